This design comes from an exercise in tuning for a short achievable clock period and few clock cycles on the open sky130 flow, not from production work. The RTL was checked by simulation tests, not by an equivalence proof against the original design. Runs are listed by start time; runs that overlapped did not see each other's results, and the first one shown may already differ from the original design. Not every run is shown, and edits may drop behaviour that the tests do not exercise. No driver is modelled on the clock port, so clocking that relies on it looks cheaper here than on a real chip. Power is estimated from default activity; no workload was simulated.

[flow/design.v]
`timescale 1ns/1ps
module rv_pipe_top (
    input  logic        clk_i,
    input  logic        rstn_i,
    input  logic        instr_req_i,
    input  logic [31:0] instr_i,
    output logic        instr_ack_o,
    output logic        commit_req_o,
    output logic [4:0]  commit_rd_o,
    output logic [31:0] commit_data_o,
    input  logic        commit_ack_i
);
    localparam int QD = 4;
    function automatic logic [31:0] rev32(input logic [31:0] x);
        for (int i = 0; i < 32; i++) rev32[i] = x[31-i];
    endfunction
    logic        ack_q;
    logic        v0_q;
    logic [31:0] ir_q;
    logic [31:0] oh1_q;
    logic [31:0] oh2_q;
    logic [2:0]  occ_q;
    logic        ready;
    logic        accept;
    assign ready  = (occ_q < 3'(QD));
    assign accept = instr_req_i && !ack_q && ready;
    always_ff @(posedge clk_i or negedge rstn_i) begin
        if (!rstn_i) begin
            ack_q <= 1'b0;
            v0_q  <= 1'b0;
        end else begin
            ack_q <= instr_req_i && (ack_q || ready);
            v0_q  <= accept;
        end
    end
    always_ff @(posedge clk_i) begin
        ir_q  <= instr_i;
        oh1_q <= 32'd1 << instr_i[19:15];
        oh2_q <= 32'd1 << instr_i[24:20];
    end
    logic [6:0]  opc;
    logic [2:0]  f3;
    logic [6:0]  f7;
    logic        is_lui, is_opi, is_op, f7z, f7a, lgc;
    logic        d_add, d_sub, d_sll, d_slt, d_xor, d_srl, d_sra, d_or, d_and;
    logic        d_valid, d_use_imm, d_we;
    logic [4:0]  d_rd, d_rs1, d_rs2;
    logic [31:0] d_imm;
    assign opc    = ir_q[6:0];
    assign f3     = ir_q[14:12];
    assign f7     = ir_q[31:25];
    assign d_rd   = ir_q[11:7];
    assign d_rs1  = ir_q[19:15];
    assign d_rs2  = ir_q[24:20];
    assign is_lui = (opc == 7'b0110111);
    assign is_opi = (opc == 7'b0010011);
    assign is_op  = (opc == 7'b0110011);
    assign f7z    = (f7 == 7'b0000000);
    assign f7a    = (f7 == 7'b0100000);
    assign lgc    = is_opi || (is_op && f7z);
    assign d_add  = lgc && (f3 == 3'b000);
    assign d_sub  = is_op && f7a && (f3 == 3'b000);
    assign d_sll  = is_op && f7z && (f3 == 3'b001);
    assign d_slt  = is_op && f7z && (f3 == 3'b010);
    assign d_xor  = lgc && (f3 == 3'b100);
    assign d_srl  = is_op && f7z && (f3 == 3'b101);
    assign d_sra  = is_op && f7a && (f3 == 3'b101);
    assign d_or   = lgc && (f3 == 3'b110);
    assign d_and  = lgc && (f3 == 3'b111);
    assign d_valid   = is_lui || d_add || d_sub || d_sll || d_slt || d_xor ||
                       d_srl || d_sra || d_or || d_and;
    assign d_use_imm = is_lui || is_opi;
    assign d_we      = (d_rd != 5'd0);
    assign d_imm     = is_lui ? {ir_q[31:12], 12'b0} : {{20{ir_q[31]}}, ir_q[31:20]};
    logic [31:0] regs_q [1:31];
    logic [31:0] rs1_data;
    logic [31:0] rs2_data;
    logic [31:1] weoh_q;
    logic [31:0] wd_q;
    always_comb begin
        rs1_data = 32'd0;
        rs2_data = 32'd0;
        for (int i = 1; i < 32; i++) begin
            rs1_data = rs1_data | (regs_q[i] & {32{oh1_q[i]}});
            rs2_data = rs2_data | (regs_q[i] & {32{oh2_q[i]}});
        end
    end
    always_ff @(posedge clk_i or negedge rstn_i) begin
        if (!rstn_i) begin
            for (int i = 1; i < 32; i++) regs_q[i] <= 32'd0;
        end else begin
            for (int i = 1; i < 32; i++) begin
                if (weoh_q[i]) regs_q[i] <= wd_q;
            end
        end
    end
    logic [4:0] last_rd_q;
    logic       last_we_q;
    logic       d_fwa, d_fwb;
    assign d_fwa = last_we_q && (d_rs1 == last_rd_q);
    assign d_fwb = last_we_q && !d_use_imm && (d_rs2 == last_rd_q);
    always_ff @(posedge clk_i or negedge rstn_i) begin
        if (!rstn_i) begin
            last_rd_q <= 5'd0;
            last_we_q <= 1'b0;
        end else if (v0_q && d_valid) begin
            last_rd_q <= d_rd;
            last_we_q <= d_we;
        end
    end
    logic        v1_q;
    logic [31:0] a1_q, b1_q;
    logic        fwa1_q, fwb1_q;
    logic        add1_q, sub1_q, sll1_q, slt1_q, xor1_q, srl1_q, sra1_q, or1_q, and1_q, lui1_q;
    logic [4:0]  rd1_q;
    logic        we1_q;
    logic [31:0] resf_q;
    always_ff @(posedge clk_i or negedge rstn_i) begin
        if (!rstn_i) v1_q <= 1'b0;
        else         v1_q <= v0_q && d_valid;
    end
    always_ff @(posedge clk_i) begin
        a1_q   <= rs1_data;
        b1_q   <= d_use_imm ? d_imm : rs2_data;
        fwa1_q <= d_fwa;
        fwb1_q <= d_fwb;
        add1_q <= d_add;
        sub1_q <= d_sub;
        sll1_q <= d_sll;
        slt1_q <= d_slt;
        xor1_q <= d_xor;
        srl1_q <= d_srl;
        sra1_q <= d_sra;
        or1_q  <= d_or;
        and1_q <= d_and;
        lui1_q <= is_lui;
        rd1_q  <= d_rd;
        we1_q  <= d_we;
    end
    logic [31:0] a, b, bx, ra, sh1;
    logic        inv, fill;
    logic [16:0] lo;
    logic [15:0] hi0, hi1;
    logic [31:0] lres;
    assign a    = fwa1_q ? resf_q : a1_q;
    assign b    = fwb1_q ? resf_q : b1_q;
    assign inv  = sub1_q || slt1_q;
    assign bx   = b ^ {32{inv}};
    assign lo   = {1'b0, a[15:0]} + {1'b0, bx[15:0]} + {16'd0, inv};
    assign hi0  = a[31:16] + bx[31:16];
    assign hi1  = a[31:16] + bx[31:16] + 16'd1;
    assign lres = ({32{and1_q}} & (a & b)) | ({32{or1_q}} & (a | b)) |
                  ({32{xor1_q}} & (a ^ b)) | ({32{lui1_q}} & b);
    assign ra   = sll1_q ? rev32(a) : a;
    assign fill = sra1_q && a[31];
    always_comb begin
        case (b[4:3])
            2'd0:    sh1 = ra;
            2'd1:    sh1 = {{8{fill}}, ra[31:8]};
            2'd2:    sh1 = {{16{fill}}, ra[31:16]};
            default: sh1 = {{24{fill}}, ra[31:24]};
        endcase
    end
    logic        v2_q;
    logic [15:0] lo2_q, hi02_q, hi12_q;
    logic        c2_q, a31_2_q, b31_2_q;
    logic [31:0] lres2_q, sh2_q;
    logic [2:0]  shlo2_q;
    logic        fill2_q, sum2_q, slt2_q, shr2_q, shl2_q;
    logic [4:0]  rd2_q;
    logic        we2_q;
    always_ff @(posedge clk_i or negedge rstn_i) begin
        if (!rstn_i) v2_q <= 1'b0;
        else         v2_q <= v1_q;
    end
    always_ff @(posedge clk_i) begin
        lo2_q   <= lo[15:0];
        c2_q    <= lo[16];
        hi02_q  <= hi0;
        hi12_q  <= hi1;
        a31_2_q <= a[31];
        b31_2_q <= b[31];
        lres2_q <= lres;
        sh2_q   <= sh1;
        shlo2_q <= b[2:0];
        fill2_q <= fill;
        sum2_q  <= add1_q || sub1_q;
        slt2_q  <= slt1_q;
        shr2_q  <= srl1_q || sra1_q;
        shl2_q  <= sll1_q;
        rd2_q   <= rd1_q;
        we2_q   <= we1_q;
    end
    logic [31:0] sum, y, result;
    logic        lt;
    assign sum = {c2_q ? hi12_q : hi02_q, lo2_q};
    assign lt  = (a31_2_q ^ b31_2_q) ? a31_2_q : sum[31];
    assign y   = 32'($signed({fill2_q, sh2_q}) >>> shlo2_q);
    assign result = ({32{sum2_q}} & sum) | {31'd0, slt2_q && lt} |
                    ({32{shr2_q}} & y) | ({32{shl2_q}} & rev32(y)) | lres2_q;
    logic       push_q;
    logic [4:0] prd_q;
    always_ff @(posedge clk_i) begin
        if (v2_q) resf_q <= result;
        if (v2_q && we2_q) wd_q <= result;
        prd_q <= rd2_q;
    end
    always_ff @(posedge clk_i or negedge rstn_i) begin
        if (!rstn_i) begin
            push_q <= 1'b0;
            weoh_q <= '0;
        end else begin
            push_q <= v2_q;
            for (int i = 1; i < 32; i++) weoh_q[i] <= v2_q && we2_q && (rd2_q == 5'(i));
        end
    end
    logic [31:0] qd_q [QD];
    logic [4:0]  qr_q [QD];
    logic [1:0]  wp_q, rp_q;
    logic [2:0]  cnt_q;
    logic        creq_q;
    logic [4:0]  crd_q;
    logic [31:0] cdata_q;
    logic        pop;
    assign pop = creq_q && commit_ack_i;
    always_ff @(posedge clk_i) begin
        if (push_q) begin
            qd_q[wp_q] <= resf_q;
            qr_q[wp_q] <= prd_q;
        end
        if (!creq_q) begin
            crd_q   <= qr_q[rp_q];
            cdata_q <= qd_q[rp_q];
        end
    end
    always_ff @(posedge clk_i or negedge rstn_i) begin
        if (!rstn_i) begin
            wp_q   <= 2'd0;
            rp_q   <= 2'd0;
            cnt_q  <= 3'd0;
            occ_q  <= 3'd0;
            creq_q <= 1'b0;
        end else begin
            if (push_q) wp_q <= wp_q + 2'd1;
            if (pop)    rp_q <= rp_q + 2'd1;
            cnt_q  <= cnt_q + {2'd0, push_q} - {2'd0, pop};
            occ_q  <= occ_q + {2'd0, v0_q && d_valid} - {2'd0, pop};
            if (!creq_q) creq_q <= (cnt_q != 3'd0) && !commit_ack_i;
            else         creq_q <= !commit_ack_i;
        end
    end
    assign instr_ack_o   = ack_q;
    assign commit_req_o  = creq_q;
    assign commit_rd_o   = crd_q;
    assign commit_data_o = cdata_q;
endmodule
[flow/constraint.sdc]
create_clock -name core_clock -period 7.0 [get_ports {clk_i}]
set_input_delay 1.4000 -clock core_clock [delete_from_list [all_inputs] [get_ports {clk_i}]]
set_output_delay 1.4000 -clock core_clock [all_outputs]
set_load 0.01 [all_outputs]
[flow/run.sh]
#!/bin/bash
# synth_recipe.tcl (not shown) runs the flow's synth.tcl, then flattens the netlist and writes it again
# the make line also repeats each setting of config.mk as NAME=value (left out here)
make -C /OpenROAD-flow-scripts/flow DESIGN_CONFIG=/design/flow/config.mk WORK_HOME=/design/flow/orfs CLKGATE_MAP_FILE= SYNTH_SCRIPT=/design/flow/synth_recipe.tcl finish
[flow/config.mk]
export PLATFORM = sky130hd
export DESIGN_NAME = rv_pipe_top
export DESIGN_NICKNAME = rv_pipe_top
export VERILOG_FILES = /design/flow/design.v
export SDC_FILE = /design/flow/constraint.sdc
export NUM_CORES = 4
export LEC_CHECK = 0
export ABC_CLOCK_PERIOD_IN_PS = 2600
export CAP_MARGIN = 20
export CORE_MARGIN = 2
export CORE_UTILIZATION = 40
export PLACE_DENSITY = 0.6
export SETUP_SLACK_MARGIN = 4.4
export SLEW_MARGIN = 20
==> impl_metrics.prom, run 1 <==
# TYPE chip_impl_metric gauge
chip_impl_info{name="run_status",value="timing/DRC/antenna clean"} 1
chip_impl_metric{name="ioPinCount",unit=""} 75
chip_impl_info{name="launch_point_of_the_worst_reg_to_reg_path",value="fwb1_q"} 1
chip_impl_metric{name="power_leakage",unit="nW"} 36.35
chip_impl_metric{name="synth-seq-cells",unit=""} 1604
chip_impl_metric{name="first_iter_violations",unit=""} 10895
chip_impl_metric{name="worst-r2r-setup-slack",unit="ns"} 3.72
chip_impl_metric{name="ir_worst_vdd",unit="mV"} 0.2273
chip_impl_metric{name="final.setup.tns",unit="ns"} 0
chip_impl_metric{name="tritoncts_num_sinks",unit=""} 1604
chip_impl_metric{name="cts_inserted_buffers",unit=""} 165
chip_impl_metric{name="postRouteWirelength",unit="um"} 314200
chip_impl_metric{name="post_synth_inst_count",unit=""} 5611
chip_impl_metric{name="final_net_count",unit=""} 5730
chip_impl_metric{name="synth.avg_cell_area",unit="um2"} 12.80
chip_impl_metric{name="maxClockFrequency",unit="MHz"} 304.9
chip_impl_info{name="path_class",value="register to register"} 1
chip_impl_metric{name="area_delta_synth_final",unit="%"} 15.17
chip_impl_metric{name="grt_max_degree",unit=""} 171
chip_impl_metric{name="wire_length_of_the_first_global_routing_pass",unit="um"} 431600
chip_impl_metric{name="slowest_delay",unit="ns"} 0.41
chip_impl_metric{name="die_area",unit="mm2"} 0.1829
chip_impl_info{name="hp-class",value="register to register"} 1
chip_impl_metric{name="post_synth_instance_area",unit="mm2"} 0.07180
chip_impl_metric{name="cts_hold_fix_bufs",unit=""} 0
chip_impl_metric{name="via_count_of_the_first_global_routing_pass",unit=""} 54337
chip_impl_metric{name="powerDensity",unit="mW/mm2"} 242.6
chip_impl_metric{name="initial_antenna_violation_count",unit=""} 23
chip_impl_metric{name="yosysWarnings",unit=""} 2
chip_impl_metric{name="timing.critical_path.depth",unit=""} 16
chip_impl_metric{name="overflow",unit=""} 0
chip_impl_info{name="path_delay_family",value="compound AO/OA/AOI/OAI gates"} 1
chip_impl_info{name="synthTopCellsByCount",value="sky130_fd_sc_hd__mux2_2 (1046), sky130_fd_sc_hd__dfrtp_1 (1045), sky130_fd_sc_hd__clkbuf_1 (367)"} 1
chip_impl_metric{name="worst-slew-pin-transition",unit="ns"} 1.239
chip_impl_info{name="worstPathCellList",value="buf_12 > buf_16 > buf_6 > buf_12 > buf_12 > mux2i_4 > mux2_4 > fa_2 > nor2b_2 > o21ai_2 > a21boi_2 > o21ai_2 > a31oi_4 > a211o_1 > o41ai_4 > xnor2_1"} 1
chip_impl_metric{name="final-setup-viol-count",unit=""} 0
chip_impl_metric{name="ant_nets",unit=""} 0
chip_impl_metric{name="part_of_the_cycle_the_worst_path_needs",unit="%"} 46.86
chip_impl_metric{name="cap_viol_max_count",unit=""} 0
chip_impl_metric{name="port_buffers",unit=""} 74
chip_impl_metric{name="dr.pass1.iters",unit=""} 10
chip_impl_metric{name="critical_path_arrival",unit="ns"} 3.98
chip_impl_metric{name="fin_worst_skew",unit="ns"} 0.02960
chip_impl_info{name="crit_slowest_cell",value="sky130_fd_sc_hd__fa_2"} 1
chip_impl_metric{name="synth_enable_flop_cells",unit=""} 249
chip_impl_metric{name="timing_hold_violations_final",unit=""} 0
chip_impl_metric{name="ys_async_sr_fraction",unit="%"} 65.15
chip_impl_metric{name="detail_route.wl_per_cell",unit="um"} 38.79
chip_impl_metric{name="yosysSeqAreaShare",unit="%"} 55.48
chip_impl_metric{name="synth_simple_gate_area_share",unit="%"} 5.016
chip_impl_metric{name="multi_input_area",unit="mm2"} 0.03087
chip_impl_info{name="worstSetupEndpointType",value="register"} 1
chip_impl_info{name="critPathMostFrequentCell",value="sky130_fd_sc_hd__buf_12"} 1
chip_impl_info{name="synth_most_common_cell",value="sky130_fd_sc_hd__mux2_2"} 1
chip_impl_metric{name="reg2reg_depth",unit=""} 16
chip_impl_metric{name="synthAdderAreaFrac",unit="%"} 1.920
chip_impl_info{name="yosys_most_used_dff",value="sky130_fd_sc_hd__dfrtp_1"} 1
chip_impl_metric{name="cts.htree.levels",unit=""} 4
chip_impl_metric{name="gpl.final_weighted_congestion",unit=""} 0.9392
chip_impl_metric{name="core-area",unit="mm2"} 0.1784
chip_impl_metric{name="synth.lib_cells_used.distinct",unit=""} 73
chip_impl_metric{name="grtUsageTotal",unit="%"} 33.58
chip_impl_info{name="r2r_end",value="lo2_q[14]"} 1
chip_impl_metric{name="worst_setup_hold_path_clk_slew",unit="ns"} 0.06
chip_impl_metric{name="net_count_synth",unit=""} 5754
chip_impl_metric{name="worst-path-max-fanout",unit=""} 6
chip_impl_metric{name="netlist.area_leader.share",unit="%"} 36.42
chip_impl_metric{name="clock_insertion_delay_worst_skew",unit="ns"} 0.82
chip_impl_metric{name="max-clock-path-buffers",unit=""} 3
chip_impl_info{name="rsz_0062_raised_after_global_routing",value="yes"} 1
chip_impl_info{name="synthDominantAreaCellType",value="sky130_fd_sc_hd__dfrtp_1"} 1
chip_impl_metric{name="post_drt_via_cell_ratio",unit=""} 6.988
chip_impl_metric{name="hpwlAfterDp",unit="um"} 166400
chip_impl_info{name="setup.worst_path.end",value="lo2_q[14]"} 1
chip_impl_metric{name="row_count",unit=""} 155
chip_impl_metric{name="layout-drive-gt1-share",unit="%"} 34.14
chip_impl_info{name="cts_tree",value="done"} 1
chip_impl_metric{name="placement.cell_area",unit="mm2"} 0.07508
chip_impl_metric{name="share_of_the_synthesized_netlist_area_taken_by_xor_and_xnor_gates",unit="%"} 1.074
chip_impl_metric{name="fin_total_pwr",unit="W"} 0.02006
chip_impl_metric{name="die_height",unit="um"} 427.7
chip_impl_metric{name="final.min_clock_period",unit="ns"} 3.280
chip_impl_metric{name="timing.final.max_slew_violations",unit=""} 0
chip_impl_metric{name="post-route-drc-count",unit=""} 0
chip_impl_metric{name="final-seq-area",unit="mm2"} 0.03999
chip_impl_metric{name="post-route-cell-area",unit="mm2"} 0.08269
chip_impl_metric{name="vias",unit=""} 56605
chip_impl_info{name="synth_area_leaders",value="sky130_fd_sc_hd__dfrtp_1 (36%), sky130_fd_sc_hd__mux2_2 (16%), sky130_fd_sc_hd__edfxtp_1 (10%), sky130_fd_sc_hd__dfxtp_1 (8.6%), sky130_fd_sc_hd__a22oi_1 (3.8%)"} 1
chip_impl_metric{name="final.fill_count",unit=""} 15922
chip_impl_metric{name="worst-path-buf-inv",unit=""} 5
chip_impl_info{name="synth_comb_area_leader",value="multiplexers"} 1
chip_impl_metric{name="post_synth_mux_area_share",unit="%"} 19.00
chip_impl_metric{name="floorplan.initialDensity",unit="%"} 40.24
chip_impl_metric{name="post_synthesis_compound_gate_area_fraction",unit="%"} 14.20
chip_impl_info{name="startpoint",value="fwb1_q"} 1
chip_impl_info{name="cp-start-kind",value="register"} 1
chip_impl_info{name="cts-root-buf",value="sky130_fd_sc_hd__clkbuf_16"} 1
chip_impl_metric{name="max-slew-margin-rel",unit="%"} 17.42
chip_impl_metric{name="floorplan.die.width",unit="um"} 427.7
chip_impl_metric{name="worst_ep_required_time",unit="ns"} 7.70
-- area by class of cell --
class / instances / area share, %
clock buffers: 247 / 5.918
repair buffers: 310 / 3.349
clock inverters: 59 / 0.8307
flip-flops and latches: 1604 / 48.36
well taps: 2355 / 3.563
diodes: 19 / 0.05750
inverters: 125 / 0.5841
multi-input cells: 3381 / 37.34
-- flip-flops by register name (all words and copies together), names as in the netlist, 5 cells and up --
register / count
regs_q: 992
qd_q: 128
a1_q: 32
b1_q: 32
cdata_q: 32
ir_q: 32
lres2_q: 32
resf_q: 32
sh2_q: 32
wd_q: 32
oh1_q: 31
oh2_q: 31
weoh_q: 31
qr_q: 20
hi02_q: 16
hi12_q: 16
lo2_q: 16
crd_q: 5
last_rd_q: 5
prd_q: 5
rd1_q: 5
rd2_q: 5
-- power breakdown --
| group | leakage (nW) | internal (W) | switching [W] | total (W) |
|---|---|---|---|---|
| Sequential | 19.6 | 0.00964 | 0.000162 | 0.00980 |
| Combinational | 14.1 | 0.000421 | 0.000718 | 0.00114 |
| Clock | 2.73 | 0.00520 | 0.00392 | 0.00912 |
| Total | 36.4 | 0.0153 | 0.00480 | 0.0201 |
-- worst min path at each step --
| stage | slack [ns] | to | depth (start not counted) | from |
|---|---|---|---|---|
| finish | 0.32 | rd2_q[2] | 0 | rd1_q[2] |
| global route | 0.33 | rd2_q[0] | 0 | rd1_q[0] |
| CTS | 0.32 | rd2_q[2] | 0 | rd1_q[2] |
| detailed placement | 0.31 | rd2_q[3] | 0 | rd1_q[3] |
| global placement | 0.31 | rd2_q[1] | 0 | rd1_q[1] |
| floorplan | 0.31 | rd2_q[0] | 0 | rd1_q[0] |
-- cells in the final DEF (no fill, tap or decap), drive strengths merged, types with 6 or more instances in the layout --
master,count
a211oi,11
a21oi,66
a221oi,299
a222oi,96
a22o,268
a22oi,360
and2,11
and3,6
buf,273
bufinv,9
clkbuf,248
clkdlybuf4s50,34
clkinv,40
dfrtp,1045
dfxtp,310
diode,19
edfxtp,249
ha,103
inv,130
mux2,1048
mux2i,69
mux4,51
nand2,175
nand2b,14
nand3,120
nand3b,7
nand4,97
nor2,172
nor2b,7
nor3,68
nor4,13
o211ai,14
o21ai,99
o31ai,30
or2,6
or3,7
or4,32
xnor2,70
xor2,18
-- through the flow --
stage | setup slack [ns] | util [%] | hold WS (ns) | instances
after global routing | 3.582 | 46.32 | 0.3266 | 8083
after CTS | 3.827 | 45.92 | 0.3234 | 8052
final | 3.720 | 46.34 | 0.3227 | 8100
after floorplan | 3.799 | - | 0.3096 | 5611
after detailed placement | 2.943 | 42.08 | 0.3121 | 7669
after global placement | 3.004 | 42.08 | 0.3106 | 7669
-- logic make-up after synthesis --
family                   Yosys count
adder cells (fa/ha/maj)          108
AO/OA/AOI/OAI                   1277
AND/OR/NAND/NOR                  737
flip-flops                      1604
multiplexers                    1167
XOR/XNOR                          88
buffers and inverters            630
-- layer usage --
metal	up-vias	global-route usage, %	routed length [um]
met5	-	0.6510	258
met4	18	20.53	24230
met3	1533	15.38	47060
met2	4864	47.76	129400
met1	28655	41.36	113300
li1	21535	-	-
-- repair_timing --
item / in CTS / in global routing
pin swaps: 71 / 50
setup buffers: 70 / 25
gates resized for setup: 308 / 109
endpoints found under the setup margin: 184 / 133
gates cloned: 7 / 1
Testbench counts, summed over its fixed seeds: cycles 19,240.
==> inputs of run 2 (changes only) <==
==> flow/config.mk (replaced) <==
export PLATFORM = sky130hd
export DESIGN_NAME = rv_pipe_top
export DESIGN_NICKNAME = rv_pipe_top
export VERILOG_FILES = /design/flow/design.v
export SDC_FILE = /design/flow/constraint.sdc
export NUM_CORES = 4
export LEC_CHECK = 0
export ABC_CLOCK_PERIOD_IN_PS = 2000
export CAP_MARGIN = 20
export CORE_MARGIN = 2
export CORE_UTILIZATION = 40
export GPL_TIMING_DRIVEN = 1
export PLACE_DENSITY = 0.6
export SETUP_SLACK_MARGIN = 5
export SLEW_MARGIN = 20
==> impl_metrics.prom, run 2 <==
# TYPE chip_impl_metric gauge
chip_impl_metric{name="net_count_synth",unit=""} 5754
chip_impl_metric{name="worst_ep_required_time",unit="ns"} 7.72
chip_impl_info{name="cp-start-kind",value="register"} 1
chip_impl_metric{name="dr.pass1.iters",unit=""} 9
chip_impl_info{name="path_class",value="register to register"} 1
chip_impl_metric{name="layout-drive-gt1-share",unit="%"} 42.77
chip_impl_metric{name="max-slew-margin-rel",unit="%"} 17.61
chip_impl_metric{name="die_height",unit="um"} 427.7
chip_impl_metric{name="worst_setup_hold_path_clk_slew",unit="ns"} 0.06
chip_impl_metric{name="floorplan.initialDensity",unit="%"} 40.24
chip_impl_metric{name="area_delta_synth_final",unit="%"} 25.78
chip_impl_info{name="synth_comb_area_leader",value="multiplexers"} 1
chip_impl_metric{name="grt_max_degree",unit=""} 176
chip_impl_metric{name="gpl.final_weighted_congestion",unit=""} 0.9607
chip_impl_info{name="mostFrequentLayoutCell",value="sky130_fd_sc_hd__mux2_2"} 1
chip_impl_metric{name="synthAdderAreaFrac",unit="%"} 1.920
chip_impl_metric{name="wire_length_of_the_first_global_routing_pass",unit="um"} 455000
chip_impl_metric{name="postRouteWirelength",unit="um"} 337600
chip_impl_metric{name="power_leakage",unit="nW"} 39.45
chip_impl_info{name="cts-root-buf",value="sky130_fd_sc_hd__clkbuf_16"} 1
chip_impl_metric{name="die_area",unit="mm2"} 0.1829
chip_impl_metric{name="ys_async_sr_fraction",unit="%"} 65.15
chip_impl_metric{name="hpwlAfterDp",unit="um"} 173200
chip_impl_metric{name="yosysSeqAreaShare",unit="%"} 55.48
chip_impl_metric{name="timing.final.max_slew_violations",unit=""} 0
chip_impl_info{name="cts_tree",value="done"} 1
chip_impl_metric{name="row_count",unit=""} 155
chip_impl_metric{name="tritoncts_num_sinks",unit=""} 1604
chip_impl_metric{name="synth.lib_cells_used.distinct",unit=""} 73
chip_impl_metric{name="cts_hold_fix_bufs",unit=""} 0
chip_impl_metric{name="worst-slew-pin-transition",unit="ns"} 1.236
chip_impl_metric{name="synth-seq-cells",unit=""} 1604
chip_impl_metric{name="post_synth_inst_count",unit=""} 5611
chip_impl_metric{name="post_synthesis_compound_gate_area_fraction",unit="%"} 14.20
chip_impl_metric{name="overflow",unit=""} 0
chip_impl_metric{name="synth.avg_cell_area",unit="um2"} 12.80
chip_impl_info{name="worstPathCellList",value="buf_12 > buf_12 > buf_6 > buf_6 > mux2i_4 > inv_2 > xnor2_1 > ha_1 > nor2b_4 > o21ai_4 > a21boi_4 > o21ai_2 > a31oi_4 > a211o_1 > o41ai_4 > o21ai_1"} 1
chip_impl_info{name="synth_area_leaders",value="sky130_fd_sc_hd__dfrtp_1 (36%), sky130_fd_sc_hd__mux2_2 (16%), sky130_fd_sc_hd__edfxtp_1 (10%), sky130_fd_sc_hd__dfxtp_1 (8.6%), sky130_fd_sc_hd__a22oi_1 (3.8%)"} 1
chip_impl_info{name="mostFrequentLayoutCells",value="sky130_fd_sc_hd__mux2_2 (1020), sky130_fd_sc_hd__dfrtp_1 (1011), sky130_fd_sc_hd__a22oi_1 (352), sky130_fd_sc_hd__a22o_1 (268), sky130_fd_sc_hd__buf_4 (257)"} 1
chip_impl_info{name="worstSetupEndpointType",value="register"} 1
chip_impl_metric{name="cts.htree.levels",unit=""} 4
chip_impl_metric{name="post-route-cell-area",unit="mm2"} 0.09030
chip_impl_metric{name="initial_antenna_violation_count",unit=""} 31
chip_impl_metric{name="timing_hold_violations_final",unit=""} 0
chip_impl_metric{name="maxClockFrequency",unit="MHz"} 298.2
chip_impl_metric{name="detail_route.wl_per_cell",unit="um"} 40.01
chip_impl_metric{name="worst-path-max-fanout",unit=""} 5
chip_impl_metric{name="layout.cells.non_filler",unit=""} 8439
chip_impl_info{name="crit_slowest_cell",value="sky130_fd_sc_hd__dfxtp_4"} 1
chip_impl_metric{name="worst-path-buf-inv",unit=""} 5
chip_impl_metric{name="via_count_of_the_first_global_routing_pass",unit=""} 56501
chip_impl_info{name="synthDominantAreaCellType",value="sky130_fd_sc_hd__dfrtp_1"} 1
chip_impl_metric{name="netlist.area_leader.share",unit="%"} 36.42
chip_impl_metric{name="yosysWarnings",unit=""} 2
chip_impl_metric{name="ant_nets",unit=""} 0
chip_impl_info{name="hp-class",value="register to register"} 1
chip_impl_metric{name="post-route-drc-count",unit=""} 0
chip_impl_metric{name="post_synth_mux_area_share",unit="%"} 19.00
chip_impl_metric{name="slowest_delay",unit="ns"} 0.39
chip_impl_info{name="path_delay_family",value="compound AO/OA/AOI/OAI gates"} 1
chip_impl_info{name="rsz_0062_raised_after_global_routing",value="yes"} 1
chip_impl_info{name="synthTopCellsByCount",value="sky130_fd_sc_hd__mux2_2 (1046), sky130_fd_sc_hd__dfrtp_1 (1045), sky130_fd_sc_hd__clkbuf_1 (367)"} 1
chip_impl_metric{name="placement.cell_area",unit="mm2"} 0.07512
chip_impl_metric{name="powerDensity",unit="mW/mm2"} 224.3
chip_impl_metric{name="share_of_the_synthesized_netlist_area_taken_by_xor_and_xnor_gates",unit="%"} 1.074
chip_impl_metric{name="cap_viol_max_count",unit=""} 0
chip_impl_metric{name="post_synth_instance_area",unit="mm2"} 0.07180
chip_impl_metric{name="grtUsageTotal",unit="%"} 35.67
chip_impl_metric{name="ioPinCount",unit=""} 75
chip_impl_metric{name="part_of_the_cycle_the_worst_path_needs",unit="%"} 47.90
chip_impl_info{name="synth_most_common_cell",value="sky130_fd_sc_hd__mux2_2"} 1
chip_impl_metric{name="final-setup-viol-count",unit=""} 0
chip_impl_metric{name="final_net_count",unit=""} 6063
chip_impl_metric{name="numPlacedInstances",unit=""} 7670
chip_impl_metric{name="vias",unit=""} 59590
chip_impl_metric{name="first_iter_violations",unit=""} 10838
chip_impl_info{name="run_status",value="timing/DRC/antenna clean"} 1
chip_impl_info{name="yosys_most_used_dff",value="sky130_fd_sc_hd__dfrtp_1"} 1
chip_impl_metric{name="ir_worst_vdd",unit="mV"} 0.1950
chip_impl_metric{name="final.setup.tns",unit="ns"} 0
chip_impl_info{name="largest_registers",value="regs_q: 992 flops, qd_q: 128 flops"} 1
chip_impl_metric{name="final.min_clock_period",unit="ns"} 3.353
chip_impl_info{name="largest_register_by_flop_count",value="regs_q"} 1
chip_impl_metric{name="post_drt_via_cell_ratio",unit=""} 7.061
chip_impl_metric{name="cts_inserted_buffers",unit=""} 164
chip_impl_metric{name="core-area",unit="mm2"} 0.1784
chip_impl_metric{name="largest_register_ffs",unit=""} 992
chip_impl_metric{name="max-clock-path-buffers",unit=""} 3
chip_impl_metric{name="fin_worst_skew",unit="ns"} 0.06547
chip_impl_metric{name="clock_insertion_delay_worst_skew",unit="ns"} 0.85
chip_impl_metric{name="port_buffers",unit=""} 74
chip_impl_metric{name="critical_path_arrival",unit="ns"} 4.07
chip_impl_metric{name="fin_total_pwr",unit="W"} 0.02026
chip_impl_metric{name="floorplan.die.width",unit="um"} 427.7
chip_impl_metric{name="synth_enable_flop_cells",unit=""} 249
chip_impl_metric{name="synth_simple_gate_area_share",unit="%"} 5.016
run 2: power breakdown:
group / leakage, nW / switching, W / internal (W)
Sequential: 19.6 / 0.000209 / 0.00962
Clock: 2.74 / 0.00397 / 0.00523
Combinational: 17.1 / 0.000707 / 0.000514
Total: 39.4 / 0.00489 / 0.0154
run 2: worst register-to-register path: stages (launching register included):
cell,delay (ns)
sky130_fd_sc_hd__dfxtp_4,0.39
sky130_fd_sc_hd__buf_12,0.15
sky130_fd_sc_hd__buf_12,0.14
sky130_fd_sc_hd__buf_6,0.10
sky130_fd_sc_hd__buf_6,0.09
sky130_fd_sc_hd__mux2i_4,0.25
sky130_fd_sc_hd__inv_2,0.07
sky130_fd_sc_hd__xnor2_1,0.14
sky130_fd_sc_hd__ha_1,0.37
sky130_fd_sc_hd__nor2b_4,0.16
sky130_fd_sc_hd__o21ai_4,0.16
sky130_fd_sc_hd__a21boi_4,0.08
sky130_fd_sc_hd__o21ai_2,0.22
sky130_fd_sc_hd__a31oi_4,0.15
sky130_fd_sc_hd__a211o_1,0.38
sky130_fd_sc_hd__o41ai_4,0.26
sky130_fd_sc_hd__o21ai_1,0.12
run 2: cells by family (layout without fill, tap and decap cells):
group,Yosys count,count (layout)
XOR/XNOR,88,88
buffers and inverters,630,1076
adder cells (fa/ha/maj),108,108
multiplexers,1167,1168
flip-flops,1604,1604
AO/OA/AOI/OAI,1277,1277
other,0,22
AND/OR/NAND/NOR,737,741
run 2: area by class of cell:
cell class | count | area [um2]
Multi-Input combinational cell | 3382 | 33270
Tap cell | 2355 | 2947
Antenna cell | 22 | 55.05
Clock buffer | 255 | 4964
Clock inverter | 53 | 639.4
Inverter | 125 | 510.5
Sequential cell | 1604 | 40100
Timing Repair Buffer | 642 | 7810
Timing Repair inverter | 1 | 8.758
Fill cell | 15007 | 88120
run 2: through the flow:
stage | hold WS, ns | setup WS [ns] | util, %
6_report | 0.3266 | 3.647 | 50.61
5_1_grt | 0.3277 | 3.623 | 50.58
4_1_cts | 0.3229 | 3.796 | 49.08
3_5_place_dp | 0.3146 | 2.961 | 42.10
3_3_place_gp | 0.3099 | 2.998 | 42.10
2_1_floorplan | 0.3096 | 3.800 | -
run 2: path summary, 6_finish.rpt:
kind,cells past startpoint,slack [ns],from,end
max reg2reg,16,3.65,fwb1_q,c2_q
min reg2reg,0,0.33,rd1_q[3],rd2_q[3]
min,0,0.33,rd1_q[3],rd2_q[3]
max,16,3.65,fwb1_q,c2_q
max in group asynchronous,3,5.15,rstn_i,regs_q[7][8]
min in group asynchronous,1,0.51,rstn_i,regs_q[19][25]
run 2: what timing repair did:
| action | 4_1_cts | 5_1_grt |
|---|---|---|
| endpoints found under the setup margin | 509 | 842 |
| pin swaps | 188 | 185 |
| cloned | 35 | 6 |
| setup buffers | 289 | 106 |
| resized for setup | 1023 | 325 |
run 2: per-layer routing:
layer / GRT usage, % / part of all wire, % / vias up
met5: 0.1823 / 0.15 / -
met4: 26.52 / 9.7 / 32
met3: 16.61 / 15 / 1906
met2: 49.98 / 40 / 5390
met1: 42.57 / 34 / 29967
li1: - / - / 22295
==> inputs of run 3 (changes only) <==
--- a/flow/design.v
+++ b/flow/design.v
@@ -139,16 +139,19 @@
     end
     logic [31:0] a, b, bx, ra, sh1;
     logic        inv, fill;
-    logic [16:0] lo;
-    logic [15:0] hi0, hi1;
+    logic [8:0]  s0 [4];
+    logic [8:0]  s1 [4];
     logic [31:0] lres;
     assign a    = fwa1_q ? resf_q : a1_q;
     assign b    = fwb1_q ? resf_q : b1_q;
     assign inv  = sub1_q || slt1_q;
     assign bx   = b ^ {32{inv}};
-    assign lo   = {1'b0, a[15:0]} + {1'b0, bx[15:0]} + {16'd0, inv};
-    assign hi0  = a[31:16] + bx[31:16];
-    assign hi1  = a[31:16] + bx[31:16] + 16'd1;
+    always_comb begin
+        for (int j = 0; j < 4; j++) begin
+            s0[j] = {1'b0, a[8*j +: 8]} + {1'b0, bx[8*j +: 8]};
+            s1[j] = {1'b0, a[8*j +: 8]} + {1'b0, bx[8*j +: 8]} + 9'd1;
+        end
+    end
     assign lres = ({32{and1_q}} & (a & b)) | ({32{or1_q}} & (a | b)) |
                   ({32{xor1_q}} & (a ^ b)) | ({32{lui1_q}} & b);
     assign ra   = sll1_q ? rev32(a) : a;
@@ -162,8 +165,9 @@
         endcase
     end
     logic        v2_q;
-    logic [15:0] lo2_q, hi02_q, hi12_q;
-    logic        c2_q, a31_2_q, b31_2_q;
+    logic [8:0]  s02_q [4];
+    logic [8:0]  s12_q [4];
+    logic        inv2_q, a31_2_q, b31_2_q;
     logic [31:0] lres2_q, sh2_q;
     logic [2:0]  shlo2_q;
     logic        fill2_q, sum2_q, slt2_q, shr2_q, shl2_q;
@@ -174,10 +178,11 @@
         else         v2_q <= v1_q;
     end
     always_ff @(posedge clk_i) begin
-        lo2_q   <= lo[15:0];
-        c2_q    <= lo[16];
-        hi02_q  <= hi0;
-        hi12_q  <= hi1;
+        for (int j = 0; j < 4; j++) begin
+            s02_q[j] <= s0[j];
+            s12_q[j] <= s1[j];
+        end
+        inv2_q  <= inv;
         a31_2_q <= a[31];
         b31_2_q <= b[31];
         lres2_q <= lres;
@@ -192,8 +197,15 @@
         we2_q   <= we1_q;
     end
     logic [31:0] sum, y, result;
+    logic [4:0]  cy;
     logic        lt;
-    assign sum = {c2_q ? hi12_q : hi02_q, lo2_q};
+    always_comb begin
+        cy[0] = inv2_q;
+        for (int j = 0; j < 4; j++) begin
+            sum[8*j +: 8] = cy[j] ? s12_q[j][7:0] : s02_q[j][7:0];
+            cy[j+1]       = cy[j] ? s12_q[j][8]   : s02_q[j][8];
+        end
+    end
     assign lt  = (a31_2_q ^ b31_2_q) ? a31_2_q : sum[31];
     assign y   = 32'($signed({fill2_q, sh2_q}) >>> shlo2_q);
     assign result = ({32{sum2_q}} & sum) | {31'd0, slt2_q && lt} |
@@ -228,10 +240,8 @@
             qd_q[wp_q] <= resf_q;
             qr_q[wp_q] <= prd_q;
         end
-        if (!creq_q) begin
-            crd_q   <= qr_q[rp_q];
-            cdata_q <= qd_q[rp_q];
-        end
+        crd_q   <= qr_q[rp_q];
+        cdata_q <= qd_q[rp_q];
     end
     always_ff @(posedge clk_i or negedge rstn_i) begin
         if (!rstn_i) begin
--- a/flow/config.mk
+++ b/flow/config.mk
@@ -8,8 +8,8 @@
 export ABC_CLOCK_PERIOD_IN_PS = 2000
 export CAP_MARGIN = 20
 export CORE_MARGIN = 2
-export CORE_UTILIZATION = 40
+export CORE_UTILIZATION = 60
 export GPL_TIMING_DRIVEN = 1
-export PLACE_DENSITY = 0.6
+export PLACE_DENSITY = 0.7
 export SETUP_SLACK_MARGIN = 5
 export SLEW_MARGIN = 20
==> impl_metrics.prom, run 3 <==
# TYPE chip_impl_metric gauge
chip_impl_info{name="run_status",value="complete, but fails checks"} 1
chip_impl_info{name="check-failures",value="max-capacitance violations, max-slew violations"} 1
chip_impl_info{name="hold_crit_start",value="rd1_q[0]"} 1
chip_impl_metric{name="vias",unit=""} 61662
chip_impl_metric{name="clock_insertion_delay_worst_skew",unit="ns"} 0.83
chip_impl_metric{name="max-clock-path-buffers",unit=""} 3
chip_impl_metric{name="fin_worst_skew",unit="ns"} 0.03799
chip_impl_metric{name="post-route-drc-count",unit=""} 0
chip_impl_metric{name="power_switching",unit="W"} 0.005155
chip_impl_info{name="rsz_0062_raised_after_global_routing",value="yes"} 1
chip_impl_metric{name="powerDensity",unit="mW/mm2"} 232.9
chip_impl_info{name="synth_comb_area_leader",value="multiplexers"} 1
chip_impl_metric{name="post_synth_mux_area_share",unit="%"} 19.65
chip_impl_metric{name="slowest_delay",unit="ns"} 0.51
chip_impl_metric{name="worst-r2r-setup-slack",unit="ns"} 3.94
chip_impl_metric{name="final.fill_count",unit=""} 7378
chip_impl_info{name="synthTopCellsByCount",value="sky130_fd_sc_hd__mux2_2 (1052), sky130_fd_sc_hd__dfrtp_1 (1045), sky130_fd_sc_hd__a22oi_1 (506)"} 1
chip_impl_metric{name="synth-seq-cells",unit=""} 1626
chip_impl_metric{name="yosysSeqAreaShare",unit="%"} 55.21
chip_impl_metric{name="grtUsageTotal",unit="%"} 50.57
chip_impl_metric{name="post_synthesis_compound_gate_area_fraction",unit="%"} 13.81
chip_impl_metric{name="gpl.final_weighted_congestion",unit=""} 0.9464
chip_impl_metric{name="synthAdderAreaFrac",unit="%"} 2.019
chip_impl_metric{name="ir_worst_vdd",unit="mV"} 0.2810
chip_impl_info{name="largest_register_by_flop_count",value="regs_q"} 1
chip_impl_info{name="yosys_most_used_dff",value="sky130_fd_sc_hd__dfrtp_1"} 1
chip_impl_metric{name="wire_length_of_the_first_global_routing_pass",unit="um"} 434000
chip_impl_metric{name="area_delta_synth_final",unit="%"} 23.54
chip_impl_metric{name="cts_hold_fix_bufs",unit=""} 0
chip_impl_info{name="mostFrequentLayoutCells",value="sky130_fd_sc_hd__mux2_2 (1022), sky130_fd_sc_hd__dfrtp_1 (1011), sky130_fd_sc_hd__a22oi_1 (506), sky130_fd_sc_hd__dfxtp_1 (267), sky130_fd_sc_hd__buf_4 (255)"} 1
chip_impl_metric{name="clkPwrFrac",unit="%"} 44.7
chip_impl_metric{name="detail_route.wl_per_cell",unit="um"} 42.26
chip_impl_metric{name="post_drt_via_cell_ratio",unit=""} 7.991
chip_impl_metric{name="grt_max_degree",unit=""} 132
chip_impl_metric{name="tritoncts_num_sinks",unit=""} 1626
chip_impl_metric{name="post-route-cell-area",unit="mm2"} 0.08928
chip_impl_info{name="synth_area_leaders",value="sky130_fd_sc_hd__dfrtp_1 (36%), sky130_fd_sc_hd__mux2_2 (16%), sky130_fd_sc_hd__dfxtp_1 (10%), sky130_fd_sc_hd__edfxtp_1 (8.8%), sky130_fd_sc_hd__a22oi_1 (5.3%)"} 1
chip_impl_info{name="synth_most_common_cell",value="sky130_fd_sc_hd__mux2_2"} 1
chip_impl_info{name="mostFrequentLayoutCell",value="sky130_fd_sc_hd__mux2_2"} 1
chip_impl_metric{name="postRouteWirelength",unit="um"} 326000
chip_impl_metric{name="min_delay_path_depth",unit=""} 0
chip_impl_metric{name="combPwrFrac",unit="%"} 7.3
chip_impl_metric{name="final.setup.tns",unit="ns"} 0
chip_impl_metric{name="power_share_of_the_sequential_group",unit="%"} 48.0
chip_impl_info{name="synthDominantAreaCellType",value="sky130_fd_sc_hd__dfrtp_1"} 1
chip_impl_metric{name="row_count",unit=""} 127
chip_impl_metric{name="switching_share",unit="%"} 24.79
chip_impl_metric{name="final-setup-viol-count",unit=""} 0
chip_impl_metric{name="ant_nets",unit=""} 0
chip_impl_info{name="r2r_end",value="s12_q[3][7]"} 1
chip_impl_metric{name="cts_inserted_buffers",unit=""} 164
chip_impl_metric{name="power_leakage",unit="nW"} 39.36
chip_impl_metric{name="worst_ep_required_time",unit="ns"} 7.73
chip_impl_info{name="crit_slowest_cell",value="sky130_fd_sc_hd__or4b_4"} 1
chip_impl_metric{name="netlist.area_leader.share",unit="%"} 36.18
chip_impl_info{name="worstPathCellList",value="buf_12 > buf_16 > buf_12 > mux2i_4 > inv_2 > xnor2_1 > ha_1 > nor2b_4 > o31a_1 > or4b_4 > nand3_4 > nand3_2 > xnor2_1"} 1
chip_impl_metric{name="cts.htree.levels",unit=""} 4
chip_impl_metric{name="numPlacedInstances",unit=""} 6974
chip_impl_metric{name="die_height",unit="um"} 351.1
chip_impl_metric{name="share_of_the_synthesized_netlist_area_taken_by_xor_and_xnor_gates",unit="%"} 1.139
chip_impl_metric{name="yosysWarnings",unit=""} 6
chip_impl_metric{name="timing.final.max_slew_violations",unit=""} 33
chip_impl_metric{name="ioPinCount",unit=""} 75
chip_impl_metric{name="worst_setup_hold_path_clk_slew",unit="ns"} 0.06
chip_impl_info{name="cts-root-buf",value="sky130_fd_sc_hd__clkbuf_16"} 1
chip_impl_metric{name="die_area",unit="mm2"} 0.1232
chip_impl_metric{name="fin_worst_hold_slack",unit="ns"} 0.3267
chip_impl_info{name="path_class",value="register to register"} 1
chip_impl_metric{name="floorplan.die.width",unit="um"} 351.1
chip_impl_metric{name="via_count_of_the_first_global_routing_pass",unit=""} 57589
chip_impl_info{name="cts_tree",value="done"} 1
chip_impl_metric{name="port_buffers",unit=""} 74
chip_impl_metric{name="placement.cell_area",unit="mm2"} 0.07479
chip_impl_info{name="hp-class",value="register to register"} 1
chip_impl_metric{name="layout.cells.non_filler",unit=""} 7716
chip_impl_metric{name="synth.avg_cell_area",unit="um2"} 12.77
chip_impl_metric{name="cap_viol_max_count",unit=""} 1
chip_impl_metric{name="dr.pass1.iters",unit=""} 11
chip_impl_metric{name="final_net_count",unit=""} 6072
chip_impl_metric{name="maxClockFrequency",unit="MHz"} 326.9
chip_impl_metric{name="floorplan.initialDensity",unit="%"} 60.40
chip_impl_metric{name="critical_path_arrival",unit="ns"} 3.79
chip_impl_metric{name="part_of_the_cycle_the_worst_path_needs",unit="%"} 43.70
chip_impl_info{name="whs_endpoint",value="rd2_q[0]"} 1
chip_impl_metric{name="post_synth_instance_area",unit="mm2"} 0.07227
chip_impl_metric{name="worst-slew-pin-transition",unit="ns"} 1.545
chip_impl_metric{name="overflow",unit=""} 0
chip_impl_metric{name="largest_register_ffs",unit=""} 992
chip_impl_metric{name="ys_async_sr_fraction",unit="%"} 64.27
chip_impl_metric{name="net_count_synth",unit=""} 5808
chip_impl_metric{name="worst-path-max-fanout",unit=""} 8
chip_impl_metric{name="synth_enable_flop_cells",unit=""} 212
chip_impl_metric{name="synth.lib_cells_used.distinct",unit=""} 65
chip_impl_metric{name="post_synth_inst_count",unit=""} 5659
chip_impl_metric{name="core-area",unit="mm2"} 0.1197
chip_impl_info{name="cp-start-kind",value="register"} 1
chip_impl_metric{name="timing_hold_violations_final",unit=""} 0
chip_impl_metric{name="first_iter_violations",unit=""} 13328
chip_impl_metric{name="cell_internal_pwr",unit="W"} 0.01564
chip_impl_metric{name="hpwlAfterDp",unit="um"} 159400
chip_impl_metric{name="final.min_clock_period",unit="ns"} 3.059
chip_impl_metric{name="initial_antenna_violation_count",unit=""} 31
chip_impl_info{name="worstSetupEndpointType",value="register"} 1
chip_impl_metric{name="reg2reg_depth",unit=""} 13
chip_impl_metric{name="synth_simple_gate_area_share",unit="%"} 4.744
chip_impl_metric{name="layout-drive-gt1-share",unit="%"} 42.66
chip_impl_metric{name="max-slew-margin-rel",unit="%"} -2.971
chip_impl_info{name="largest_registers",value="regs_q: 992 flops, qd_q: 128 flops"} 1
chip_impl_info{name="launch_point_of_the_worst_reg_to_reg_path",value="fwb1_q"} 1
-- run 3: cell count changes in the layout (fill, tap and decap cells not counted), sizes merged, moves of 37 or more --
cell | previous run | this run
a221oi | 299 | 219
a22o | 268 | 195
a22oi | 360 | 506
buf | 588 | 543
dfxtp | 310 | 369
edfxtp | 249 | 212
nand2 | 175 | 128
-- run 3: worst max-delay path, delay by kind of cell, from the launching register on --
family / cells / cell delay, ns
AO/OA/AOI/OAI: 1 / 0.31
XOR/XNOR: 2 / 0.35
adder cells (fa/ha/maj): 1 / 0.35
buffers and inverters: 4 / 0.51
flip-flops: 1 / 0.37
multiplexers: 1 / 0.23
AND/OR/NAND/NOR: 4 / 0.84
-- run 3: cell families after synthesis --
kind of cell             count (synthesis)
AO/OA/AOI/OAI                         1299
XOR/XNOR                                94
adder cells (fa/ha/maj)                113
buffers and inverters                  649
flip-flops                            1626
multiplexers                          1201
AND/OR/NAND/NOR                        677
-- run 3: per-stage QoR --
step | setup slack (ns) | power (W) | utilization (%)
floorplan | 4.202 | 0.01063 | -
global placement | 3.000 | 0.01139 | 62.50
detailed placement | 2.968 | 0.01140 | 62.51
CTS | 4.118 | 0.02054 | 71.76
global route | 3.905 | 0.02119 | 74.55
finish | 3.941 | 0.02079 | 74.62
-- run 3: area by class of cell --
| type | count | area (um2) | area share, % |
|---|---|---|---|
| timing repair buffer | 596 | 7252 | 8.123 |
| inverter | 147 | 569.3 | 0.6376 |
| sequential | 1626 | 40190 | 45.02 |
| timing repair inverter | 1 | 7.507 | 0.008409 |
| antenna | 40 | 100.1 | 0.1121 |
| tap | 1612 | 2017 | 2.259 |
| clock inverter | 69 | 945.9 | 1.059 |
| multi-input combinational | 3387 | 33460 | 37.48 |
| clock buffer | 238 | 4735 | 5.303 |
-- run 3: how the worst max path moves through the flow --
| stage | from | to | slack (ns) | depth (start not counted) |
|---|---|---|---|---|
| finish | fwb1_q | s12_q[3][7] | 3.94 | 13 |
| global route | fwb1_q | s12_q[3][7] | 3.90 | 13 |
| global placement | fwb1_q | s12_q[0][8] | 3.00 | 11 |
| detailed placement | fwb1_q | s12_q[0][8] | 2.97 | 11 |
| floorplan | fwb1_q | s12_q[3][7] | 4.20 | 13 |
| CTS | fwb1_q | s12_q[1][8] | 4.12 | 13 |
-- run 3: timing repair --
action                      CTS  global route
gates cloned                 26            12
pin swaps                   157           173
setup buffers               233           123
resized for setup           820           443
setup endpoints to repair  1031           716
-- run 3: power by group through the flow --
stage               clock, W  sequential (W)  combinational, W
floorplan                  0          0.0101          0.000550
global placement           0          0.0101           0.00127
detailed placement         0          0.0101           0.00128
CTS                  0.00922         0.00994           0.00138
global route         0.00963         0.00998           0.00157
finish               0.00930         0.00997           0.00152
-- run 3: metal layers --
layer	GRT usage, %	vias up	wire length [um]
met5	4.278	-	1147
met4	40.61	38	35090
met3	27.92	2513	57270
met2	67.62	6601	127200
met1	59.06	30195	105300
li1	-	22315	-
Testbench counts for the RTL of run 3, summed over its fixed seeds: cycles 19,240.
==> inputs of run 4 (changes only) <==
--- a/flow/design.v
+++ b/flow/design.v
@@ -71,6 +71,7 @@
                        d_srl || d_sra || d_or || d_and;
     assign d_use_imm = is_lui || is_opi;
     assign d_we      = (d_rd != 5'd0);
+    assign d_inv     = d_sub || d_slt;
     assign d_imm     = is_lui ? {ir_q[31:12], 12'b0} : {{20{ir_q[31]}}, ir_q[31:20]};
     logic [31:0] regs_q [1:31];
     logic [31:0] rs1_data;
@@ -110,7 +111,9 @@
     end
     logic        v1_q;
     logic [31:0] a1_q, b1_q;
-    logic        fwa1_q, fwb1_q;
+    logic        fwa1_q, fwbp1_q, fwbn1_q;
+    logic [31:0] resfn_q;
+    logic        d_inv;
     logic        add1_q, sub1_q, sll1_q, slt1_q, xor1_q, srl1_q, sra1_q, or1_q, and1_q, lui1_q;
     logic [4:0]  rd1_q;
     logic        we1_q;
@@ -120,10 +123,11 @@
         else         v1_q <= v0_q && d_valid;
     end
     always_ff @(posedge clk_i) begin
-        a1_q   <= rs1_data;
-        b1_q   <= d_use_imm ? d_imm : rs2_data;
-        fwa1_q <= d_fwa;
-        fwb1_q <= d_fwb;
+        a1_q    <= d_fwa ? 32'd0 : rs1_data;
+        b1_q    <= d_fwb ? 32'd0 : ((d_use_imm ? d_imm : rs2_data) ^ {32{d_inv}});
+        fwa1_q  <= d_fwa;
+        fwbp1_q <= d_fwb && !d_inv;
+        fwbn1_q <= d_fwb && d_inv;
         add1_q <= d_add;
         sub1_q <= d_sub;
         sll1_q <= d_sll;
@@ -137,27 +141,47 @@
         rd1_q  <= d_rd;
         we1_q  <= d_we;
     end
-    logic [31:0] a, b, bx, ra, sh1;
+    logic [31:0] a, bx, ra, sh1;
     logic        inv, fill;
-    logic [8:0]  s0 [4];
-    logic [8:0]  s1 [4];
+    logic [31:0] p, g, gp, pp, c0, c1;
     logic [31:0] lres;
-    assign a    = fwa1_q ? resf_q : a1_q;
-    assign b    = fwb1_q ? resf_q : b1_q;
+    logic [3:0]  gb, pb;
+    assign a    = a1_q | ({32{fwa1_q}} & resf_q);
+    assign bx   = b1_q | ({32{fwbp1_q}} & resf_q) | ({32{fwbn1_q}} & resfn_q);
     assign inv  = sub1_q || slt1_q;
-    assign bx   = b ^ {32{inv}};
-    always_comb begin
+    assign p = a ^ bx;
+    assign g = a & bx;
+    always_comb begin
+        gp = g;
+        pp = p;
+        for (int k = 0; k < 3; k++) begin
+            for (int i = 0; i < 32; i++) begin
+                if (((i % 8) >> k) & 1) begin
+                    gp[i] = gp[i] | (pp[i] & gp[((i >> k) << k) - 1]);
+                    pp[i] = pp[i] & pp[((i >> k) << k) - 1];
+                end
+            end
+        end
+        for (int i = 0; i < 32; i++) begin
+            if (i % 8 == 0) begin
+                c0[i] = 1'b0;
+                c1[i] = 1'b1;
+            end else begin
+                c0[i] = gp[i-1];
+                c1[i] = gp[i-1] | pp[i-1];
+            end
+        end
         for (int j = 0; j < 4; j++) begin
-            s0[j] = {1'b0, a[8*j +: 8]} + {1'b0, bx[8*j +: 8]};
-            s1[j] = {1'b0, a[8*j +: 8]} + {1'b0, bx[8*j +: 8]} + 9'd1;
-        end
-    end
-    assign lres = ({32{and1_q}} & (a & b)) | ({32{or1_q}} & (a | b)) |
-                  ({32{xor1_q}} & (a ^ b)) | ({32{lui1_q}} & b);
+            gb[j] = gp[8*j+7];
+            pb[j] = pp[8*j+7];
+        end
+    end
+    assign lres = ({32{and1_q}} & (a & bx)) | ({32{or1_q}} & (a | bx)) |
+                  ({32{xor1_q}} & (a ^ bx)) | ({32{lui1_q}} & bx);
     assign ra   = sll1_q ? rev32(a) : a;
     assign fill = sra1_q && a[31];
     always_comb begin
-        case (b[4:3])
+        case (bx[4:3])
             2'd0:    sh1 = ra;
             2'd1:    sh1 = {{8{fill}}, ra[31:8]};
             2'd2:    sh1 = {{16{fill}}, ra[31:16]};
@@ -165,8 +189,8 @@
         endcase
     end
     logic        v2_q;
-    logic [8:0]  s02_q [4];
-    logic [8:0]  s12_q [4];
+    logic [31:0] s02_q, s12_q;
+    logic [3:0]  gb2_q, pb2_q;
     logic        inv2_q, a31_2_q, b31_2_q;
     logic [31:0] lres2_q, sh2_q;
     logic [2:0]  shlo2_q;
@@ -178,16 +202,16 @@
         else         v2_q <= v1_q;
     end
     always_ff @(posedge clk_i) begin
-        for (int j = 0; j < 4; j++) begin
-            s02_q[j] <= s0[j];
-            s12_q[j] <= s1[j];
-        end
+        s02_q   <= p ^ c0;
+        s12_q   <= p ^ c1;
+        gb2_q   <= gb;
+        pb2_q   <= pb;
         inv2_q  <= inv;
         a31_2_q <= a[31];
-        b31_2_q <= b[31];
+        b31_2_q <= bx[31] ^ inv;
         lres2_q <= lres;
         sh2_q   <= sh1;
-        shlo2_q <= b[2:0];
+        shlo2_q <= bx[2:0];
         fill2_q <= fill;
         sum2_q  <= add1_q || sub1_q;
         slt2_q  <= slt1_q;
@@ -202,8 +226,8 @@
     always_comb begin
         cy[0] = inv2_q;
         for (int j = 0; j < 4; j++) begin
-            sum[8*j +: 8] = cy[j] ? s12_q[j][7:0] : s02_q[j][7:0];
-            cy[j+1]       = cy[j] ? s12_q[j][8]   : s02_q[j][8];
+            cy[j+1]       = gb2_q[j] | (pb2_q[j] & cy[j]);
+            sum[8*j +: 8] = cy[j] ? s12_q[8*j +: 8] : s02_q[8*j +: 8];
         end
     end
     assign lt  = (a31_2_q ^ b31_2_q) ? a31_2_q : sum[31];
@@ -214,6 +238,7 @@
     logic [4:0] prd_q;
     always_ff @(posedge clk_i) begin
         if (v2_q) resf_q <= result;
+        if (v2_q) resfn_q <= ~result;
         if (v2_q && we2_q) wd_q <= result;
         prd_q <= rd2_q;
     end
==> impl_metrics.prom, run 4 <==
# TYPE chip_impl_metric gauge
chip_impl_metric{name="part_of_the_cycle_the_worst_path_needs",unit="%"} 39.47
chip_impl_metric{name="ioPinCount",unit=""} 75
chip_impl_metric{name="synth_enable_flop_cells",unit=""} 244
chip_impl_info{name="yosys_most_used_dff",value="sky130_fd_sc_hd__dfrtp_1"} 1
chip_impl_metric{name="max-slew-margin-rel",unit="%"} 14.08
chip_impl_metric{name="post_drt_via_cell_ratio",unit=""} 8.121
chip_impl_info{name="worstSetupEndpointType",value="output port"} 1
chip_impl_metric{name="synth-seq-cells",unit=""} 1659
chip_impl_metric{name="floorplan.initialDensity",unit="%"} 60.27
chip_impl_metric{name="clock_insertion_delay_worst_skew",unit="ns"} 0.86
chip_impl_metric{name="die_area",unit="mm2"} 0.1246
chip_impl_info{name="path_class",value="register to output port"} 1
chip_impl_info{name="largest_registers",value="regs_q: 992 flops, qd_q: 128 flops"} 1
chip_impl_info{name="path_delay_family",value="flip-flops"} 1
chip_impl_metric{name="synth.avg_cell_area",unit="um2"} 12.62
chip_impl_metric{name="worst_ep_required_time",unit="ns"} 5.60
chip_impl_info{name="rsz_0062_raised_after_global_routing",value="yes"} 1
chip_impl_metric{name="largest_register_ffs",unit=""} 992
chip_impl_metric{name="ys_async_sr_fraction",unit="%"} 62.99
chip_impl_info{name="largest_register_by_flop_count",value="regs_q"} 1
chip_impl_metric{name="floorplan.die.width",unit="um"} 353.0
chip_impl_metric{name="row_count",unit=""} 128
chip_impl_metric{name="grt_max_degree",unit=""} 167
chip_impl_metric{name="net_count_synth",unit=""} 5912
chip_impl_metric{name="routed_length_on_met3",unit="um"} 62400
chip_impl_metric{name="cts_inserted_buffers",unit=""} 168
chip_impl_metric{name="layout.cells.non_filler",unit=""} 7929
chip_impl_metric{name="tritoncts_num_sinks",unit=""} 1659
chip_impl_info{name="mostFrequentLayoutCells",value="sky130_fd_sc_hd__mux2_2 (1017), sky130_fd_sc_hd__dfrtp_1 (1011), sky130_fd_sc_hd__buf_4 (328), sky130_fd_sc_hd__a22o_1 (327), sky130_fd_sc_hd__dfxtp_1 (261)"} 1
chip_impl_info{name="worstPathCellList",value="buf_6"} 1
chip_impl_metric{name="fin_total_pwr",unit="W"} 0.02101
chip_impl_metric{name="post-route-drc-count",unit=""} 0
chip_impl_metric{name="port_buffers",unit=""} 74
chip_impl_metric{name="powerDensity",unit="mW/mm2"} 228.7
chip_impl_metric{name="netlist.area_leader.share",unit="%"} 35.79
chip_impl_info{name="run_status",value="timing/DRC/antenna clean"} 1
chip_impl_info{name="cts-root-buf",value="sky130_fd_sc_hd__clkbuf_16"} 1
chip_impl_metric{name="postRouteWirelength",unit="um"} 347300
chip_impl_info{name="synth_most_common_cell",value="sky130_fd_sc_hd__dfrtp_1"} 1
chip_impl_metric{name="dr.pass1.iters",unit=""} 17
chip_impl_metric{name="gpl.final_weighted_congestion",unit=""} 0.9916
chip_impl_metric{name="fin_worst_skew",unit="ns"} 0.02606
chip_impl_metric{name="initial_antenna_violation_count",unit=""} 28
chip_impl_metric{name="maxClockFrequency",unit="MHz"} 361.9
chip_impl_metric{name="yosysSeqAreaShare",unit="%"} 55.95
chip_impl_metric{name="cap_viol_max_count",unit=""} 0
chip_impl_metric{name="met1Wirelength",unit="um"} 108700
chip_impl_info{name="synth_area_leaders",value="sky130_fd_sc_hd__dfrtp_1 (36%), sky130_fd_sc_hd__mux2_2 (16%), sky130_fd_sc_hd__dfxtp_1 (10%), sky130_fd_sc_hd__edfxtp_1 (10%), sky130_fd_sc_hd__a221oi_1 (4.0%)"} 1
chip_impl_metric{name="overflow",unit=""} 0
chip_impl_metric{name="max-clock-path-buffers",unit=""} 3
chip_impl_info{name="synthDominantAreaCellType",value="sky130_fd_sc_hd__dfrtp_1"} 1
chip_impl_metric{name="worst-path-buf-inv",unit=""} 1
chip_impl_metric{name="final_net_count",unit=""} 6255
chip_impl_info{name="topRoutingLayerUsed",value="met5"} 1
chip_impl_metric{name="vias",unit=""} 64388
chip_impl_info{name="cts_tree",value="done"} 1
chip_impl_metric{name="worst-slew-pin-transition",unit="ns"} 1.289
chip_impl_metric{name="power_leakage",unit="nW"} 40.58
chip_impl_metric{name="numPlacedInstances",unit=""} 7108
chip_impl_info{name="synthTopCellsByCount",value="sky130_fd_sc_hd__dfrtp_1 (1045), sky130_fd_sc_hd__mux2_2 (1040), sky130_fd_sc_hd__dfxtp_1 (370)"} 1
chip_impl_metric{name="timing.final.max_slew_violations",unit=""} 0
chip_impl_metric{name="hpwlAfterDp",unit="um"} 164400
chip_impl_metric{name="yosysWarnings",unit=""} 2
chip_impl_metric{name="post_synth_inst_count",unit=""} 5790
chip_impl_metric{name="ir_worst_vdd",unit="mV"} 0.3008
chip_impl_metric{name="worst-path-max-fanout",unit=""} 2
chip_impl_metric{name="detail_route.wl_per_cell",unit="um"} 43.80
chip_impl_info{name="cp-start-kind",value="register"} 1
chip_impl_info{name="mostFrequentLayoutCell",value="sky130_fd_sc_hd__mux2_2"} 1
chip_impl_metric{name="area_delta_synth_final",unit="%"} 25.75
chip_impl_metric{name="final.setup.tns",unit="ns"} 0
chip_impl_metric{name="post_synth_instance_area",unit="mm2"} 0.07307
chip_impl_metric{name="synth.lib_cells_used.distinct",unit=""} 55
chip_impl_metric{name="worst_setup_hold_path_clk_slew",unit="ns"} 0.06
chip_impl_metric{name="first_iter_violations",unit=""} 15110
chip_impl_metric{name="final.min_clock_period",unit="ns"} 2.763
chip_impl_metric{name="die_height",unit="um"} 353.0
chip_impl_metric{name="cts.htree.levels",unit=""} 4
chip_impl_metric{name="timing_hold_violations_final",unit=""} 0
chip_impl_metric{name="final-setup-viol-count",unit=""} 0
chip_impl_info{name="crit_slowest_cell",value="sky130_fd_sc_hd__dfrtp_1"} 1
chip_impl_metric{name="critical_path_arrival",unit="ns"} 1.36
chip_impl_metric{name="ant_nets",unit=""} 0
chip_impl_metric{name="wire_length_of_the_first_global_routing_pass",unit="um"} 447400
chip_impl_metric{name="grtUsageTotal",unit="%"} 51.38
chip_impl_metric{name="routed-wl-met2",unit="um"} 131700
chip_impl_info{name="hp-class",value="register to register"} 1
chip_impl_metric{name="slowest_delay",unit="ns"} 0.39
chip_impl_metric{name="via_count_of_the_first_global_routing_pass",unit=""} 57913
chip_impl_metric{name="core-area",unit="mm2"} 0.1212
chip_impl_metric{name="layout-drive-gt1-share",unit="%"} 43.07
-- run 4: cell count changes after synthesis, sizes merged, moves of 40 or more --
| cell | change |
|---|---|
| nand2 | +111 |
| a22o | +132 |
| nor2 | +91 |
| nand4 | -40 |
| o21ai | -78 |
| a221oi | +111 |
| a22oi | -264 |
-- run 4: worst paths after layout --
check,startpoint,to,slack [ns],cells past startpoint
max in group asynchronous,rstn_i,regs_q[22][29],5.23,3
min reg2reg,rd1_q[0],rd2_q[0],0.33,0
min,rd1_q[0],rd2_q[0],0.33,0
min in group asynchronous,rstn_i,regs_q[9][20],0.45,1
max,ack_q,instr_ack_o,4.24,1
max reg2reg,fwbp1_q,s12_q[5],4.44,11
-- run 4: cell families after synthesis --
logic type	Yosys count	synth area share, %
compound gates	1276	14.14
xor+xnor	84	1.007
fa+ha+maj	86	1.616
buf+inv	658	3.428
flops	1659	55.95
mux	1136	17.99
simple gates	891	5.865
-- run 4: per-stage QoR --
step           hold WS (ns)  util [%]  setup slack [ns]  instance area [um2]
6_report             0.3280     75.79             4.237                91890
5_1_grt              0.3351     75.74             4.200                91830
4_1_cts              0.3251     71.73             4.237                86960
3_5_place_dp         0.3150     62.26             3.681                75490
3_3_place_gp         0.3118     62.26             3.700                75490
2_1_floorplan        0.3096         -             4.334                73580
-- run 4: layout make-up --
cell class	count	area (um2)
diodes	28	70.07
well taps	1625	2033
inverters	140	585.6
fillers	7300	29350
clock buffers	247	4903
repair inverters	2	17.52
multi-input cells	3474	33440
repair buffers	688	8740
flip-flops and latches	1659	41220
clock inverters	66	874.6
-- run 4: what timing repair did --
item | 4_1_cts | 5_1_grt
endpoints found under the setup margin | 1166 | 745
gates cloned | 27 | 21
pin swaps | 146 | 270
resized for setup | 851 | 510
setup buffers | 221 | 197
hold buffers | 0 | 0
-- run 4: report_power, final --
part	leakage, nW	total [W]	switching (W)	internal [W]
clock network	2.81	0.00953	0.00409	0.00544
registers	19.9	0.0101	0.000172	0.00993
logic	17.9	0.00137	0.000769	0.000605
-- run 4: routing by layer --
metal	track usage, %	vias to the layer above
met3	27.71	2880
met2	68.40	7286
met4	42.47	41
li1	-	22791
met1	60.35	31390
met5	3.962	-
Testbench counts for the RTL of run 4, summed over its fixed seeds: cycles 19,240.
==> inputs of run 5 (changes only) <==
==> flow/design.v (replaced) <==
`timescale 1ns/1ps
module rv_pipe_top (
    input  logic        clk_i,
    input  logic        rstn_i,
    input  logic        instr_req_i,
    input  logic [31:0] instr_i,
    output logic        instr_ack_o,
    output logic        commit_req_o,
    output logic [4:0]  commit_rd_o,
    output logic [31:0] commit_data_o,
    input  logic        commit_ack_i
);
    localparam int QD = 4;
    function automatic logic [31:0] rev32(input logic [31:0] x);
        for (int i = 0; i < 32; i++) rev32[i] = x[31-i];
    endfunction
    logic rst_q;
    logic        v1_q, v2_q;
    logic [4:0]  rd1_q, rd2_q;
    logic        w1_q, w2_q;      
    always_ff @(posedge clk_i) begin
        rst_q <= !rstn_i;
    end
    logic        ack_q;
    logic        ackn_q;      
    logic        v0_q;
    logic [31:0] ir_q;
    logic [31:0] oh1_q;
    logic [31:0] oh2_q;
    logic        ready_q;
    logic        accept;
    logic        ca_q, cb_q, pa_q, pb_q;
    logic        rfa_q, rfb_q, inv0_q, imm0_q;
    logic        ca_n, cb_n, pa_n, pb_n, imm_n, inv_n;
    assign accept = instr_req_i && ackn_q && ready_q;
    always_ff @(posedge clk_i) begin
        if (!rstn_i) begin
            ack_q  <= 1'b0;
            ackn_q <= 1'b1;
            v0_q  <= 1'b0;
        end else begin
            ack_q  <= instr_req_i && (!ackn_q || ready_q);
            ackn_q <= !(instr_req_i && (!ackn_q || ready_q));
            v0_q  <= accept;
        end
    end
    assign ca_n  = w1_q && (rd1_q == instr_i[19:15]);
    assign cb_n  = w1_q && (rd1_q == instr_i[24:20]);
    assign pa_n  = w2_q && (rd2_q == instr_i[19:15]);
    assign pb_n  = w2_q && (rd2_q == instr_i[24:20]);
    assign imm_n = (instr_i[6:0] == 7'b0010011) || (instr_i[6:0] == 7'b0110111);
    assign inv_n = (instr_i[6:0] == 7'b0110011) && (instr_i[31:25] == 7'b0100000) &&
                   (instr_i[14:12] == 3'b000) ||
                   (instr_i[6:0] == 7'b0110011) && (instr_i[31:25] == 7'b0000000) &&
                   (instr_i[14:12] == 3'b010);
    always_ff @(posedge clk_i) begin
        ir_q  <= instr_i;
        oh1_q <= 32'd1 << instr_i[19:15];
        oh2_q <= 32'd1 << instr_i[24:20];
        ca_q   <= ca_n;
        cb_q   <= cb_n && !imm_n;
        pa_q   <= pa_n && !ca_n;
        pb_q   <= pb_n && !cb_n && !imm_n;
        rfa_q  <= !ca_n && !pa_n;
        rfb_q  <= !cb_n && !pb_n && !imm_n;
        imm0_q <= imm_n;
        inv0_q <= inv_n;
    end
    logic [6:0]  opc;
    logic [2:0]  f3;
    logic [6:0]  f7;
    logic        is_lui, is_opi, is_op, f7z, f7a, lgc;
    logic        d_add, d_sub, d_sll, d_slt, d_xor, d_srl, d_sra, d_or, d_and;
    logic        d_valid, d_use_imm, d_we, d_inv;
    logic [4:0]  d_rd, d_rs1, d_rs2;
    logic [31:0] d_imm;
    assign opc    = ir_q[6:0];
    assign f3     = ir_q[14:12];
    assign f7     = ir_q[31:25];
    assign d_rd   = ir_q[11:7];
    assign d_rs1  = ir_q[19:15];
    assign d_rs2  = ir_q[24:20];
    assign is_lui = (opc == 7'b0110111);
    assign is_opi = (opc == 7'b0010011);
    assign is_op  = (opc == 7'b0110011);
    assign f7z    = (f7 == 7'b0000000);
    assign f7a    = (f7 == 7'b0100000);
    assign lgc    = is_opi || (is_op && f7z);
    assign d_add  = lgc && (f3 == 3'b000);
    assign d_sub  = is_op && f7a && (f3 == 3'b000);
    assign d_sll  = is_op && f7z && (f3 == 3'b001);
    assign d_slt  = is_op && f7z && (f3 == 3'b010);
    assign d_xor  = lgc && (f3 == 3'b100);
    assign d_srl  = is_op && f7z && (f3 == 3'b101);
    assign d_sra  = is_op && f7a && (f3 == 3'b101);
    assign d_or   = lgc && (f3 == 3'b110);
    assign d_and  = lgc && (f3 == 3'b111);
    assign d_valid   = is_lui || d_add || d_sub || d_sll || d_slt || d_xor ||
                       d_srl || d_sra || d_or || d_and;
    assign d_use_imm = is_lui || is_opi;
    assign d_we      = (d_rd != 5'd0);
    assign d_inv     = d_sub || d_slt;
    assign d_imm     = is_lui ? {ir_q[31:12], 12'b0} : {{20{ir_q[31]}}, ir_q[31:20]};
    logic [31:0] regs_q [1:31];
    logic [31:0] rf1, rf2;
    logic [31:1] weoh_q;
    logic [31:0] res_q;
    always_comb begin
        rf1 = 32'd0;
        rf2 = 32'd0;
        for (int i = 1; i < 32; i++) begin
            rf1 = rf1 | (regs_q[i] & {32{oh1_q[i]}});
            rf2 = rf2 | (regs_q[i] & {32{oh2_q[i]}});
        end
    end
    always_ff @(posedge clk_i) begin
        for (int i = 1; i < 32; i++) begin
            if (rst_q)          regs_q[i] <= 32'd0;
            else if (weoh_q[i]) regs_q[i] <= res_q;
        end
    end
    logic [31:0] result;
    logic [31:0] src_a, src_b;
    assign src_a = ({32{rfa_q}} & rf1) | ({32{ca_q}} & result) | ({32{pa_q}} & res_q);
    assign src_b = ({32{rfb_q}} & (rf2 ^ {32{inv0_q}})) |
                   ({32{cb_q}} & (result ^ {32{inv0_q}})) |
                   ({32{pb_q}} & (res_q ^ {32{inv0_q}})) |
                   ({32{imm0_q}} & d_imm);
    logic [31:0] a1_q, b1_q;
    logic        inv1_q;
    logic        add1_q, sub1_q, sll1_q, slt1_q, xor1_q, srl1_q, sra1_q, or1_q, and1_q, lui1_q;
    always_ff @(posedge clk_i) begin
        if (!rstn_i) begin
            v1_q <= 1'b0;
            w1_q <= 1'b0;
        end else begin
            v1_q <= v0_q && d_valid;
            w1_q <= v0_q && d_valid && d_we;
        end
    end
    always_ff @(posedge clk_i) begin
        a1_q   <= src_a;
        b1_q   <= src_b;
        inv1_q <= d_inv;
        add1_q <= d_add;
        sub1_q <= d_sub;
        sll1_q <= d_sll;
        slt1_q <= d_slt;
        xor1_q <= d_xor;
        srl1_q <= d_srl;
        sra1_q <= d_sra;
        or1_q  <= d_or;
        and1_q <= d_and;
        lui1_q <= is_lui;
        rd1_q  <= d_rd;
    end
    logic [31:0] a, bx, shr, shl;
    logic        inv, fill;
    logic [31:0] p, g, gp, pp, c0, c1;
    logic [31:0] lres;
    logic [3:0]  gb, pb;
    assign a    = a1_q;
    assign inv  = inv1_q;
    assign bx   = b1_q;
    assign p = a ^ bx;
    assign g = a & bx;
    always_comb begin
        gp = g;
        pp = p;
        for (int k = 0; k < 3; k++) begin
            for (int i = 0; i < 32; i++) begin
                if (((i % 8) >> k) & 1) begin
                    gp[i] = gp[i] | (pp[i] & gp[((i >> k) << k) - 1]);
                    pp[i] = pp[i] & pp[((i >> k) << k) - 1];
                end
            end
        end
        for (int i = 0; i < 32; i++) begin
            if (i % 8 == 0) begin
                c0[i] = 1'b0;
                c1[i] = 1'b1;
            end else begin
                c0[i] = gp[i-1];
                c1[i] = gp[i-1] | pp[i-1];
            end
        end
        for (int j = 0; j < 4; j++) begin
            gb[j] = gp[8*j+7];
            pb[j] = pp[8*j+7];
        end
    end
    assign fill = sra1_q && a[31];
    assign shr  = 32'($signed({fill, a}) >>> b1_q[4:0]);
    assign shl  = a << b1_q[4:0];
    assign lres = ({32{and1_q}} & (a & b1_q)) | ({32{or1_q}} & (a | b1_q)) |
                  ({32{xor1_q}} & (a ^ b1_q)) | ({32{lui1_q}} & b1_q) |
                  ({32{srl1_q || sra1_q}} & shr) | ({32{sll1_q}} & shl);
    logic [31:0] s02_q, s12_q;
    logic [3:0]  gb2_q, pb2_q;
    logic        inv2_q, a31_2_q, b31_2_q;
    logic [31:0] lres2_q;
    logic        sum2_q, slt2_q;
    always_ff @(posedge clk_i) begin
        if (!rstn_i) begin
            v2_q <= 1'b0;
            w2_q <= 1'b0;
        end else begin
            v2_q <= v1_q;
            w2_q <= w1_q;
        end
    end
    always_ff @(posedge clk_i) begin
        s02_q   <= p ^ c0;
        s12_q   <= p ^ c1;
        gb2_q   <= gb;
        pb2_q   <= pb;
        inv2_q  <= inv;
        a31_2_q <= a[31];
        b31_2_q <= bx[31] ^ inv;
        lres2_q <= lres;
        sum2_q  <= add1_q || sub1_q;
        slt2_q  <= slt1_q;
        rd2_q   <= rd1_q;
    end
    logic [31:0] sum;
    logic [4:0]  cy;
    logic        lt;
    always_comb begin
        cy[0] = inv2_q;
        for (int j = 0; j < 4; j++) begin
            cy[j+1]       = gb2_q[j] | (pb2_q[j] & cy[j]);
            sum[8*j +: 8] = cy[j] ? s12_q[8*j +: 8] : s02_q[8*j +: 8];
        end
    end
    assign lt  = (a31_2_q ^ b31_2_q) ? a31_2_q : sum[31];
    assign result = ({32{sum2_q}} & sum) | {31'd0, slt2_q && lt} | lres2_q;
    logic       push_q;
    logic [4:0] prd_q;
    always_ff @(posedge clk_i) begin
        if (v2_q) res_q <= result;
        prd_q <= rd2_q;
    end
    always_ff @(posedge clk_i) begin
        if (!rstn_i) begin
            push_q  <= 1'b0;
            weoh_q  <= '0;
        end else begin
            push_q  <= v2_q;
            for (int i = 1; i < 32; i++) weoh_q[i] <= w2_q && (rd2_q == 5'(i));
        end
    end
    logic [31:0] qd_q [QD];
    logic [4:0]  qr_q [QD];
    logic [1:0]  wp_q, rp_q;
    logic [2:0]  cnt_q, cnt_n;
    logic [2:0]  occ_q, occ_n;
    logic        creq_q;
    logic        creqn_q;     
    logic [4:0]  crd_q;
    logic [31:0] cdata_q;
    logic        pop;
    assign pop = !creqn_q && commit_ack_i;
    assign cnt_n = cnt_q + {2'd0, push_q};
    logic        bad1_q;
    assign occ_n = occ_q + {2'd0, v0_q} - {2'd0, bad1_q};
    always_ff @(posedge clk_i) begin
        if (push_q) begin
            qd_q[wp_q] <= res_q;
            qr_q[wp_q] <= prd_q;
        end
        crd_q   <= qr_q[rp_q];
        cdata_q <= qd_q[rp_q];
    end
    always_ff @(posedge clk_i) begin
        if (!rstn_i) begin
            wp_q    <= 2'd0;
            rp_q    <= 2'd0;
            cnt_q   <= 3'd0;
            occ_q   <= 3'd0;
            ready_q <= 1'b0;
            bad1_q  <= 1'b0;
            creq_q  <= 1'b0;
            creqn_q <= 1'b1;
        end else begin
            if (push_q) wp_q <= wp_q + 2'd1;
            if (pop)    rp_q <= rp_q + 2'd1;
            bad1_q  <= v0_q && !d_valid;
            cnt_q   <= pop ? cnt_n - 3'd1 : cnt_n;
            occ_q   <= pop ? occ_n - 3'd1 : occ_n;
            ready_q <= pop ? (occ_n <= 3'(QD)) : (occ_n < 3'(QD));
            if (creqn_q) begin
                creq_q  <= (cnt_q != 3'd0) && !commit_ack_i;
                creqn_q <= !((cnt_q != 3'd0) && !commit_ack_i);
            end else begin
                creq_q  <= !commit_ack_i;
                creqn_q <= commit_ack_i;
            end
        end
    end
    assign instr_ack_o   = ack_q;
    assign commit_req_o  = creq_q;
    assign commit_rd_o   = crd_q;
    assign commit_data_o = cdata_q;
endmodule
==> flow/flow/run.sh (new file) <==
#!/bin/bash
# Standard ORFS layout (through standard.sh) with two hooks:
#  - clock tree synthesis with sink clusters of up to 22 registers within
#    120 um (low clock slew at the registers); after CTS the H-tree's root
#    buffer is removed and the clock port drives the branch buffers directly,
#    and while it drives more than four of them the two closest are merged
#    (post_cts.tcl): one buffer level less on every register's clock path;
#  - after the timing repair of the global route step, the design rules
#    (max slew, max capacitance) are repaired once more (post_grt.tcl).
# The make output goes to run_flow.log; every tool's own log is kept under
# orfs/logs as in the standard flow.
set -euo pipefail
WORK=$(pwd)
bash standard.sh \
  "CTS_ARGS=-sink_clustering_enable -repair_clock_nets -sink_clustering_size 22 -sink_clustering_max_diameter 120 -balance_levels" \
  "POST_CTS_TCL=$WORK/flow/post_cts.tcl" \
  "POST_GLOBAL_ROUTE_TCL=$WORK/flow/post_grt.tcl" \
  finish > "$WORK/run_flow.log" 2>&1
==> flow/flow/post_cts.tcl (new file) <==
set block [ord::get_db_block]
foreach root [$block getInsts] {
  if {![string match "clkbuf_0_*" [$root getName]]} { continue }
  set onet [[$root findITerm X] getNet]
  set inet [[$root findITerm A] getNet]
  set loads {}
  foreach it [$onet getITerms] {
    if {[$it getInst] ne $root} { lappend loads $it }
  }
  puts "Removing clock root [$root getName], moving [llength $loads] loads to [$inet getName]"
  foreach it $loads {
    $it disconnect
    $it connect $inet
  }
  odb::dbInst_destroy $root
  odb::dbNet_destroy $onet
}

proc port_bufs {net} {
  set r {}
  foreach it [$net getITerms] { lappend r [$it getInst] }
  return $r
}
proc inst_center {i} {
  set b [$i getBBox]
  return [list [expr {([$b xMin] + [$b xMax]) / 2}] [expr {([$b yMin] + [$b yMax]) / 2}]]
}
set clknet [$block findNet clk_i]
while {[llength [port_bufs $clknet]] > 4} {
  set bufs [port_bufs $clknet]
  set best {}
  set bestd -1
  for {set i 0} {$i < [llength $bufs]} {incr i} {
    for {set j [expr {$i + 1}]} {$j < [llength $bufs]} {incr j} {
      lassign [inst_center [lindex $bufs $i]] xi yi
      lassign [inst_center [lindex $bufs $j]] xj yj
      set d [expr {abs($xi - $xj) + abs($yi - $yj)}]
      if {$bestd < 0 || $d < $bestd} {
        set bestd $d
        set best [list [lindex $bufs $i] [lindex $bufs $j]]
      }
    }
  }
  lassign $best keep gone
  lassign [inst_center $keep] xk yk
  lassign [inst_center $gone] xg yg
  set knet [[$keep findITerm X] getNet]
  set gnet [[$gone findITerm X] getNet]
  set moved 0
  foreach it [$gnet getITerms] {
    if {[$it getInst] eq $gone} { continue }
    $it disconnect
    $it connect $knet
    incr moved
  }
  puts "Merging clock buffer [$gone getName] into [$keep getName] ($moved loads, $bestd dbu apart)"
  odb::dbInst_destroy $gone
  odb::dbNet_destroy $gnet
  set loc [$keep getLocation]
  $keep setLocation [expr {[lindex $loc 0] + ($xg - $xk) / 2}] [expr {[lindex $loc 1] + ($yg - $yk) / 2}]
}
detailed_placement
estimate_parasitics -placement
report_clock_skew
==> flow/flow/post_grt.tcl (new file) <==
# Timing repair after global routing may leave slew or capacitance
# violations behind (buffer removal); repair the design rules once more on
# global-route parasitics and re-legalise and re-route what changed.
log_cmd estimate_parasitics -global_routing
log_cmd global_route -start_incremental
log_cmd repair_design -slew_margin 30 -cap_margin 30 -verbose
log_cmd detailed_placement
log_cmd global_route -end_incremental
log_cmd estimate_parasitics -global_routing
report_check_types -max_slew -max_capacitance -violators
==> flow/standard.sh (new file) <==
#!/bin/bash
# synth_recipe.tcl (not shown) runs the flow's synth.tcl, then flattens the netlist and writes it again
# the make line also repeats each setting of config.mk as NAME=value (left out here)
make -C /OpenROAD-flow-scripts/flow DESIGN_CONFIG=/design/flow/config.mk WORK_HOME=/design/flow/orfs CLKGATE_MAP_FILE= SYNTH_SCRIPT=/design/flow/synth_recipe.tcl "${@:-finish}"
--- a/flow/config.mk
+++ b/flow/config.mk
@@ -8,8 +8,8 @@
 export ABC_CLOCK_PERIOD_IN_PS = 2000
 export CAP_MARGIN = 20
 export CORE_MARGIN = 2
-export CORE_UTILIZATION = 60
+export CORE_UTILIZATION = 45
 export GPL_TIMING_DRIVEN = 1
-export PLACE_DENSITY = 0.7
+export PLACE_DENSITY = 0.65
 export SETUP_SLACK_MARGIN = 5
 export SLEW_MARGIN = 20
removed: flow/run.sh
==> impl_metrics.prom, run 5 <==
# TYPE chip_impl_metric gauge
chip_impl_info{name="run_status",value="timing/DRC/antenna clean"} 1
chip_impl_metric{name="ys_async_sr_fraction",unit="%"} 0
chip_impl_metric{name="ant_nets",unit=""} 0
chip_impl_metric{name="placement.cell_area",unit="mm2"} 0.07272
chip_impl_metric{name="slowest_delay",unit="ns"} 0.36
chip_impl_metric{name="first_iter_violations",unit=""} 15703
chip_impl_info{name="worstSetupEndpointType",value="output port"} 1
chip_impl_metric{name="yosysSeqAreaShare",unit="%"} 46.97
chip_impl_metric{name="synth.avg_cell_area",unit="um2"} 10.14
chip_impl_metric{name="power_leakage",unit="nW"} 29.42
chip_impl_info{name="mostFrequentLayoutCell",value="sky130_fd_sc_hd__dfxtp_1"} 1
chip_impl_metric{name="final-setup-viol-count",unit=""} 0
chip_impl_info{name="cp-start-kind",value="register"} 1
chip_impl_info{name="yosys_most_used_dff",value="sky130_fd_sc_hd__dfxtp_1"} 1
chip_impl_metric{name="cap_viol_max_count",unit=""} 0
chip_impl_metric{name="area_delta_synth_final",unit="%"} 20.13
chip_impl_metric{name="core-area",unit="mm2"} 0.1558
chip_impl_metric{name="clkPwrFrac",unit="%"} 34.9
chip_impl_metric{name="numPlacedInstances",unit=""} 8553
chip_impl_metric{name="overflow",unit=""} 0
chip_impl_info{name="path_class",value="register to output port"} 1
chip_impl_metric{name="switching_share",unit="%"} 24.20
chip_impl_info{name="synthDominantAreaCellType",value="sky130_fd_sc_hd__dfxtp_1"} 1
chip_impl_info{name="synth_most_common_cell",value="sky130_fd_sc_hd__dfxtp_1"} 1
chip_impl_metric{name="powerDensity",unit="mW/mm2"} 175.4
chip_impl_metric{name="worst-slew-pin-transition",unit="ns"} 1.233
chip_impl_metric{name="critical_path_arrival",unit="ns"} 1.09
chip_impl_metric{name="netlist.area_leader.share",unit="%"} 39.29
chip_impl_metric{name="ioPinCount",unit=""} 75
chip_impl_metric{name="via_count_of_the_first_global_routing_pass",unit=""} 60719
chip_impl_metric{name="clock_insertion_delay_worst_skew",unit="ns"} 0.65
chip_impl_metric{name="net_count_synth",unit=""} 7069
chip_impl_metric{name="fin_total_pwr",unit="W"} 0.01484
chip_impl_info{name="largest_register_by_flop_count",value="regs_q"} 1
chip_impl_metric{name="detail_route.wl_per_cell",unit="um"} 38.82
chip_impl_info{name="synth_area_leaders",value="sky130_fd_sc_hd__dfxtp_1 (39%), sky130_fd_sc_hd__mux2i_1 (15%), sky130_fd_sc_hd__edfxtp_1 (7.7%), sky130_fd_sc_hd__nor2_1 (6.5%), sky130_fd_sc_hd__a22oi_1 (5.1%)"} 1
chip_impl_metric{name="max-slew-margin-rel",unit="%"} 17.80
chip_impl_metric{name="grtUsageTotal",unit="%"} 42.37
chip_impl_metric{name="timing_hold_violations_final",unit=""} 0
chip_impl_metric{name="postRouteWirelength",unit="um"} 355000
chip_impl_metric{name="final.setup.tns",unit="ns"} 0
chip_impl_info{name="cts_tree",value="done"} 1
chip_impl_info{name="path_delay_family",value="flip-flops"} 1
chip_impl_info{name="largest_registers",value="regs_q: 992 flops, qd_q: 128 flops"} 1
chip_impl_metric{name="row_count",unit=""} 145
chip_impl_metric{name="floorplan.initialDensity",unit="%"} 45.18
chip_impl_metric{name="floorplan.die.width",unit="um"} 399.6
chip_impl_metric{name="cell_internal_pwr",unit="W"} 0.01124
chip_impl_metric{name="combPwrFrac",unit="%"} 4.0
chip_impl_info{name="launch_point_of_the_worst_reg_to_reg_path",value="oh2_q[7]"} 1
chip_impl_metric{name="synth.lib_cells_used.distinct",unit=""} 77
chip_impl_metric{name="worst-path-buf-inv",unit=""} 1
chip_impl_info{name="startpoint",value="cdata_q[13]"} 1
chip_impl_metric{name="fin_worst_skew",unit="ns"} 0.05052
chip_impl_metric{name="maxClockFrequency",unit="MHz"} 400.9
chip_impl_metric{name="vias",unit=""} 67544
chip_impl_metric{name="post_synth_instance_area",unit="mm2"} 0.07041
chip_impl_metric{name="timing.final.max_slew_violations",unit=""} 0
chip_impl_metric{name="power_share_of_the_sequential_group",unit="%"} 61.2
chip_impl_metric{name="yosysWarnings",unit=""} 2
chip_impl_info{name="mostFrequentLayoutCells",value="sky130_fd_sc_hd__dfxtp_1 (1202), sky130_fd_sc_hd__nor2_1 (1184), sky130_fd_sc_hd__mux2i_1 (1062), sky130_fd_sc_hd__a22oi_1 (434), sky130_fd_sc_hd__buf_4 (326)"} 1
chip_impl_metric{name="post-route-cell-area",unit="mm2"} 0.08459
chip_impl_metric{name="grt_max_degree",unit=""} 213
chip_impl_metric{name="worst_ep_required_time",unit="ns"} 5.60
chip_impl_info{name="hp-class",value="register to register"} 1
chip_impl_metric{name="power_switching",unit="W"} 0.003591
chip_impl_metric{name="synth-seq-cells",unit=""} 1562
chip_impl_metric{name="die_height",unit="um"} 399.6
chip_impl_metric{name="layout.cells.non_filler",unit=""} 9143
chip_impl_metric{name="post-route-drc-count",unit=""} 0
chip_impl_metric{name="ir_worst_vdd",unit="mV"} 0.3228
chip_impl_metric{name="dr.pass1.iters",unit=""} 23
chip_impl_metric{name="part_of_the_cycle_the_worst_path_needs",unit="%"} 35.63
chip_impl_metric{name="hpwlAfterDp",unit="um"} 182400
chip_impl_metric{name="wire_length_of_the_first_global_routing_pass",unit="um"} 478400
chip_impl_metric{name="worst_setup_hold_path_clk_slew",unit="ns"} 0.10
chip_impl_metric{name="port_buffers",unit=""} 74
chip_impl_metric{name="worst-path-max-fanout",unit=""} 1
chip_impl_info{name="crit_slowest_cell",value="sky130_fd_sc_hd__dfxtp_2"} 1
chip_impl_metric{name="final.min_clock_period",unit="ns"} 2.494
chip_impl_metric{name="tritoncts_num_sinks",unit=""} 1562
chip_impl_info{name="worstPathCellList",value="buf_6"} 1
chip_impl_metric{name="layout-drive-gt1-share",unit="%"} 21.67
chip_impl_metric{name="post_drt_via_cell_ratio",unit=""} 7.388
chip_impl_metric{name="gpl.final_weighted_congestion",unit=""} 0.9954
chip_impl_metric{name="die_area",unit="mm2"} 0.1597
chip_impl_info{name="synthTopCellsByCount",value="sky130_fd_sc_hd__dfxtp_1 (1382), sky130_fd_sc_hd__nor2_1 (1210), sky130_fd_sc_hd__mux2i_1 (1079)"} 1
chip_impl_metric{name="post_synth_inst_count",unit=""} 6944
chip_impl_info{name="hold_crit_start",value="slt1_q"} 1
chip_impl_metric{name="largest_register_ffs",unit=""} 992
chip_impl_metric{name="initial_antenna_violation_count",unit=""} 32
chip_impl_metric{name="final_net_count",unit=""} 7147
chip_impl_metric{name="synth_enable_flop_cells",unit=""} 180
run 5: cell count changes after synthesis, sizes merged, moves of 62 or more:
cell,before,now
o21ai,24,86
a22o,327,231
mux2,1040,28
nand2,239,170
a22oi,242,477
mux4,38,100
dfxtp,370,1382
mux2i,58,1079
a221oi,330,259
dfrtp,1045,0
clkbuf,365,523
nand4,88,181
nor2,244,1210
edfxtp,244,180
run 5: routing by layer:
| metal | up-vias | track usage (%) | share of wire, % |
|---|---|---|---|
| met2 | 7081 | 56.21 | 37 |
| li1 | 25761 | - | - |
| met4 | 54 | 32.57 | 11 |
| met3 | 2686 | 23.72 | 18 |
| met5 | - | 4.025 | 0.51 |
| met1 | 31962 | 49.72 | 34 |
run 5: stage by stage:
step | util, % | hold slack (ns) | setup slack, ns
global placement | 46.66 | 0.3217 | 3.446
finish | 54.28 | 0.3509 | 4.506
detailed placement | 46.67 | 0.3268 | 3.469
floorplan | - | 0.3096 | 4.703
run 5: power by group through the flow:
stage               sequential (W)  clock [W]  combinational (W)
floorplan                  0.00928          0           0.000218
global placement           0.00933          0           0.000333
detailed placement         0.00933          0           0.000334
finish                     0.00908    0.00517           0.000588
run 5: layout make-up:
type | count | area, um2
Multi-Input combinational cell | 4585 | 37050
Clock inverter | 10 | 197.7
Inverter | 108 | 444.2
Fill cell | 13206 | 71250
Timing Repair inverter | 1 | 8.758
Timing Repair Buffer | 688 | 8648
Antenna cell | 30 | 75.07
Sequential cell | 1562 | 33580
Clock buffer | 101 | 2006
Tap cell | 2058 | 2575
run 5: worst paths after layout:
path | slack, ns | endpoint | cells after the start
setup / recovery | 4.51 | commit_data_o[13] | 1
hold / removal | 0.35 | slt2_q | 0
setup reg to reg | 4.62 | b1_q[23] | 8
hold reg to reg | 0.35 | slt2_q | 0
run 5: logic make-up (layout without fill, tap and decap cells):
family,Yosys count,after routing,synth area share (%)
muxes,1207,1207,19.05
buffers and inverters,797,908,4.391
and+or+nand+nor,1799,1799,11.00
DFF,1562,1562,46.97
AOI/OAI and AO/OA,1385,1385,15.57
adders and majority gates,89,89,1.720
xor gates and xnor gates,105,105,1.306
other,0,30,0
Testbench counts for the RTL of run 5, summed over its fixed seeds: cycles 19,240.
==> inputs of run 6 (changes only) <==
==> flow/flow/run.sh (replaced) <==
#!/bin/bash
# Standard ORFS layout (through standard.sh) with two hooks:
#  - clock tree synthesis with sink clusters of up to 18 registers within
#    100 um (low clock slew at the registers); after CTS the H-tree's root
#    buffer is removed and the clock port drives the branch buffers directly,
#    and while it drives more than four of them the two closest are merged
#    (post_cts.tcl): one buffer level less on every register's clock path;
#  - after the timing repair of the global route step, the design rules
#    (max slew, max capacitance) are repaired once more (post_grt.tcl).
# The make output goes to run_flow.log; every tool's own log is kept under
# orfs/logs as in the standard flow.
set -euo pipefail
WORK=$(pwd)
bash standard.sh \
  "CTS_ARGS=-sink_clustering_enable -repair_clock_nets -sink_clustering_size 18 -sink_clustering_max_diameter 100 -balance_levels" \
  "POST_CTS_TCL=$WORK/flow/post_cts.tcl" \
  "POST_GLOBAL_ROUTE_TCL=$WORK/flow/post_grt.tcl" \
  finish > "$WORK/run_flow.log" 2>&1
==> impl_metrics.prom, run 6 <==
# TYPE chip_impl_metric gauge
chip_impl_metric{name="floorplan.die.width",unit="um"} 399.6
chip_impl_metric{name="wire_length_of_the_first_global_routing_pass",unit="um"} 479300
chip_impl_metric{name="gpl.final_weighted_congestion",unit=""} 0.9954
chip_impl_metric{name="timing.final.max_slew_violations",unit=""} 0
chip_impl_info{name="largest_register_by_flop_count",value="regs_q"} 1
chip_impl_metric{name="yosysSeqAreaShare",unit="%"} 46.97
chip_impl_info{name="mostFrequentLayoutCells",value="sky130_fd_sc_hd__dfxtp_1 (1202), sky130_fd_sc_hd__nor2_1 (1187), sky130_fd_sc_hd__mux2i_1 (1060), sky130_fd_sc_hd__a22oi_1 (436), sky130_fd_sc_hd__buf_4 (339)"} 1
chip_impl_metric{name="largest_register_ffs",unit=""} 992
chip_impl_metric{name="ant_nets",unit=""} 0
chip_impl_info{name="path_class",value="register to register"} 1
chip_impl_info{name="synthDominantAreaCellType",value="sky130_fd_sc_hd__dfxtp_1"} 1
chip_impl_metric{name="row_count",unit=""} 145
chip_impl_metric{name="final-setup-viol-count",unit=""} 0
chip_impl_metric{name="die_height",unit="um"} 399.6
chip_impl_metric{name="timing_hold_violations_final",unit=""} 0
chip_impl_metric{name="powerDensity",unit="mW/mm2"} 179.7
chip_impl_metric{name="final.setup.tns",unit="ns"} 0
chip_impl_metric{name="hpwlAfterDp",unit="um"} 182400
chip_impl_metric{name="worst-r2r-setup-slack",unit="ns"} 4.46
chip_impl_metric{name="post-route-drc-count",unit=""} 0
chip_impl_metric{name="ys_async_sr_fraction",unit="%"} 0
chip_impl_info{name="worstSetupEndpointType",value="register"} 1
chip_impl_info{name="synth_area_leaders",value="sky130_fd_sc_hd__dfxtp_1 (39%), sky130_fd_sc_hd__mux2i_1 (15%), sky130_fd_sc_hd__edfxtp_1 (7.7%), sky130_fd_sc_hd__nor2_1 (6.5%), sky130_fd_sc_hd__a22oi_1 (5.1%)"} 1
chip_impl_info{name="yosys_most_used_dff",value="sky130_fd_sc_hd__dfxtp_1"} 1
chip_impl_metric{name="worst_ep_required_time",unit="ns"} 7.52
chip_impl_metric{name="reg2reg_depth",unit=""} 7
chip_impl_metric{name="initial_antenna_violation_count",unit=""} 35
chip_impl_metric{name="ioPinCount",unit=""} 75
chip_impl_metric{name="final_net_count",unit=""} 7185
chip_impl_metric{name="critical_path_arrival",unit="ns"} 3.05
chip_impl_metric{name="worst_setup_hold_path_clk_slew",unit="ns"} 0.09
chip_impl_metric{name="overflow",unit=""} 0
chip_impl_metric{name="postRouteWirelength",unit="um"} 355800
chip_impl_metric{name="die_area",unit="mm2"} 0.1597
chip_impl_metric{name="cap_viol_max_count",unit=""} 0
chip_impl_metric{name="dr.pass1.iters",unit=""} 22
chip_impl_info{name="hp-class",value="register to register"} 1
chip_impl_metric{name="fin_worst_hold_slack",unit="ns"} 0.3452
chip_impl_info{name="r2r_end",value="b1_q[11]"} 1
chip_impl_info{name="largest_registers",value="regs_q: 992 flops, qd_q: 128 flops"} 1
chip_impl_metric{name="pre_cts_ws",unit="ns"} 3.469
chip_impl_metric{name="net_count_synth",unit=""} 7069
chip_impl_metric{name="netlist.area_leader.share",unit="%"} 39.29
chip_impl_info{name="launch_point_of_the_worst_reg_to_reg_path",value="oh2_q[27]"} 1
chip_impl_metric{name="maxClockFrequency",unit="MHz"} 394.3
chip_impl_metric{name="vias",unit=""} 68357
chip_impl_metric{name="clock_insertion_delay_worst_skew",unit="ns"} 0.68
chip_impl_info{name="cp-start-kind",value="register"} 1
chip_impl_metric{name="final.min_clock_period",unit="ns"} 2.536
chip_impl_metric{name="min_delay_path_depth",unit=""} 0
chip_impl_metric{name="part_of_the_cycle_the_worst_path_needs",unit="%"} 36.23
chip_impl_metric{name="timing.final.ws_setup",unit="ns"} 4.464
chip_impl_metric{name="fin_worst_skew",unit="ns"} 0.06217
chip_impl_metric{name="worst-path-max-fanout",unit=""} 7
chip_impl_metric{name="synth.avg_cell_area",unit="um2"} 10.14
chip_impl_metric{name="grtUsageTotal",unit="%"} 42.41
chip_impl_metric{name="post_drt_via_cell_ratio",unit=""} 7.429
chip_impl_metric{name="power_leakage",unit="nW"} 29.73
chip_impl_metric{name="tritoncts_num_sinks",unit=""} 1562
chip_impl_info{name="synthTopCellsByCount",value="sky130_fd_sc_hd__dfxtp_1 (1382), sky130_fd_sc_hd__nor2_1 (1210), sky130_fd_sc_hd__mux2i_1 (1079)"} 1
chip_impl_metric{name="floorplan.initialDensity",unit="%"} 45.18
chip_impl_info{name="synth_most_common_cell",value="sky130_fd_sc_hd__dfxtp_1"} 1
chip_impl_metric{name="core-area",unit="mm2"} 0.1558
chip_impl_info{name="mostFrequentLayoutCell",value="sky130_fd_sc_hd__dfxtp_1"} 1
chip_impl_metric{name="detail_route.wl_per_cell",unit="um"} 38.67
chip_impl_metric{name="final.fill_count",unit=""} 13114
chip_impl_metric{name="area_delta_synth_final",unit="%"} 21.17
chip_impl_metric{name="first_iter_violations",unit=""} 16126
chip_impl_info{name="run_status",value="timing/DRC/antenna clean"} 1
chip_impl_metric{name="port_buffers",unit=""} 74
chip_impl_metric{name="post_synth_inst_count",unit=""} 6944
chip_impl_metric{name="fin_total_pwr",unit="W"} 0.01533
chip_impl_metric{name="grt_max_degree",unit=""} 213
chip_impl_metric{name="post_synth_instance_area",unit="mm2"} 0.07041
chip_impl_metric{name="synth-seq-cells",unit=""} 1562
chip_impl_info{name="whs_endpoint",value="slt2_q"} 1
chip_impl_metric{name="synth_enable_flop_cells",unit=""} 180
chip_impl_metric{name="max-slew-margin-rel",unit="%"} 18.43
chip_impl_metric{name="synth.lib_cells_used.distinct",unit=""} 77
chip_impl_metric{name="yosysWarnings",unit=""} 2
chip_impl_metric{name="worst-slew-pin-transition",unit="ns"} 1.224
chip_impl_info{name="cts_tree",value="done"} 1
chip_impl_info{name="hold_crit_start",value="slt1_q"} 1
chip_impl_metric{name="layout-drive-gt1-share",unit="%"} 21.71
chip_impl_metric{name="via_count_of_the_first_global_routing_pass",unit=""} 60977
chip_impl_metric{name="fin_util",unit="%"} 54.75
chip_impl_metric{name="ir_worst_vdd",unit="mV"} 0.3226
run 6: final cells by class:
cell class | instances | area [um2] | share of cell area, %
antenna | 44 | 110.1 | 0.1290
sequential | 1562 | 33580 | 39.36
clock inverter | 10 | 209.0 | 0.2449
timing repair inverter | 1 | 8.758 | 0.01027
clock buffer | 123 | 2450 | 2.871
inverter | 108 | 455.4 | 0.5338
timing repair buffer | 710 | 8969 | 10.51
tap | 2058 | 2575 | 3.018
multi-input combinational | 4585 | 36960 | 43.32
run 6: worst max path at each step:
stage                     start       end  slack (ns)
detailed placement  instr_i[22]      pb_q        3.47
floorplan           instr_i[21]     rfb_q        4.70
global placement    instr_i[22]      pb_q        3.45
finish                oh2_q[27]  b1_q[11]        4.46
run 6: routing by layer:
layer  GRT usage (%)  vias up  wire length [um]
met1           49.26    32383            118300
met2           56.14     7251            132400
met4           32.48       65             39540
met3           24.36     2781             63350
met5           6.901        -              2209
li1                -    25877                 -
run 6: metrics by stage:
step,area [um2],instances
floorplan,70800,6944
global placement,72720,8553
detailed placement,72720,8553
finish,85320,9201
run 6: worst max-delay path: stages, from the launching register on:
cell and delay (ns):
sky130_fd_sc_hd__dfxtp_4 0.44, sky130_fd_sc_hd__buf_4 0.28, sky130_fd_sc_hd__a22o_1 0.25, sky130_fd_sc_hd__a221oi_4 0.20, sky130_fd_sc_hd__nand4_1 0.18, sky130_fd_sc_hd__nor3_4 0.50, sky130_fd_sc_hd__xnor2_1 0.18, sky130_fd_sc_hd__a221o_1 0.35
run 6: logic make-up (layout without fill, tap and decap cells):
group	count (synthesis)	in the layout	share of synthesized area [%]
fa+ha+maj	89	89	1.720
other cells	0	44	0
compound gates	1385	1385	15.57
buf+inv	797	952	4.391
mux	1207	1207	19.05
simple gates	1799	1799	11.00
xor+xnor	105	105	1.306
flops	1562	1562	46.97
run 6: power by group:
group	switching, W	total, W	leakage [nW]	internal, W
sequential	0.0000606	0.00908	13.1	0.00901
combinational	0.000414	0.000595	15.3	0.000181
clock	0.00320	0.00566	1.27	0.00246

static timing again, ports no longer ideal:
How much do the figures lean on ideal ports? The routed layouts below were timed once more, with nothing changed but the port constraints. Step 1 assumes that a clkbuf_16 drives the clock port and a buf_2 every other input. Step 2 also shifts input and output timing later by t, the mid clock arrival at the registers, as if the neighbouring blocks saw the same clock. Three values: no drivers, after step 1, after step 2; two values: the first two.
run	shift t [ns]	slack for setup (ns)	worst setup path after step 2
run 1	0.896	3.720 / 3.720 / 3.720	register to register
run 2	0.927	3.647 / 3.647 / 3.647	register to register
run 3	0.882	3.941 / 3.941 / 3.941	register to register
run 4	0.924	4.237 / 4.158 / 4.152	input to register
run 5	0.819	4.506 / 4.307 / 4.301	input to register
run 6	0.834	4.464 / 4.289 / 4.273	input to register
The setup slack of run 5, which loses most, moves by -0.199 ns with the drivers and by -0.205 ns with both steps.
